This is an optimization exercise on Yosys and OpenROAD, whose aim is a short achievable clock period and few clock cycles per item, not a production implementation.
Only simulation tests tie the RTL to the original design; equivalence was not proved.
Order is by start time. A run may have started before the one above it ended, and the first run may already hold edits.
Not every run is shown, and edits may drop behaviour that the tests do not exercise.
Power is estimated from default activity; no workload was simulated.

==> flow/design.v <==
package tpmm_pkg;
   localparam int DIM_W  = 14;
   localparam int PIX_W  = 13;
   localparam int TILE_W = 6;
   localparam int PH_W   = 24;
   localparam int PROD_W = DIM_W + TILE_W + 1;
   localparam logic [PH_W-1:0]  INVALID_LO     = 24'd255975;
   localparam logic [PH_W-1:0]  INVALID_HI     = 24'd256025;
   localparam logic [PH_W-1:0]  FRAME_MIN_INIT = 24'd255974;
   localparam logic [DIM_W-1:0] RESET_WIDTH    = 14'd1280;
   localparam logic [DIM_W-1:0] RESET_HEIGHT   = 14'd720;
   localparam logic REG_WIDTH  = 1'b0;
   localparam logic REG_HEIGHT = 1'b1;
   typedef struct packed {
      logic [PH_W-1:0] h_phase;
      logic [PH_W-1:0] v_phase;
   } req_type;
   typedef struct packed {
      logic [TILE_W-1:0] tile_col;
      logic [TILE_W-1:0] tile_row;
      logic [PH_W-1:0]   tile_h_max;
      logic [PH_W-1:0]   tile_h_min;
      logic [PH_W-1:0]   tile_v_max;
      logic [PH_W-1:0]   tile_v_min;
      logic [PH_W-1:0]   frame_h_max;
      logic [PH_W-1:0]   frame_h_min;
      logic [PH_W-1:0]   frame_v_max;
      logic [PH_W-1:0]   frame_v_min;
      logic              last_of_run;
      logic              frame_done;
   } rsp_type;
   typedef struct packed {
      logic [PH_W-1:0] hmax;
      logic [PH_W-1:0] hmin;
      logic [PH_W-1:0] vmax;
      logic [PH_W-1:0] vmin;
   } ent_type;
   typedef struct packed {
      logic col2;
      logic row2;
      logic col_adv;
      logic tile_end;
      logic row_last;
      logic row_end;
      logic frame_end;
   } geo_type;
   typedef enum logic [3:0] {
      ST_SWEEP,
      ST_IDLE,
      ST_MUL,
      ST_CMP,
      ST_RD,
      ST_WR,
      ST_POST,
      ST_ERD,
      ST_ELOAD
   } st_type;
   function automatic logic [DIM_W-1:0] clamp_dim(input logic [DIM_W-1:0] d,
                                                  input logic [DIM_W-1:0] hi);
      if (d < 14'd2) clamp_dim = 14'd2;
      else if (d > hi) clamp_dim = hi;
      else clamp_dim = d;
   endfunction
   function automatic logic phase_ok(input logic [PH_W-1:0] p);
      phase_ok = (p < INVALID_LO) || (p > INVALID_HI);
   endfunction
endpackage
module tpmm_ram #(
   parameter int WIDTH = 96,
   parameter int DEPTH = 64
) (
   input  logic                     clock,
   input  logic                     wr_en,
   input  logic [$clog2(DEPTH)-1:0] wr_addr,
   input  logic [WIDTH-1:0]         wr_data,
   input  logic [$clog2(DEPTH)-1:0] rd_addr,
   output logic [WIDTH-1:0]         rd_data
);
   logic [WIDTH-1:0] mem_ff [DEPTH];
   logic [WIDTH-1:0] rd_data_ff;
   always_ff @(posedge clock) begin
      if (wr_en) begin
         mem_ff[wr_addr] <= wr_data;
      end
      rd_data_ff <= mem_ff[rd_addr];
   end
   assign rd_data = rd_data_ff;
endmodule
module tpmm_geom #(
   parameter int TILES = 16
) (
   input  logic                         clock,
   input  logic                         capture,
   input  logic [tpmm_pkg::DIM_W-1:0]   width,
   input  logic [tpmm_pkg::DIM_W-1:0]   height,
   input  logic [tpmm_pkg::PIX_W-1:0]   pix_col,
   input  logic [tpmm_pkg::PIX_W-1:0]   pix_row,
   input  logic [tpmm_pkg::TILE_W-1:0]  tile_col,
   input  logic [tpmm_pkg::TILE_W-1:0]  tile_row,
   output tpmm_pkg::geo_type            flags
);
   localparam int PW = tpmm_pkg::PROD_W;
   localparam int DW = tpmm_pkg::DIM_W;
   localparam int KW = tpmm_pkg::TILE_W + 1;
   logic [DW-1:0] deff_w, deff_h;
   logic [KW-1:0] kc, kr;
   logic [PW-1:0] xc_ff, ac_ff, xr_ff, ar_ff;
   logic [PW-1:0] nc, nr;
   tpmm_pkg::geo_type flags_ff, flags_in;
   assign deff_w = (width > DW'(TILES)) ? width : DW'(TILES + 1);
   assign deff_h = (height > DW'(TILES)) ? height : DW'(TILES + 1);
   assign kc = KW'(tile_col) + KW'(1);
   assign kr = KW'(tile_row) + KW'(1);
   always_ff @(posedge clock) begin
      xc_ff <= PW'(deff_w) * PW'(kc);
      ac_ff <= PW'(pix_col) * PW'(TILES);
      xr_ff <= PW'(deff_h) * PW'(kr);
      ar_ff <= PW'(pix_row) * PW'(TILES);
      if (capture) begin
         flags_ff <= flags_in;
      end
   end
   assign nc = ac_ff + PW'(TILES);
   assign nr = ar_ff + PW'(TILES);
   always_comb begin
      flags_in.col2      = (kc < KW'(TILES)) && (ac_ff <= xc_ff) && (xc_ff < nc);
      flags_in.col_adv   = (kc < KW'(TILES)) && (nc > xc_ff);
      flags_in.row2      = (kr < KW'(TILES)) && (ar_ff <= xr_ff) && (xr_ff < nr);
      flags_in.tile_end  = nr > xr_ff;
      flags_in.row_last  = !(kr < KW'(TILES));
      flags_in.row_end   = DW'(pix_col) >= (width - DW'(1));
      flags_in.frame_end = DW'(pix_row) >= (height - DW'(1));
   end
   assign flags = flags_ff;
endmodule
module tiled_phase_min_max_unit #(
   parameter int TILES_PER_SIDE = 16,
   parameter int MAX_DIM        = 8192
) (
   input  logic                        clock,
   input  logic                        reset,
   input  logic                        req_valid,
   output logic                        req_stall,
   input  logic [47:0]                 req_payload,
   output logic                        rsp_valid,
   input  logic                        rsp_stall,
   output logic [205:0]                rsp_payload,
   input  logic                        csr_we,
   input  logic                        csr_index,
   input  logic [tpmm_pkg::DIM_W-1:0]  csr_wdata
);
   localparam int DW  = tpmm_pkg::DIM_W;
   localparam int PXW = tpmm_pkg::PIX_W;
   localparam int PHW = tpmm_pkg::PH_W;
   localparam int AW  = 18;
   localparam int NT  = 16;
   logic [DW-1:0]  csr_w_q, csr_h_q, w_cl, h_cl;
   logic [DW-1:0]  dw_q, dh_q, wm1_q, hm1_q;
   logic [PHW-1:0] init_h_q, init_v_q;
   assign w_cl = tpmm_pkg::clamp_dim(csr_w_q, DW'(MAX_DIM));
   assign h_cl = tpmm_pkg::clamp_dim(csr_h_q, DW'(MAX_DIM));
   always_ff @(posedge clock) begin
      if (reset) begin
         csr_w_q  <= tpmm_pkg::RESET_WIDTH;
         csr_h_q  <= tpmm_pkg::RESET_HEIGHT;
         dw_q     <= tpmm_pkg::RESET_WIDTH;
         dh_q     <= tpmm_pkg::RESET_HEIGHT;
         wm1_q    <= tpmm_pkg::RESET_WIDTH - DW'(1);
         hm1_q    <= tpmm_pkg::RESET_HEIGHT - DW'(1);
         init_h_q <= PHW'(tpmm_pkg::RESET_WIDTH) << 8;
         init_v_q <= PHW'(tpmm_pkg::RESET_HEIGHT) << 8;
      end else begin
         if (csr_we) begin
            if (csr_index == tpmm_pkg::REG_HEIGHT) csr_h_q <= csr_wdata;
            else csr_w_q <= csr_wdata;
         end
         dw_q     <= (w_cl > DW'(NT)) ? w_cl : DW'(NT + 1);
         dh_q     <= (h_cl > DW'(NT)) ? h_cl : DW'(NT + 1);
         wm1_q    <= w_cl - DW'(1);
         hm1_q    <= h_cl - DW'(1);
         init_h_q <= PHW'(w_cl) << 8;
         init_v_q <= PHW'(h_cl) << 8;
      end
   end
   logic          stall_q, rv_q;
   logic [47:0]   rp_q;
   logic [2:0]    qn_q, qn_in;
   logic [1:0]    qw_q, qr_q;
   logic [3:0][47:0] qd_q;
   logic          push, pop, head_v;
   logic [47:0]   head;
   assign req_stall = stall_q;
   assign push   = rv_q;
   assign head_v = (qn_q != 3'd0);
   assign head   = qd_q[qr_q];
   assign qn_in  = qn_q - {2'b00, pop} + {2'b00, push};
   always_ff @(posedge clock) begin
      rp_q <= req_payload;
      if (push) qd_q[qw_q] <= rp_q;
      if (reset) begin
         rv_q    <= 1'b0;
         stall_q <= 1'b0;
         qn_q    <= 3'd0;
         qw_q    <= 2'd0;
         qr_q    <= 2'd0;
      end else begin
         rv_q    <= req_valid && !stall_q;
         stall_q <= (qn_in >= 3'd2);
         qn_q    <= qn_in;
         if (push) qw_q <= qw_q + 2'd1;
         if (pop) qr_q <= qr_q + 2'd1;
      end
   end
   logic [PXW-1:0] c_q, r_q;
   logic [3:0]     tc_q, tr_q;
   logic [AW-1:0]  accc_q, accr_q;
   logic           sel_q;
   logic           busy_q, bwait_q;
   logic [4:0]     kc_q, kr_q;
   logic [DW-1:0]  c14, r14, ec, er;
   logic           tc_last, tr_last, col2, col_adv, row2, tile_end, row_end, frame_end;
   logic           adv1, ev_tile, ev_frame;
   logic           rot1;
   logic [3:0]     debt1;
   logic           f2v_q, f2go, hold2;
   logic           f2col2_q, f2rot_q;
   logic [3:0]     f2debt_q, debt_q;
   logic           f2sel_q, f2row2_q, f2rend_q, f2evt_q, f2evf_q, f2clr_q;
   logic [3:0]     f2tr_q;
   logic [PHW-1:0] f2h_q, f2v_ph_q;
   logic           f2hv_q, f2vv_q;
   logic [1:0]     pend_q, pend_clr;
   assign c14       = {1'b0, c_q};
   assign r14       = {1'b0, r_q};
   assign ec        = accc_q[AW-1:4];
   assign er        = accr_q[AW-1:4];
   assign tc_last   = (tc_q == 4'd15);
   assign tr_last   = (tr_q == 4'd15);
   assign col2      = !tc_last && (c14 == ec);
   assign col_adv   = !tc_last && (c14 >= ec);
   assign row2      = !tr_last && (r14 == er);
   assign tile_end  = (r14 >= er);
   assign row_end   = (c14 >= wm1_q);
   assign frame_end = (r14 >= hm1_q);
   assign ev_tile   = row_end && !frame_end && tile_end;
   assign ev_frame  = row_end && frame_end;
   assign rot1      = row_end ? (tc_q != 4'd0) : col_adv;
   assign debt1     = (row_end && tc_q != 4'd0) ? 4'd15 - tc_q : 4'd0;
   assign hold2 = pend_q[f2sel_q] || (pend_q[!f2sel_q] && f2row2_q) ||
                  ((pend_q != 2'b00) && f2rend_q);
   assign f2go  = f2v_q && !hold2 && (debt_q == 4'd0);
   assign adv1  = head_v && !busy_q && (!f2v_q || f2go);
   assign pop   = adv1;
   always_ff @(posedge clock) begin
      if (reset) begin
         c_q     <= '0;
         r_q     <= '0;
         tc_q    <= '0;
         tr_q    <= '0;
         accc_q  <= AW'(tpmm_pkg::RESET_WIDTH);
         accr_q  <= AW'(tpmm_pkg::RESET_HEIGHT);
         sel_q   <= 1'b0;
         busy_q  <= 1'b0;
         bwait_q <= 1'b0;
         kc_q    <= '0;
         kr_q    <= '0;
      end else if (csr_we) begin
         busy_q  <= 1'b1;
         bwait_q <= 1'b1;
         accc_q  <= '0;
         accr_q  <= '0;
         kc_q    <= '0;
         kr_q    <= '0;
      end else if (busy_q) begin
         if (bwait_q) begin
            bwait_q <= 1'b0;
         end else begin
            if (kc_q != {1'b0, tc_q} + 5'd1) begin
               accc_q <= accc_q + AW'(dw_q);
               kc_q   <= kc_q + 5'd1;
            end
            if (kr_q != {1'b0, tr_q} + 5'd1) begin
               accr_q <= accr_q + AW'(dh_q);
               kr_q   <= kr_q + 5'd1;
            end
            if (kc_q == {1'b0, tc_q} + 5'd1 && kr_q == {1'b0, tr_q} + 5'd1) busy_q <= 1'b0;
         end
      end else if (adv1) begin
         if (col_adv) begin
            tc_q   <= tc_q + 4'd1;
            accc_q <= accc_q + AW'(dw_q);
         end
         if (!row_end) begin
            c_q <= c_q + PXW'(1);
         end else begin
            c_q    <= '0;
            tc_q   <= '0;
            accc_q <= AW'(dw_q);
            if (frame_end) begin
               r_q    <= '0;
               tr_q   <= '0;
               accr_q <= AW'(dh_q);
               if (!row2) sel_q <= !sel_q;
            end else begin
               if (tile_end && !tr_last) begin
                  tr_q   <= tr_q + 4'd1;
                  accr_q <= accr_q + AW'(dh_q);
                  sel_q  <= !sel_q;
               end
               r_q <= r_q + PXW'(1);
            end
         end
      end
   end
   always_ff @(posedge clock) begin
      if (adv1) begin
         f2col2_q <= col2;
         f2rot_q  <= rot1;
         f2debt_q <= debt1;
         f2sel_q  <= sel_q;
         f2row2_q <= row2;
         f2rend_q <= row_end;
         f2evt_q  <= ev_tile;
         f2evf_q  <= ev_frame;
         f2clr_q  <= ev_frame && !row2;
         f2tr_q   <= tr_q;
         f2h_q    <= head[47:24];
         f2v_ph_q <= head[23:0];
         f2hv_q   <= tpmm_pkg::phase_ok(head[47:24]);
         f2vv_q   <= tpmm_pkg::phase_ok(head[23:0]);
      end
      if (reset) f2v_q <= 1'b0;
      else if (adv1) f2v_q <= 1'b1;
      else if (f2go) f2v_q <= 1'b0;
      if (reset) debt_q <= 4'd0;
      else if (f2go) debt_q <= f2debt_q;
      else if (debt_q != 4'd0) debt_q <= debt_q - 4'd1;
   end
   always_ff @(posedge clock) begin
      if (reset) begin
         pend_q <= 2'b00;
      end else begin
         for (int b = 0; b < 2; b++) begin
            if (f2go && (f2evt_q || f2evf_q) && f2sel_q == 1'(b)) pend_q[b] <= 1'b1;
            else if (f2go && f2evf_q && f2row2_q && f2sel_q != 1'(b)) pend_q[b] <= 1'b1;
            else if (pend_clr[b]) pend_q[b] <= 1'b0;
         end
      end
   end
   logic [1:0]     mm0_q, mm1_q, mrot_q, mclr_q;
   logic [PHW-1:0] mh_q, mv_q;
   logic           mhv_q, mvv_q;
   always_ff @(posedge clock) begin
      mh_q  <= f2h_q;
      mv_q  <= f2v_ph_q;
      mhv_q <= f2hv_q;
      mvv_q <= f2vv_q;
      if (reset) begin
         mm0_q  <= '0;
         mm1_q  <= '0;
         mrot_q <= '0;
         mclr_q <= 2'b11;
      end else begin
         for (int b = 0; b < 2; b++) begin
            mm0_q[b]  <= f2go && (f2sel_q == 1'(b) || f2row2_q);
            mm1_q[b]  <= f2go && (f2sel_q == 1'(b) || f2row2_q) && f2col2_q;
            mrot_q[b] <= (f2go && f2rot_q && !pend_q[b]) || (debt_q != 4'd0);
            mclr_q[b] <= f2go && f2clr_q && f2sel_q != 1'(b);
         end
      end
   end
   logic [1:0][NT-1:0][PHW-1:0] e_hmax, e_hmin, e_vmax, e_vmin;
   logic [1:0]                  eshift;
   for (genvar b = 0; b < 2; b++) begin : g_bank
      logic [PHW-1:0] m0_hmax, m0_hmin, m0_vmax, m0_vmin;
      logic [PHW-1:0] m1_hmax, m1_hmin, m1_vmax, m1_vmin;
      assign m0_hmax = (mm0_q[b] && mhv_q && (mh_q > e_hmax[b][0])) ? mh_q : e_hmax[b][0];
      assign m0_hmin = (mm0_q[b] && mhv_q && (mh_q < e_hmin[b][0])) ? mh_q : e_hmin[b][0];
      assign m0_vmax = (mm0_q[b] && mvv_q && (mv_q > e_vmax[b][0])) ? mv_q : e_vmax[b][0];
      assign m0_vmin = (mm0_q[b] && mvv_q && (mv_q < e_vmin[b][0])) ? mv_q : e_vmin[b][0];
      assign m1_hmax = (mm1_q[b] && mhv_q && (mh_q > e_hmax[b][1])) ? mh_q : e_hmax[b][1];
      assign m1_hmin = (mm1_q[b] && mhv_q && (mh_q < e_hmin[b][1])) ? mh_q : e_hmin[b][1];
      assign m1_vmax = (mm1_q[b] && mvv_q && (mv_q > e_vmax[b][1])) ? mv_q : e_vmax[b][1];
      assign m1_vmin = (mm1_q[b] && mvv_q && (mv_q < e_vmin[b][1])) ? mv_q : e_vmin[b][1];
      for (genvar i = 0; i < NT; i++) begin : g_ent
         logic [PHW-1:0] sh_hmax, sh_hmin, sh_vmax, sh_vmin;    
         logic [PHW-1:0] ro_hmax, ro_hmin, ro_vmax, ro_vmin;    
         logic [PHW-1:0] st_hmax, st_hmin, st_vmax, st_vmin;    
         if (i == NT - 1) begin : g_top
            assign sh_hmax = '0;
            assign sh_hmin = init_h_q;
            assign sh_vmax = '0;
            assign sh_vmin = init_v_q;
            assign ro_hmax = m0_hmax;
            assign ro_hmin = m0_hmin;
            assign ro_vmax = m0_vmax;
            assign ro_vmin = m0_vmin;
         end else begin : g_mid
            assign sh_hmax = e_hmax[b][i+1];
            assign sh_hmin = e_hmin[b][i+1];
            assign sh_vmax = e_vmax[b][i+1];
            assign sh_vmin = e_vmin[b][i+1];
            if (i == 0) begin : g_head
               assign ro_hmax = m1_hmax;
               assign ro_hmin = m1_hmin;
               assign ro_vmax = m1_vmax;
               assign ro_vmin = m1_vmin;
            end else begin : g_body
               assign ro_hmax = e_hmax[b][i+1];
               assign ro_hmin = e_hmin[b][i+1];
               assign ro_vmax = e_vmax[b][i+1];
               assign ro_vmin = e_vmin[b][i+1];
            end
         end
         if (i == 0) begin : g_st0
            assign st_hmax = m0_hmax;
            assign st_hmin = m0_hmin;
            assign st_vmax = m0_vmax;
            assign st_vmin = m0_vmin;
         end else if (i == 1) begin : g_st1
            assign st_hmax = m1_hmax;
            assign st_hmin = m1_hmin;
            assign st_vmax = m1_vmax;
            assign st_vmin = m1_vmin;
         end else begin : g_stn
            assign st_hmax = e_hmax[b][i];
            assign st_hmin = e_hmin[b][i];
            assign st_vmax = e_vmax[b][i];
            assign st_vmin = e_vmin[b][i];
         end
         always_ff @(posedge clock) begin
            if (mclr_q[b]) begin
               e_hmax[b][i] <= '0;
               e_hmin[b][i] <= init_h_q;
               e_vmax[b][i] <= '0;
               e_vmin[b][i] <= init_v_q;
            end else if (eshift[b]) begin
               e_hmax[b][i] <= sh_hmax;
               e_hmin[b][i] <= sh_hmin;
               e_vmax[b][i] <= sh_vmax;
               e_vmin[b][i] <= sh_vmin;
            end else if (mrot_q[b]) begin
               e_hmax[b][i] <= ro_hmax;
               e_hmin[b][i] <= ro_hmin;
               e_vmax[b][i] <= ro_vmax;
               e_vmin[b][i] <= ro_vmin;
            end else begin
               e_hmax[b][i] <= st_hmax;
               e_hmin[b][i] <= st_hmin;
               e_vmax[b][i] <= st_vmax;
               e_vmin[b][i] <= st_vmin;
            end
         end
      end
   end
   logic           est_q, ew1_q, eact_q, eph_q, etwo_q, eframe_q, ebank_q, cur_bank;
   logic [3:0]     eidx_q, erow_q;
   logic           fire, last_ent, oload;
   logic [PHW-1:0] r_hmax, r_hmin, r_vmax, r_vmin;
   logic           e1v_q, e1_last_q, e1_done_q;
   logic [3:0]     e1_col_q;
   logic [5:0]     e1_row_q;
   logic [PHW-1:0] e1_hmax_q, e1_hmin_q, e1_vmax_q, e1_vmin_q;
   logic [PHW-1:0] g_hmax_q, g_hmin_q, g_vmax_q, g_vmin_q;
   logic [PHW-1:0] g_hmax_n, g_hmin_n, g_vmax_n, g_vmin_n;
   logic [205:0]   rec;
   logic           ov_q;
   logic [205:0]   o_q;
   assign oload    = !ov_q || !rsp_stall;
   assign fire     = eact_q && (!e1v_q || oload);
   assign last_ent = (eidx_q == 4'd15);
   assign cur_bank = ebank_q ^ eph_q;
   assign r_hmax   = e_hmax[cur_bank][0];
   assign r_hmin   = e_hmin[cur_bank][0];
   assign r_vmax   = e_vmax[cur_bank][0];
   assign r_vmin   = e_vmin[cur_bank][0];
   always_comb begin
      eshift   = '0;
      pend_clr = '0;
      if (fire) eshift[cur_bank] = 1'b1;
      if (fire && last_ent) pend_clr[cur_bank] = 1'b1;
   end
   always_ff @(posedge clock) begin
      if (fire) begin
         e1_hmax_q <= r_hmax;
         e1_hmin_q <= r_hmin;
         e1_vmax_q <= r_vmax;
         e1_vmin_q <= r_vmin;
         e1_col_q  <= eidx_q;
         e1_row_q  <= {2'b00, erow_q} + {5'd0, eph_q};
         e1_last_q <= last_ent && (eph_q || !etwo_q);
         e1_done_q <= last_ent && (eph_q || !etwo_q) && eframe_q;
      end
      if (reset) begin
         ew1_q    <= 1'b0;
         est_q    <= 1'b0;
         eact_q   <= 1'b0;
         e1v_q    <= 1'b0;
      end else begin
         if (f2go && (f2evt_q || f2evf_q)) est_q <= 1'b1;
         else if (est_q && debt_q == 4'd0) est_q <= 1'b0;
         ew1_q <= est_q && debt_q == 4'd0;
         if (fire) e1v_q <= 1'b1;
         else if (oload) e1v_q <= 1'b0;
         if (f2go && (f2evt_q || f2evf_q)) begin
            ebank_q  <= f2sel_q;
            etwo_q   <= f2evf_q && f2row2_q;
            erow_q   <= f2tr_q;
            eframe_q <= f2evf_q;
            eidx_q   <= '0;
            eph_q    <= 1'b0;
         end
         if (ew1_q) eact_q <= 1'b1;
         if (fire) begin
            eidx_q <= eidx_q + 4'd1;
            if (last_ent) begin
               if (etwo_q && !eph_q) begin
                  eph_q <= 1'b1;
               end else begin
                  eph_q  <= 1'b0;
                  eact_q <= 1'b0;
               end
            end
         end
      end
   end
   assign g_hmax_n = (g_hmax_q < e1_hmax_q) ? e1_hmax_q : g_hmax_q;
   assign g_hmin_n = (g_hmin_q > e1_hmin_q) ? e1_hmin_q : g_hmin_q;
   assign g_vmax_n = (g_vmax_q < e1_vmax_q) ? e1_vmax_q : g_vmax_q;
   assign g_vmin_n = (g_vmin_q > e1_vmin_q) ? e1_vmin_q : g_vmin_q;
   assign rec = {2'b00, e1_col_q, e1_row_q,
                 e1_hmax_q, e1_hmin_q, e1_vmax_q, e1_vmin_q,
                 g_hmax_n, g_hmin_n, g_vmax_n, g_vmin_n, e1_last_q, e1_done_q};
   always_ff @(posedge clock) begin
      if (reset) begin
         g_hmax_q <= '0;
         g_hmin_q <= tpmm_pkg::FRAME_MIN_INIT;
         g_vmax_q <= '0;
         g_vmin_q <= tpmm_pkg::FRAME_MIN_INIT;
      end else if (e1v_q && oload) begin
         if (e1_done_q) begin
            g_hmax_q <= '0;
            g_hmin_q <= tpmm_pkg::FRAME_MIN_INIT;
            g_vmax_q <= '0;
            g_vmin_q <= tpmm_pkg::FRAME_MIN_INIT;
         end else begin
            g_hmax_q <= g_hmax_n;
            g_hmin_q <= g_hmin_n;
            g_vmax_q <= g_vmax_n;
            g_vmin_q <= g_vmin_n;
         end
      end
   end
   always_ff @(posedge clock) begin
      if (oload) o_q <= rec;
      if (reset) ov_q <= 1'b0;
      else if (oload) ov_q <= e1v_q;
   end
   assign rsp_valid   = ov_q;
   assign rsp_payload = o_q;
endmodule
==> flow/run.sh <==
#!/bin/bash
# synth_recipe.tcl (not shown) runs the flow's synth.tcl, then flattens the netlist and writes it again
# the make line also repeats each setting of config.mk as NAME=value (left out here)
make -C /OpenROAD-flow-scripts/flow DESIGN_CONFIG=/design/flow/config.mk WORK_HOME=/design/flow/orfs CLKGATE_MAP_FILE= SYNTH_SCRIPT=/design/flow/synth_recipe.tcl finish
==> flow/config.mk <==
export PLATFORM = sky130hd
export DESIGN_NAME = tiled_phase_min_max_unit
export DESIGN_NICKNAME = tiled_phase_min_max_unit
export VERILOG_FILES = /design/flow/design.v
export SDC_FILE = /design/flow/constraint.sdc
export NUM_CORES = 4
export LEC_CHECK = 0
export ABC_CLOCK_PERIOD_IN_PS = 2500
export CAP_MARGIN = 20
export CORE_MARGIN = 2
export CORE_UTILIZATION = 55
export SETUP_SLACK_MARGIN = 5
export SLEW_MARGIN = 20
==> flow/constraint.sdc <==
create_clock -name core_clock -period 10.0 [get_ports {clock}]
set_input_delay 2.0000 -clock core_clock [delete_from_list [all_inputs] [get_ports {clock}]]
set_output_delay 2.0000 -clock core_clock [all_outputs]
set_load 0.01 [all_outputs]
==> results.txt, run 1 <==
die width=558 um; share of layout cells above drive strength 1=6.38%; leakage power=71.7 nW; Critical Path Start Type=input port; PortBufs=272; Vias=118488; Worst-path clk slew=0.06 ns; design area=between 150000 and 200000 sq um; filler instances=around 26000; Post-layout nets=~17000; # DRC=0; Final Hold Fails=0; Setup Crit Path Kind=input port to flip-flop; area share of the largest cell type after synthesis=34.2%; HPWL after DPL=274 mm; clock latency on the worst-skew pair=around 0.95 ns; sequential area share after synthesis=59.6%; cell count after synthesis=16920; area grow syn2layout=12.0%; routability cong.=0.885; Synth top cells by count=nand2_1, dfxtp_1, edfxtp_1; fraction of registers with async set/reset=0%; Starting Density=55.3%; GRT Util Overall=27.4%; CTS H-tree depth=5; Tightest Pin Transition=about 1.2 ns; Avg WL per Cell=a little over 20 um; largest net degree at the start of global routing=234; fmax=0.201 GHz; Hold Path Class=flip-flop to flip-flop; largest area contributor in the netlist=edfxtp_1; placed standard-cell area=175000 sq um; Worst EP required=10.88 ns; outcome=timing/DRC/antenna clean; remaining antenna violation count after routing=0; vias in the first global route=110248; Setup WS post-layout=roughly 5 ns; Finished Core Util=61.9%; top-count cell post-synth=nand2_1; remaining max-slew budget at the tightest pin=20.7%; max-cap viol count=0; minimum clock period=4.98 ns; setup tns final=0 ns; Die Ht=558 um; post-synthesis instance area=approximately 170000 sq um; distinct cell type count after synthesis=91; fin. max-slew vios=0; clock sink count=4070; Die Footprint=around 310000 sq um; YS warnings=1; dominant cells by area after synthesis=edfxtp_1, dfxtp_1, nand2_1, a21oi_1, o21ai_0; Total Power=48.9 mW; Clock Path Buffers=4; Post-synth EDFFs=1924; CTS buffer count=approximately 420; DR pass1 iterations=8; core footprint=306000 sq um; Rows=203; leading register cell type out of synthesis=dfxtp_1; crit path max fanout=203; total gr overflow=0; Top Ports=between 200 and 300; vias per inst=5.59; CTS tree=done; initial antenna violation count=28; Routed WL=437 mm; First DRT Iteration DRCs=12423; post-synthesis register bit count=4070; Power Dens Cells=around 260 nW/um^2; hold buffers post-CTS=0; pre-CTS setup slack=1.94 ns; VDD IR-drop max=between 0.2 and 0.25 mV; root buf cell=clkbuf_16; syn_area_per_cell=9.99 sq um; CP arrival=5.86 ns; fin crit share=between 40% and 50%; setup repair after global routing missed its margin=true; final setup violation count=0; crit end category=flip-flop; Worst Skew=0.0338 ns; first-pass GRT wire length=667 mm
[registers in the layout, summed over array words and instances (netlist names), 18 cells and up]
signal / cells
mv_q: 24
e1_hmin_q: 24
e_vmin: 768
e_hmin: 768
e_vmax: 768
g_vmin_q: 24
o_q: 203
accr_q: 18
accc_q: 18
rp_q: 48
f2v_ph_q: 24
e1_hmax_q: 24
g_hmin_q: 24
e1_vmin_q: 24
e1_vmax_q: 24
g_vmax_q: 24
f2h_q: 24
qd_q: 192
e_hmax: 768
g_hmax_q: 24
mh_q: 24
[power breakdown]
part / switching [mW] / internal, mW
Sequential: 1.30 / 20.9
Clock: 6.62 / 9.38
Combinational: 7.51 / 3.18
Total: 15.4 / 33.4
[cell type report]
| type | count | area [sq um] | share of cell area (%) |
|---|---|---|---|
| clock inverter | 209 | 2150 | 1.14 |
| multi-input combinational | 10253 | 58700 | 31.0 |
| tap | 4100 | 5130 | 2.71 |
| inverter | 1478 | 5580 | 2.95 |
| timing repair buffer | 487 | 4840 | 2.56 |
| sequential | 4070 | 101000 | 53.3 |
| clock buffer | 584 | 12000 | 6.35 |
| antenna | 16 | 40.0 | 0.0212 |
| timing repair inverter | 1 | 16.3 | 0.00860 |
[per-layer routing]
metal  share of wire [%]  global-route usage (%)  vias to the layer above
met4                 3.3                    9.15                        0
li1                    -                       -                    57565
met2                  46                    43.5                     3109
met1                  45                    39.0                    57101
met5                   0                       0                        -
met3                 5.7                    3.18                      713
[layout by cell type, fill, tap and decap left out, types with 22 or more instances in the layout]
| master | synthesis | layout |
|---|---|---|
| mux2i_1 | 303 | 303 |
| a22o_1 | 103 | 103 |
| nor3_1 | 59 | 58 |
| nand2_1 | 3322 | 3315 |
| a211oi_1 | 95 | 93 |
| edfxtp_1 | 1924 | 1924 |
| xor2_1 | 36 | 35 |
| inv_1 | 1475 | 1472 |
| clkinv_1 | 3 | 40 |
| nand3_1 | 96 | 95 |
| clkbuf_1 | 952 | 90 |
| o22ai_1 | 163 | 163 |
| ha_1 | 572 | 569 |
| a22oi_1 | 41 | 41 |
| a221o_1 | 53 | 53 |
| a221oi_1 | 62 | 62 |
| a31oi_1 | 40 | 39 |
| clkdlybuf4s50_1 | 0 | 271 |
| mux2_2 | 57 | 57 |
| dfxtp_1 | 2146 | 2137 |
| o221ai_1 | 34 | 34 |
| clkbuf_16 | 0 | 437 |
| o21ai_0 | 1508 | 1495 |
| buf_4 | 8 | 181 |
| bufinv_16 | 0 | 38 |
| and3_1 | 73 | 73 |
| clkbuf_8 | 0 | 54 |
| a21o_1 | 199 | 198 |
| nor2b_1 | 570 | 570 |
| or3_1 | 29 | 28 |
| clkinv_2 | 0 | 98 |
| nor2_1 | 384 | 369 |
| nand4_1 | 144 | 144 |
| a21oi_1 | 1812 | 1808 |
| xnor2_1 | 42 | 42 |
| o21a_1 | 36 | 33 |
| and2_1 | 21 | 22 |
| a2bb2oi_1 | 55 | 55 |
| nand2b_1 | 53 | 52 |
| mux4_2 | 48 | 48 |
[through the flow]
step | hold WS, ns | cells
4_1_cts | 0.341 | 21174
3_3_place_gp | 0.323 | 20370
2_1_floorplan | 0.323 | 16924
3_5_place_dp | 0.327 | 20371
5_1_grt | 0.345 | 21188
6_report | 0.339 | 21198
[worst paths after layout]
kind / startpoint / endpoint / cells after the start / slack, ns
setup reg to reg: qw_q[0] / qd_q[180] / 8 / 5.32
hold reg to reg: f2v_ph_q[12] / mv_q[12] / 0 / 0.34
setup / recovery: rsp_stall / e_hmax[430] / 9 / 5.02
hold / removal: f2v_ph_q[12] / mv_q[12] / 0 / 0.34
[critical path, cell delays in order]
cell and delay, ns:
clkdlybuf4s50_1 0.69, nand3_4 0.17, nand2_4 0.20, nor2_4 0.07
nor2_4 0.63, buf_16 0.55, buf_12 0.62, o21ai_0 0.27
a21oi_1 0.18
[repair_timing]
| item | CTS | global route |
|---|---|---|
| setup endpoints to repair | 1665 | 1135 |
| gates resized for setup | 19 | 7 |
| setup buffers | 2 | 7 |
| gates cloned | 8 | 1 |
| pin swaps | 2 | 1 |
[logic make-up after synthesis]
family,after synthesis,share of synthesized area (%)
fa+ha+maj,575,4.27
flops,4070,59.6
buf+inv,2605,5.90
compound gates,4334,14.5
xor+xnor,79,0.414
mux,408,2.81
other cells,1,0.00222
simple gates,4848,12.4
Testbench counts, summed over its fixed seeds: cycles 79,240, pixels 79,048.
==> run 2: changes to the inputs <==
--- a/flow/design.v
+++ b/flow/design.v
@@ -185,30 +185,35 @@
    logic          stall_q, rv_q;
    logic [47:0]   rp_q;
    logic [2:0]    qn_q, qn_in;
-   logic [1:0]    qw_q, qr_q;
+   logic [3:0]    qw_q, qr_q;
    logic [3:0][47:0] qd_q;
    logic          push, pop, head_v;
    logic [47:0]   head;
    assign req_stall = stall_q;
    assign push   = rv_q;
    assign head_v = (qn_q != 3'd0);
-   assign head   = qd_q[qr_q];
    assign qn_in  = qn_q - {2'b00, pop} + {2'b00, push};
+   always_comb begin
+      head = '0;
+      for (int i = 0; i < 4; i++) head = head | (qd_q[i] & {48{qr_q[i]}});
+   end
    always_ff @(posedge clock) begin
       rp_q <= req_payload;
-      if (push) qd_q[qw_q] <= rp_q;
+      for (int i = 0; i < 4; i++) begin
+         if (push && qw_q[i]) qd_q[i] <= rp_q;
+      end
       if (reset) begin
          rv_q    <= 1'b0;
          stall_q <= 1'b0;
          qn_q    <= 3'd0;
-         qw_q    <= 2'd0;
-         qr_q    <= 2'd0;
+         qw_q    <= 4'b0001;
+         qr_q    <= 4'b0001;
       end else begin
          rv_q    <= req_valid && !stall_q;
          stall_q <= (qn_in >= 3'd2);
          qn_q    <= qn_in;
-         if (push) qw_q <= qw_q + 2'd1;
-         if (pop) qr_q <= qr_q + 2'd1;
+         if (push) qw_q <= {qw_q[2:0], qw_q[3]};
+         if (pop) qr_q <= {qr_q[2:0], qr_q[3]};
       end
    end
    logic [PXW-1:0] c_q, r_q;
@@ -455,25 +460,33 @@
    end
    logic           est_q, ew1_q, eact_q, eph_q, etwo_q, eframe_q, ebank_q, cur_bank;
    logic [3:0]     eidx_q, erow_q;
-   logic           fire, last_ent, oload;
-   logic [PHW-1:0] r_hmax, r_hmin, r_vmax, r_vmin;
-   logic           e1v_q, e1_last_q, e1_done_q;
-   logic [3:0]     e1_col_q;
-   logic [5:0]     e1_row_q;
-   logic [PHW-1:0] e1_hmax_q, e1_hmin_q, e1_vmax_q, e1_vmin_q;
+   logic           fire, last_ent, oload, deq;
+   logic [1:0]     eqn_q;
+   logic           eqw_q, eqr_q;
+   localparam int EQW = 12 + 4 * PHW;
+   logic [1:0][EQW-1:0] eq_q;
+   logic [EQW-1:0]      eq_in, eh;
+   logic [3:0]          eh_col;
+   logic [5:0]          eh_row;
+   logic                eh_last, eh_done;
+   logic [PHW-1:0]      eh_hmax, eh_hmin, eh_vmax, eh_vmin;
    logic [PHW-1:0] g_hmax_q, g_hmin_q, g_vmax_q, g_vmin_q;
    logic [PHW-1:0] g_hmax_n, g_hmin_n, g_vmax_n, g_vmin_n;
    logic [205:0]   rec;
    logic           ov_q;
    logic [205:0]   o_q;
    assign oload    = !ov_q || !rsp_stall;
-   assign fire     = eact_q && (!e1v_q || oload);
+   assign deq      = (eqn_q != 2'd0) && oload;
+   assign fire     = eact_q && (eqn_q != 2'd2);
    assign last_ent = (eidx_q == 4'd15);
    assign cur_bank = ebank_q ^ eph_q;
-   assign r_hmax   = e_hmax[cur_bank][0];
-   assign r_hmin   = e_hmin[cur_bank][0];
-   assign r_vmax   = e_vmax[cur_bank][0];
-   assign r_vmin   = e_vmin[cur_bank][0];
+   assign eq_in = {eidx_q, {2'b00, erow_q} + {5'd0, eph_q},
+                   last_ent && (eph_q || !etwo_q),
+                   last_ent && (eph_q || !etwo_q) && eframe_q,
+                   e_hmax[cur_bank][0], e_hmin[cur_bank][0],
+                   e_vmax[cur_bank][0], e_vmin[cur_bank][0]};
+   assign eh    = eqr_q ? eq_q[1] : eq_q[0];
+   assign {eh_col, eh_row, eh_last, eh_done, eh_hmax, eh_hmin, eh_vmax, eh_vmin} = eh;
    always_comb begin
       eshift   = '0;
       pend_clr = '0;
@@ -481,27 +494,22 @@
       if (fire && last_ent) pend_clr[cur_bank] = 1'b1;
    end
    always_ff @(posedge clock) begin
-      if (fire) begin
-         e1_hmax_q <= r_hmax;
-         e1_hmin_q <= r_hmin;
-         e1_vmax_q <= r_vmax;
-         e1_vmin_q <= r_vmin;
-         e1_col_q  <= eidx_q;
-         e1_row_q  <= {2'b00, erow_q} + {5'd0, eph_q};
-         e1_last_q <= last_ent && (eph_q || !etwo_q);
-         e1_done_q <= last_ent && (eph_q || !etwo_q) && eframe_q;
-      end
+      if (fire && !eqw_q) eq_q[0] <= eq_in;
+      if (fire && eqw_q) eq_q[1] <= eq_in;
       if (reset) begin
-         ew1_q    <= 1'b0;
-         est_q    <= 1'b0;
-         eact_q   <= 1'b0;
-         e1v_q    <= 1'b0;
+         ew1_q  <= 1'b0;
+         est_q  <= 1'b0;
+         eact_q <= 1'b0;
+         eqn_q  <= 2'd0;
+         eqw_q  <= 1'b0;
+         eqr_q  <= 1'b0;
       end else begin
          if (f2go && (f2evt_q || f2evf_q)) est_q <= 1'b1;
          else if (est_q && debt_q == 4'd0) est_q <= 1'b0;
          ew1_q <= est_q && debt_q == 4'd0;
-         if (fire) e1v_q <= 1'b1;
-         else if (oload) e1v_q <= 1'b0;
+         eqn_q <= eqn_q + {1'b0, fire} - {1'b0, deq};
+         if (fire) eqw_q <= !eqw_q;
+         if (deq) eqr_q <= !eqr_q;
          if (f2go && (f2evt_q || f2evf_q)) begin
             ebank_q  <= f2sel_q;
             etwo_q   <= f2evf_q && f2row2_q;
@@ -524,21 +532,20 @@
          end
       end
    end
-   assign g_hmax_n = (g_hmax_q < e1_hmax_q) ? e1_hmax_q : g_hmax_q;
-   assign g_hmin_n = (g_hmin_q > e1_hmin_q) ? e1_hmin_q : g_hmin_q;
-   assign g_vmax_n = (g_vmax_q < e1_vmax_q) ? e1_vmax_q : g_vmax_q;
-   assign g_vmin_n = (g_vmin_q > e1_vmin_q) ? e1_vmin_q : g_vmin_q;
-   assign rec = {2'b00, e1_col_q, e1_row_q,
-                 e1_hmax_q, e1_hmin_q, e1_vmax_q, e1_vmin_q,
-                 g_hmax_n, g_hmin_n, g_vmax_n, g_vmin_n, e1_last_q, e1_done_q};
+   assign g_hmax_n = (g_hmax_q < eh_hmax) ? eh_hmax : g_hmax_q;
+   assign g_hmin_n = (g_hmin_q > eh_hmin) ? eh_hmin : g_hmin_q;
+   assign g_vmax_n = (g_vmax_q < eh_vmax) ? eh_vmax : g_vmax_q;
+   assign g_vmin_n = (g_vmin_q > eh_vmin) ? eh_vmin : g_vmin_q;
+   assign rec = {2'b00, eh_col, eh_row, eh_hmax, eh_hmin, eh_vmax, eh_vmin,
+                 g_hmax_n, g_hmin_n, g_vmax_n, g_vmin_n, eh_last, eh_done};
    always_ff @(posedge clock) begin
       if (reset) begin
          g_hmax_q <= '0;
          g_hmin_q <= tpmm_pkg::FRAME_MIN_INIT;
          g_vmax_q <= '0;
          g_vmin_q <= tpmm_pkg::FRAME_MIN_INIT;
-      end else if (e1v_q && oload) begin
-         if (e1_done_q) begin
+      end else if (deq) begin
+         if (eh_done) begin
             g_hmax_q <= '0;
             g_hmin_q <= tpmm_pkg::FRAME_MIN_INIT;
             g_vmax_q <= '0;
@@ -554,7 +561,7 @@
    always_ff @(posedge clock) begin
       if (oload) o_q <= rec;
       if (reset) ov_q <= 1'b0;
-      else if (oload) ov_q <= e1v_q;
+      else if (oload) ov_q <= (eqn_q != 2'd0);
    end
    assign rsp_valid   = ov_q;
    assign rsp_payload = o_q;
==> flow/flow/run.sh (new file) <==
#!/bin/bash
set -o pipefail
export SETUP_SLACK_MARGIN=6.5
bash standard.sh > standard.log 2>&1
==> flow/standard.sh (new file) <==
#!/bin/bash
# synth_recipe.tcl (not shown) runs the flow's synth.tcl, then flattens the netlist and writes it again
# the make line also repeats each setting of config.mk as NAME=value (left out here)
make -C /OpenROAD-flow-scripts/flow DESIGN_CONFIG=/design/flow/config.mk WORK_HOME=/design/flow/orfs CLKGATE_MAP_FILE= SYNTH_SCRIPT=/design/flow/synth_recipe.tcl "${@:-finish}"
--- a/flow/config.mk
+++ b/flow/config.mk
@@ -9,5 +9,4 @@
 export CAP_MARGIN = 20
 export CORE_MARGIN = 2
 export CORE_UTILIZATION = 55
-export SETUP_SLACK_MARGIN = 5
 export SLEW_MARGIN = 20
removed: flow/run.sh
==> run 2 against run 1 <==
Against the previous run:
- cell count increased by 0.20%
- sequential share of layout area grew 0.77 points
- via count up 0.79%
- area after synthesis up 0.90%
- clock power grew 4%
- critical path depth is 8 lower
- global-route usage is 0.073 points higher
- total power rose by 8.7%
- sequential power grew 4%
- hold slack lost 0.018 ns
- critical path type is now flip-flop to output port
- critical endpoint is now rsp_payload[79]
==> results.txt, run 2 <==
Final Hold Fails=0 (unchanged); Die Footprint=314000 sq um (+0.89%); area share of the largest cell type after synthesis=35.8% (+1.6 points); YS warnings=1 (unchanged); die width=561 um (+0.45%); distinct cell type count after synthesis=92 (+1.1%); Vias=119425 (+0.79%); crit path max fanout=1 (-99.5%); Routed WL=447 mm (+2.3%); fin crit share=35.8% (-14 points); final setup violation count=0 (unchanged); initial antenna violation count=22 (-21%); # DRC=0 (unchanged); root buf cell=clkbuf_16; Int Power=35.6 mW (+6.4%); CP Buf/Inv Count=1 (-2); Worst Skew=0.0576 ns (+0.0238 ns); CTS buffer count=430 (+1.9%); leakage power=72.0 nW (+0.50%); Hold Path Class=flip-flop to flip-flop; commonest non-fill, non-tap cell in the layout=nand2_1; vias per inst=5.62 (+0.59%); Post-layout nets=17360 (+0.023%); NetSw=17.5 mW (+14%); largest family of logic cells by synthesized area=compound AO/OA/AOI/OAI gates; core footprint=309000 sq um (+0.91%); post-synthesis instance area=171000 sq um (+0.90%); mux contribution to synthesized area=2.27% (-0.54 points); Power Dens Cells=276 nW/um^2 (+6.7%); delay-heaviest family, CP=flip-flops; CTS tree=done; most frequent cells in the layout=nand2_1, dfxtp_1, edfxtp_1; Rows=204 (+0.49%); setup repair after global routing missed its margin=true; critical-path cell list=buf_2; dominant cells by area after synthesis=edfxtp_1, dfxtp_1, nand2_1, a21oi_1, ha_1; XOR/XNOR share of the synthesized area=0.390% (-0.024 points); VDD IR-drop max=0.210 mV (-6.9%); worst stage delay on the critical path=0.45 ns (-0.24 ns); Adder-Cell Fraction of Synth Area=4.21% (-0.060 points); filler instances=25662 (-1.5%); outcome=timing/DRC/antenna clean; GRT Util Overall=27.4% (+0.073 points); post-synthesis register bit count=4184 (+2.8%); hold buffers post-CTS=0 (unchanged); minimum clock period=3.58 ns (-1.40 ns); clock sink count=4184 (+2.8%); largest net degree at the start of global routing=227 (-3.0%); Avg WL per Cell=21.0 um (+2.0%); post-synthesis simple-gate area fraction=12.8% (+0.31 points); top-count cell post-synth=nand2_1; Switching Share=33.0% (+1.4 points); cell count after synthesis=16831 (-0.53%); largest area contributor in the netlist=edfxtp_1; Setup Crit Path Kind=flip-flop to output port; remaining antenna violation count after routing=0 (unchanged); fin. max-slew vios=0 (unchanged); Worst EP required=8.00 ns (-2.88 ns); remaining max-slew budget at the tightest pin=16.8% (-3.9 points); setup tns final=0 ns (unchanged); Synth top cells by count=nand2_1, dfxtp_1, edfxtp_1; Die Ht=561 um (+0.45%); crit end category=output port; Clock Power Share=31.5% (-1.2 points); fraction of registers with async set/reset=0% (unchanged); clock latency on the worst-skew pair=0.98 ns (+0.03 ns); compound-cell area share of the yosys netlist=14.0% (-0.57 points); area grow syn2layout=13.0%; Top Ports=276 (unchanged); DR pass1 iterations=9 (+1); fmax=0.279 GHz (+39%); vias in the first global route=110296 (+0.044%); CP arrival=1.58 ns (-4.28 ns); First DRT Iteration DRCs=12053 (-3.0%); CTS H-tree depth=5 (unchanged); syn_area_per_cell=10.1 sq um (+1.4%); placed cell count=20341 (-0.15%); PortBufs=272 (unchanged); Worst path slowest cell=edfxtp_1; Starting Density=55.3% (about the same); Critical Path Start Type=flip-flop; Post-synth EDFFs=2031 (+5.6%); Layout Cells excl Fill=21241 (+0.20%); Tightest Pin Transition=1.24 ns (+0.0518 ns); leading register cell type out of synthesis=dfxtp_1; Clock Path Buffers=4 (unchanged); routability cong.=0.870 (-1.7%); Comb pwr share=25.1% (+3.2 points); share of layout cells above drive strength 1=8.47% (+2.1 points); total gr overflow=0 (unchanged); Seq pwr share=43.4% (-2.0 points); sequential area share after synthesis=61.0% (+1.4 points); first-pass GRT wire length=676 mm (+1.3%); Worst-path clk slew=0.06 ns (about the same); max-cap viol count=0 (unchanged); HPWL after DPL=277 mm (+0.96%)
[run 2: cell types whose count changed after synthesis, sizes merged, moves of 62 or more]
cell | previous run | this run
a21o | 199 | 137
a21oi | 1816 | 1969
a22oi | 41 | 155
edfxtp | 1924 | 2031
inv | 1475 | 1287
nand2 | 3324 | 3223
nor2 | 385 | 692
o21ai | 1518 | 1245
o22ai | 164 | 12
[run 2: layout make-up]
type | count | area, sq um | share of cell area (%)
clock inverters | 212 | 2610 | 1.36
repair inverters | 1 | 8.76 | 0.00454
inverters | 1290 | 4870 | 2.53
multi-input cells | 10263 | 58300 | 30.2
repair buffers | 550 | 5280 | 2.74
clock buffers | 602 | 12300 | 6.40
flip-flops and latches | 4184 | 104000 | 54.0
well taps | 4120 | 5150 | 2.67
diodes | 19 | 47.5 | 0.0247
[run 2: routing by layer]
layer | part of all wire [%] | global-route usage (%)
met4 | 3.0 | 8.08
met2 | 44 | 41.0
met3 | 7.0 | 4.01
met5 | 0.026 | 0
met1 | 46 | 41.4
[run 2: worst paths after layout]
path               start               to  slack (ns)  depth (start not counted)
min reg2reg  f2v_ph_q[7]          mv_q[7]        0.32                          0
min          f2v_ph_q[7]          mv_q[7]        0.32                          0
max reg2reg     mv_q[17]       e_vmin[21]        6.53                         11
max              o_q[79]  rsp_payload[79]        6.42                          1
[run 2: power groups by stage]
| stage | Combinational (mW) | Sequential (mW) | Clock, mW |
|---|---|---|---|
| 3_3_place_gp | 12.6 | 23.4 | 0 |
| 3_5_place_dp | 12.7 | 23.4 | 0 |
| 4_1_cts | 13.0 | 23.1 | 17.0 |
| 5_1_grt | 14.6 | 23.3 | 17.7 |
| 6_report | 13.3 | 23.1 | 16.7 |
| 2_1_floorplan | 7.91 | 23.2 | 0 |
[run 2: logic make-up (layout without fill, tap and decap cells)]
group / Yosys count / count (layout)
AND/OR/NAND/NOR: 5058 / 5063
flip-flops: 4184 / 4184
AO/OA/AOI/OAI: 4170 / 4174
buffers and inverters: 2397 / 2655
adder cells (fa/ha/maj): 572 / 572
multiplexers: 373 / 373
XOR/XNOR: 76 / 76
other: 1 / 24
[run 2: per-stage QoR]
step | setup slack (ns) | util (%) | power (mW) | hold WS [ns] | cell area (sq um)
after floorplan | 6.07 | - | 31.1 | 0.323 | 171000
after global placement | 4.76 | 57.2 | 35.9 | 0.324 | 176000
after detailed placement | 4.71 | 57.2 | 36.1 | 0.327 | 176000
after CTS | 6.35 | 62.1 | 53.0 | 0.332 | 192000
after global routing | 6.37 | 62.4 | 55.6 | 0.339 | 193000
final | 6.42 | 62.4 | 53.1 | 0.322 | 193000
[run 2: repair_timing]
item                       in CTS  in global routing
setup endpoints to repair    2987               1882
pin swaps                       7                 13
setup buffers                  13                 21
resized for setup             997                127
gates cloned                   21                 12
Testbench counts for the RTL of run 2, summed over its fixed seeds: cycles 79,240, pixels 79,048.
==> run 3: changes to the inputs <==
--- a/flow/design.v
+++ b/flow/design.v
@@ -352,9 +352,12 @@
          end
       end
    end
-   logic [1:0]     mm0_q, mm1_q, mrot_q, mclr_q;
+   logic [1:0]     mm0_q, mm1_q, mrot_q, mclr_q, mrot_d, mov_q, shq_q, shift_d;
    logic [PHW-1:0] mh_q, mv_q;
    logic           mhv_q, mvv_q;
+   always_comb begin
+      for (int b = 0; b < 2; b++) mrot_d[b] = (f2go && f2rot_q && !pend_q[b]) || (debt_q != 4'd0);
+   end
    always_ff @(posedge clock) begin
       mh_q  <= f2h_q;
       mv_q  <= f2v_ph_q;
@@ -364,18 +367,21 @@
          mm0_q  <= '0;
          mm1_q  <= '0;
          mrot_q <= '0;
+         mov_q  <= '0;
+         shq_q  <= '0;
          mclr_q <= 2'b11;
       end else begin
          for (int b = 0; b < 2; b++) begin
             mm0_q[b]  <= f2go && (f2sel_q == 1'(b) || f2row2_q);
             mm1_q[b]  <= f2go && (f2sel_q == 1'(b) || f2row2_q) && f2col2_q;
-            mrot_q[b] <= (f2go && f2rot_q && !pend_q[b]) || (debt_q != 4'd0);
+            mrot_q[b] <= mrot_d[b];
+            shq_q[b]  <= shift_d[b];
+            mov_q[b]  <= mrot_d[b] || shift_d[b];
             mclr_q[b] <= f2go && f2clr_q && f2sel_q != 1'(b);
          end
       end
    end
    logic [1:0][NT-1:0][PHW-1:0] e_hmax, e_hmin, e_vmax, e_vmin;
-   logic [1:0]                  eshift;
    for (genvar b = 0; b < 2; b++) begin : g_bank
       logic [PHW-1:0] m0_hmax, m0_hmin, m0_vmax, m0_vmin;
       logic [PHW-1:0] m1_hmax, m1_hmin, m1_vmax, m1_vmin;
@@ -388,67 +394,58 @@
       assign m1_vmax = (mm1_q[b] && mvv_q && (mv_q > e_vmax[b][1])) ? mv_q : e_vmax[b][1];
       assign m1_vmin = (mm1_q[b] && mvv_q && (mv_q < e_vmin[b][1])) ? mv_q : e_vmin[b][1];
       for (genvar i = 0; i < NT; i++) begin : g_ent
-         logic [PHW-1:0] sh_hmax, sh_hmin, sh_vmax, sh_vmin;    
-         logic [PHW-1:0] ro_hmax, ro_hmin, ro_vmax, ro_vmin;    
+         logic [PHW-1:0] nx_hmax, nx_hmin, nx_vmax, nx_vmin;    
          logic [PHW-1:0] st_hmax, st_hmin, st_vmax, st_vmin;    
+         logic           to_init;
          if (i == NT - 1) begin : g_top
-            assign sh_hmax = '0;
-            assign sh_hmin = init_h_q;
-            assign sh_vmax = '0;
-            assign sh_vmin = init_v_q;
-            assign ro_hmax = m0_hmax;
-            assign ro_hmin = m0_hmin;
-            assign ro_vmax = m0_vmax;
-            assign ro_vmin = m0_vmin;
-         end else begin : g_mid
-            assign sh_hmax = e_hmax[b][i+1];
-            assign sh_hmin = e_hmin[b][i+1];
-            assign sh_vmax = e_vmax[b][i+1];
-            assign sh_vmin = e_vmin[b][i+1];
-            if (i == 0) begin : g_head
-               assign ro_hmax = m1_hmax;
-               assign ro_hmin = m1_hmin;
-               assign ro_vmax = m1_vmax;
-               assign ro_vmin = m1_vmin;
-            end else begin : g_body
-               assign ro_hmax = e_hmax[b][i+1];
-               assign ro_hmin = e_hmin[b][i+1];
-               assign ro_vmax = e_vmax[b][i+1];
-               assign ro_vmin = e_vmin[b][i+1];
-            end
-         end
-         if (i == 0) begin : g_st0
-            assign st_hmax = m0_hmax;
-            assign st_hmin = m0_hmin;
-            assign st_vmax = m0_vmax;
-            assign st_vmin = m0_vmin;
-         end else if (i == 1) begin : g_st1
-            assign st_hmax = m1_hmax;
-            assign st_hmin = m1_hmin;
-            assign st_vmax = m1_vmax;
-            assign st_vmin = m1_vmin;
-         end else begin : g_stn
+            assign to_init = mclr_q[b] || shq_q[b];
+            assign nx_hmax = m0_hmax;
+            assign nx_hmin = m0_hmin;
+            assign nx_vmax = m0_vmax;
+            assign nx_vmin = m0_vmin;
             assign st_hmax = e_hmax[b][i];
             assign st_hmin = e_hmin[b][i];
             assign st_vmax = e_vmax[b][i];
             assign st_vmin = e_vmin[b][i];
+         end else if (i == 0) begin : g_head
+            assign to_init = mclr_q[b];
+            assign nx_hmax = m1_hmax;
+            assign nx_hmin = m1_hmin;
+            assign nx_vmax = m1_vmax;
+            assign nx_vmin = m1_vmin;
+            assign st_hmax = m0_hmax;
+            assign st_hmin = m0_hmin;
+            assign st_vmax = m0_vmax;
+            assign st_vmin = m0_vmin;
+         end else begin : g_body
+            assign to_init = mclr_q[b];
+            assign nx_hmax = e_hmax[b][i+1];
+            assign nx_hmin = e_hmin[b][i+1];
+            assign nx_vmax = e_vmax[b][i+1];
+            assign nx_vmin = e_vmin[b][i+1];
+            if (i == 1) begin : g_st1
+               assign st_hmax = m1_hmax;
+               assign st_hmin = m1_hmin;
+               assign st_vmax = m1_vmax;
+               assign st_vmin = m1_vmin;
+            end else begin : g_stn
+               assign st_hmax = e_hmax[b][i];
+               assign st_hmin = e_hmin[b][i];
+               assign st_vmax = e_vmax[b][i];
+               assign st_vmin = e_vmin[b][i];
+            end
          end
          always_ff @(posedge clock) begin
-            if (mclr_q[b]) begin
+            if (to_init) begin
                e_hmax[b][i] <= '0;
                e_hmin[b][i] <= init_h_q;
                e_vmax[b][i] <= '0;
                e_vmin[b][i] <= init_v_q;
-            end else if (eshift[b]) begin
-               e_hmax[b][i] <= sh_hmax;
-               e_hmin[b][i] <= sh_hmin;
-               e_vmax[b][i] <= sh_vmax;
-               e_vmin[b][i] <= sh_vmin;
-            end else if (mrot_q[b]) begin
-               e_hmax[b][i] <= ro_hmax;
-               e_hmin[b][i] <= ro_hmin;
-               e_vmax[b][i] <= ro_vmax;
-               e_vmin[b][i] <= ro_vmin;
+            end else if ((i == NT - 1) ? mrot_q[b] : mov_q[b]) begin
+               e_hmax[b][i] <= nx_hmax;
+               e_hmin[b][i] <= nx_hmin;
+               e_vmax[b][i] <= nx_vmax;
+               e_vmin[b][i] <= nx_vmin;
             end else begin
                e_hmax[b][i] <= st_hmax;
                e_hmin[b][i] <= st_hmin;
@@ -459,85 +456,108 @@
       end
    end
    logic           est_q, ew1_q, eact_q, eph_q, etwo_q, eframe_q, ebank_q, cur_bank;
+   logic           cur_bank_q;
    logic [3:0]     eidx_q, erow_q;
-   logic           fire, last_ent, oload, deq;
-   logic [1:0]     eqn_q;
-   logic           eqw_q, eqr_q;
+   logic           fire, fire_q, fire_d, last_ent, deq, evt;
+   logic           eact_d, eph_d, ebank_d;
+   logic [2:0]     eqn_d;
+   logic [2:0]     eqn_q;    
    localparam int EQW = 12 + 4 * PHW;
-   logic [1:0][EQW-1:0] eq_q;
-   logic [EQW-1:0]      eq_in, eh;
-   logic [3:0]          eh_col;
-   logic [5:0]          eh_row;
-   logic                eh_last, eh_done;
-   logic [PHW-1:0]      eh_hmax, eh_hmin, eh_vmax, eh_vmin;
+   logic [2:0][EQW-1:0] eq_q;
+   logic [EQW-1:0]      eq_in;
    logic [PHW-1:0] g_hmax_q, g_hmin_q, g_vmax_q, g_vmin_q;
-   logic [PHW-1:0] g_hmax_n, g_hmin_n, g_vmax_n, g_vmin_n;
-   logic [205:0]   rec;
    logic           ov_q;
    logic [205:0]   o_q;
-   assign oload    = !ov_q || !rsp_stall;
-   assign deq      = (eqn_q != 2'd0) && oload;
-   assign fire     = eact_q && (eqn_q != 2'd2);
+   assign deq      = ov_q && !rsp_stall;
+   assign fire     = fire_q;
    assign last_ent = (eidx_q == 4'd15);
-   assign cur_bank = ebank_q ^ eph_q;
+   assign cur_bank = cur_bank_q;
    assign eq_in = {eidx_q, {2'b00, erow_q} + {5'd0, eph_q},
                    last_ent && (eph_q || !etwo_q),
                    last_ent && (eph_q || !etwo_q) && eframe_q,
                    e_hmax[cur_bank][0], e_hmin[cur_bank][0],
                    e_vmax[cur_bank][0], e_vmin[cur_bank][0]};
-   assign eh    = eqr_q ? eq_q[1] : eq_q[0];
-   assign {eh_col, eh_row, eh_last, eh_done, eh_hmax, eh_hmin, eh_vmax, eh_vmin} = eh;
    always_comb begin
-      eshift   = '0;
       pend_clr = '0;
-      if (fire) eshift[cur_bank] = 1'b1;
       if (fire && last_ent) pend_clr[cur_bank] = 1'b1;
+      evt     = f2go && (f2evt_q || f2evf_q);
+      eact_d  = eact_q;
+      eph_d   = eph_q;
+      ebank_d = evt ? f2sel_q : ebank_q;
+      if (evt) eph_d = 1'b0;
+      if (ew1_q) eact_d = 1'b1;
+      if (fire && last_ent) begin
+         if (etwo_q && !eph_q) begin
+            eph_d = 1'b1;
+         end else begin
+            eph_d  = 1'b0;
+            eact_d = 1'b0;
+         end
+      end
+      if (fire && !deq) eqn_d = {eqn_q[1:0], 1'b1};
+      else if (deq && !fire) eqn_d = {1'b0, eqn_q[2:1]};
+      else eqn_d = eqn_q;
+      fire_d = eact_d && !eqn_d[2];
+      for (int b = 0; b < 2; b++) shift_d[b] = fire_d && ((ebank_d ^ eph_d) == 1'(b));
    end
    always_ff @(posedge clock) begin
-      if (fire && !eqw_q) eq_q[0] <= eq_in;
-      if (fire && eqw_q) eq_q[1] <= eq_in;
+      for (int k = 0; k < 3; k++) begin
+         if (fire && (deq ? (eqn_q[k] && (k == 2 || !eqn_q[(k + 1) % 3]))
+                          : (!eqn_q[k] && (k == 0 || eqn_q[(k + 2) % 3]))))
+            eq_q[k] <= eq_in;
+         else if (deq)
+            eq_q[k] <= (k < 2) ? eq_q[(k + 1) % 3] : eq_q[k];
+      end
       if (reset) begin
          ew1_q  <= 1'b0;
+         fire_q <= 1'b0;
          est_q  <= 1'b0;
          eact_q <= 1'b0;
-         eqn_q  <= 2'd0;
-         eqw_q  <= 1'b0;
-         eqr_q  <= 1'b0;
+         eqn_q  <= 3'd0;
       end else begin
          if (f2go && (f2evt_q || f2evf_q)) est_q <= 1'b1;
          else if (est_q && debt_q == 4'd0) est_q <= 1'b0;
          ew1_q <= est_q && debt_q == 4'd0;
-         eqn_q <= eqn_q + {1'b0, fire} - {1'b0, deq};
-         if (fire) eqw_q <= !eqw_q;
-         if (deq) eqr_q <= !eqr_q;
-         if (f2go && (f2evt_q || f2evf_q)) begin
-            ebank_q  <= f2sel_q;
+         eqn_q  <= eqn_d;
+         fire_q <= fire_d;
+         eact_q  <= eact_d;
+         eph_q   <= eph_d;
+         ebank_q <= ebank_d;
+         cur_bank_q <= ebank_d ^ eph_d;
+         if (evt) begin
             etwo_q   <= f2evf_q && f2row2_q;
             erow_q   <= f2tr_q;
             eframe_q <= f2evf_q;
             eidx_q   <= '0;
-            eph_q    <= 1'b0;
-         end
-         if (ew1_q) eact_q <= 1'b1;
-         if (fire) begin
-            eidx_q <= eidx_q + 4'd1;
-            if (last_ent) begin
-               if (etwo_q && !eph_q) begin
-                  eph_q <= 1'b1;
-               end else begin
-                  eph_q  <= 1'b0;
-                  eact_q <= 1'b0;
-               end
-            end
          end
+         if (fire) eidx_q <= eidx_q + 4'd1;
       end
    end
-   assign g_hmax_n = (g_hmax_q < eh_hmax) ? eh_hmax : g_hmax_q;
-   assign g_hmin_n = (g_hmin_q > eh_hmin) ? eh_hmin : g_hmin_q;
-   assign g_vmax_n = (g_vmax_q < eh_vmax) ? eh_vmax : g_vmax_q;
-   assign g_vmin_n = (g_vmin_q > eh_vmin) ? eh_vmin : g_vmin_q;
-   assign rec = {2'b00, eh_col, eh_row, eh_hmax, eh_hmin, eh_vmax, eh_vmin,
-                 g_hmax_n, g_hmin_n, g_vmax_n, g_vmin_n, eh_last, eh_done};
+   logic [EQW-1:0] h0, h1;
+   logic [PHW-1:0] gp_hmax, gp_hmin, gp_vmax, gp_vmin;
+   logic [205:0]   rec_a, rec_b;
+   function automatic logic [205:0] mkrec(input logic [EQW-1:0] h,
+                                          input logic [PHW-1:0] ghmax, input logic [PHW-1:0] ghmin,
+                                          input logic [PHW-1:0] gvmax, input logic [PHW-1:0] gvmin);
+      logic [3:0]     col;
+      logic [5:0]     row;
+      logic           last, done;
+      logic [PHW-1:0] hmax, hmin, vmax, vmin;
+      {col, row, last, done, hmax, hmin, vmax, vmin} = h;
+      mkrec = {2'b00, col, row, hmax, hmin, vmax, vmin,
+               (ghmax < hmax) ? hmax : ghmax, (ghmin > hmin) ? hmin : ghmin,
+               (gvmax < vmax) ? vmax : gvmax, (gvmin > vmin) ? vmin : gvmin,
+               last, done};
+   endfunction
+   assign h0 = eq_q[0];
+   assign h1 = eq_q[1];
+   logic [4*PHW-1:0] gp_q, gp_d;
+   assign {gp_hmax, gp_hmin, gp_vmax, gp_vmin} = gp_q;
+   assign rec_a  = mkrec(h1, gp_hmax, gp_hmin, gp_vmax, gp_vmin);
+   assign rec_b  = mkrec(h0, g_hmax_q, g_hmin_q, g_vmax_q, g_vmin_q);
+   assign gp_d   = (deq ? rec_a[0] : rec_b[0]) ?
+                   {24'd0, tpmm_pkg::FRAME_MIN_INIT, 24'd0, tpmm_pkg::FRAME_MIN_INIT} :
+                   (deq ? rec_a[97:2] : rec_b[97:2]);
    always_ff @(posedge clock) begin
       if (reset) begin
          g_hmax_q <= '0;
@@ -545,23 +565,17 @@
          g_vmax_q <= '0;
          g_vmin_q <= tpmm_pkg::FRAME_MIN_INIT;
       end else if (deq) begin
-         if (eh_done) begin
-            g_hmax_q <= '0;
-            g_hmin_q <= tpmm_pkg::FRAME_MIN_INIT;
-            g_vmax_q <= '0;
-            g_vmin_q <= tpmm_pkg::FRAME_MIN_INIT;
-         end else begin
-            g_hmax_q <= g_hmax_n;
-            g_hmin_q <= g_hmin_n;
-            g_vmax_q <= g_vmax_n;
-            g_vmin_q <= g_vmin_n;
-         end
+         g_hmax_q <= gp_hmax;
+         g_hmin_q <= gp_hmin;
+         g_vmax_q <= gp_vmax;
+         g_vmin_q <= gp_vmin;
       end
    end
    always_ff @(posedge clock) begin
-      if (oload) o_q <= rec;
+      o_q  <= deq ? rec_a : rec_b;
+      gp_q <= gp_d;
       if (reset) ov_q <= 1'b0;
-      else if (oload) ov_q <= (eqn_q != 2'd0);
+      else ov_q <= deq ? eqn_q[1] : eqn_q[0];
    end
    assign rsp_valid   = ov_q;
    assign rsp_payload = o_q;
==> flow/flow/run.sh (replaced) <==
#!/bin/bash
set -o pipefail
export SETUP_SLACK_MARGIN=7
bash standard.sh > standard.log 2>&1
--- a/flow/config.mk
+++ b/flow/config.mk
@@ -8,5 +8,5 @@
 export ABC_CLOCK_PERIOD_IN_PS = 2500
 export CAP_MARGIN = 20
 export CORE_MARGIN = 2
-export CORE_UTILIZATION = 55
+export CORE_UTILIZATION = 65
 export SLEW_MARGIN = 20
==> run 3 against run 2 <==
Against the previous run:
- non-clock buffer count increased by 178
- first-iteration DRC count increased by 11%
- synthesized cell count decreased by 4.0%
- utilization increased by 13 points
- routed wire length increased by 6.3%
- sequential share of layout area decreased by 2.2 points
- clock power about the same
- critical path depth unchanged
- design area increased by 7.8%
- critical path type unchanged
- largest power group unchanged
==> results.txt, run 3 <==
crit path max fanout=1 (unchanged); placed standard-cell area=184000 sq um (+4.5%); remaining max-slew budget at the tightest pin=14.8% (-2.0 points); share of layout cells above drive strength 1=12.8% (+4.3 points); Worst-path clk slew=0.06 ns (about the same); Post-layout nets=17119 (-1.4%); delay-heaviest family, CP=flip-flops; # DRC=0 (unchanged); total gr overflow=0 (unchanged); VDD IR-drop max=0.225 mV (+7.3%); Vias=121924 (+2.1%); Layout Cells excl Fill=20350 (-4.2%); routability cong.=0.907 (+4.3%); setup tns final=0 ns (unchanged); design area=208000 sq um (+7.8%); DR pass1 iterations=9 (unchanged); die width=529 um (-5.7%); outcome=timing/DRC/antenna clean; cell count after synthesis=16161 (-4.0%); HPWL after DPL=287 mm (+3.6%); Setup Crit Path Kind=flip-flop to output port; area of the multi-input gates=66300 sq um (+14%); CTS buffer count=428 (-0.47%); minimum clock period=3.45 ns (-0.129 ns); remaining antenna violation count after routing=0 (unchanged); max-cap viol count=0 (unchanged); setup repair after global routing missed its margin=true; Routed WL=475 mm (+6.3%); first-pass GRT wire length=705 mm (+4.3%); distinct cell type count after synthesis=89 (-3.3%); fmax=0.290 GHz (+3.7%); CTS tree=done; Synth top cells by count=dfxtp_1, mux2i_1, edfxtp_1; Avg WL per Cell=23.3 um (+11%); worst stage delay on the critical path=0.37 ns (-0.08 ns); First DRT Iteration DRCs=13409 (+11%); Hold Path Class=flip-flop to flip-flop; vias per inst=5.99 (+6.6%); Post-synth EDFFs=1936 (-4.7%); Top Ports=276 (unchanged); leakage power=85.5 nW (+19%); sequential area share after synthesis=59.9% (-1.1 points); most frequent cells in the layout=dfxtp_1, edfxtp_1, nor2_1; post-synthesis instance area=179000 sq um (+5.0%); largest area contributor in the netlist=edfxtp_1; Worst path slowest cell=dfxtp_4; Die Footprint=280000 sq um (-11%); CTS H-tree depth=5 (unchanged); area share of the largest cell type after synthesis=32.5% (-3.3 points); fin. max-slew vios=0 (unchanged); critical-path cell list=buf_6; core footprint=274000 sq um (-11%); hold buffers post-CTS=0 (unchanged); syn_area_per_cell=11.1 sq um (+9.3%); final hold slack=0.340 ns (+0.0178 ns); area grow syn2layout=16.1%; Power Dens Cells=252 nW/um^2 (-8.6%); PortBufs=272 (unchanged); top-count cell post-synth=dfxtp_1; Final Hold Fails=0 (unchanged); placed cell count=19229 (-5.5%); YS warnings=1 (unchanged); commonest non-fill, non-tap cell in the layout=dfxtp_1; leading register cell type out of synthesis=dfxtp_1; fin crit share=34.5% (-1.3 points); Total Power=52.3 mW (-1.4%); CP Buf/Inv Count=1 (unchanged); fraction of registers with async set/reset=0% (unchanged); Finished Core Util=75.9% (+13 points); Setup WS post-layout=6.55 ns (+0.129 ns); Worst Skew=0.0653 ns (+0.00771 ns); initial antenna violation count=20 (-9.1%); Clock Path Buffers=4 (unchanged); Die Ht=529 um (-5.7%); pre-CTS setup slack=4.20 ns (-0.509 ns); Critical Path Start Type=flip-flop; clock latency on the worst-skew pair=0.99 ns (about the same); Starting Density=65.4% (+10 points); dominant cells by area after synthesis=edfxtp_1, dfxtp_1, mux2i_1, ha_1, nor2_1; largest net degree at the start of global routing=238 (+4.8%); filler instances=17780 (-31%); crit end category=output port; clock sink count=4392 (+5.0%); Worst EP required=8.00 ns (about the same); GRT Util Overall=32.7% (+5.2 points); root buf cell=clkbuf_16; post-synthesis register bit count=4392 (+5.0%); Rows=192 (-5.9%); final setup violation count=0 (unchanged); CP arrival=1.45 ns (-0.13 ns); Register Area=108000 sq um (+3.5%); vias in the first global route=117838 (+6.8%); Tightest Pin Transition=1.28 ns (+0.0384 ns)
## run 3: changes by cell type after synthesis, moves of 103 or more
cell,before,now
inv_1,1284,1474
o22ai_1,12,115
a21oi_1,1969,619
nor2_1,691,1840
nand2_1,3223,855
a211oi_1,112,281
mux2i_1,264,1953
o21ai_0,1164,1288
clkbuf_1,991,845
dfxtp_1,2153,2456
## run 3: layout make-up
cell class	count	share of cell area, %
flip-flops and latches	4392	51.8
multi-input cells	9352	31.9
clock buffers	602	5.90
repair buffers	728	4.49
inverters	1479	2.70
well taps	3589	2.16
clock inverters	199	0.978
repair inverters	3	0.0126
diodes	6	0.00722
## run 3: where the power goes
part / internal, mW / leakage (nW) / switching (mW) / total [mW]
logic: 4.80 / 38.8 / 7.63 / 12.4
registers: 22.0 / 39.7 / 1.57 / 23.5
clock network: 9.40 / 7.03 / 6.97 / 16.4
## run 3: logic make-up (layout without fill, tap and decap cells)
family / Yosys count / count (layout) / share of synthesized area (%)
other: 1 / 11 / 0.00210
buffers and inverters: 2433 / 3011 / 5.16
XOR/XNOR: 77 / 77 / 0.377
adder cells (fa/ha/maj): 667 / 667 / 4.68
multiplexers: 2008 / 2008 / 11.3
flip-flops: 4392 / 4392 / 59.9
AND/OR/NAND/NOR: 3762 / 3772 / 9.37
AO/OA/AOI/OAI: 2821 / 2823 / 9.20
## run 3: what timing repair did
item / 4_1_cts / 5_1_grt
endpoints found under the hold margin: 0 / 0
pin swaps: 65 / 116
cloned: 47 / 11
setup endpoints to repair: 4054 / 1802
setup buffers: 137 / 119
resized for setup: 1793 / 624
## run 3: worst paths after layout
check / startpoint / endpoint / slack, ns / cells after the start
setup / recovery: o_q[169] / rsp_payload[169] / 6.55 / 1
hold / removal: f2v_ph_q[17] / mv_q[17] / 0.34 / 0
setup reg to reg: mh_q[8] / e_hmin[374] / 6.83 / 12
hold reg to reg: f2v_ph_q[17] / mv_q[17] / 0.34 / 0
## run 3: per-layer routing
layer  vias up  wire [um]  GRT usage [%]  part of all wire, %
met5         -        230              0                0.048
met3       903      45500           5.83                  9.6
met4        10      20800           12.4                  4.4
met2      5195     206000           48.8                   43
met1     59390     202000           47.6                   43
li1      56426          -              -                    -
Testbench counts for the RTL of run 3, summed over its fixed seeds: cycles 79,240, pixels 79,048.
==> run 4: changes to the inputs <==
--- a/flow/config.mk
+++ b/flow/config.mk
@@ -9,4 +9,6 @@
 export CAP_MARGIN = 20
 export CORE_MARGIN = 2
 export CORE_UTILIZATION = 65
+export CTS_CLUSTER_DIAMETER = 60
+export CTS_CLUSTER_SIZE = 24
 export SLEW_MARGIN = 20
==> run 4 against run 3 <==
Against the previous run:
- cell count down 1.3%
- sequential power about the same
- area after synthesis unchanged
- critical path depth unchanged
- total power shrank 7.9%
- clock skew decreased by 0.026 ns
- clock-buffer cell count is 257 lower
- utilization shrank 1.6 points
- via count fell by 0.81%
- design area decreased by 2.1%
- routed wire length down 1.7%
==> results.txt, run 4 <==
Final Hold Fails=0 (unchanged); Die Footprint=280000 sq um (unchanged); DR pass1 iterations=9 (unchanged); crit path max fanout=1 (unchanged); Worst EP required=8.00 ns (about the same); total gr overflow=0 (unchanged); critical-path cell list=buf_6; filler instances=18427 (+3.6%); max-cap viol count=0 (unchanged); Critical Path Start Type=flip-flop; share of layout cells above drive strength 1=12.3% (-0.45 points); clock latency on the worst-skew pair=0.94 ns (-0.05 ns); crit end category=output port; Die Ht=529 um (unchanged); Avg WL per Cell=23.3 um (-0.34%); distinct cell type count after synthesis=89 (unchanged); Routed WL=467 mm (-1.7%); VDD IR-drop max=0.239 mV (+5.9%); fmax=0.290 GHz (about the same); syn_area_per_cell=11.1 sq um (unchanged); Finished Core Util=74.3% (-1.6 points); leakage power=82.9 nW (-3.1%); remaining max-slew budget at the tightest pin=7.26% (-7.5 points); delay-heaviest family, CP=flip-flops; setup tns final=0 ns (unchanged); CP Buf/Inv Count=1 (unchanged); area share of the largest cell type after synthesis=32.5% (unchanged); First DRT Iteration DRCs=13412 (+0.022%); GRT Util Overall=32.0% (-0.64 points); die width=529 um (unchanged); Post-layout nets=16999 (-0.70%); # DRC=0 (unchanged); Clock Path Buffers=4 (unchanged); hold buffers post-CTS=0 (unchanged); cell count after synthesis=16161 (unchanged); Starting Density=65.4% (unchanged); minimum clock period=3.45 ns (-0.000600 ns); most frequent cells in the layout=dfxtp_1, edfxtp_1, nor2_1; area grow syn2layout=13.7%; Power Dens Cells=237 nW/um^2 (-5.9%); first-pass GRT wire length=691 mm (-2.0%); fraction of registers with async set/reset=0% (unchanged); CTS H-tree depth=5 (unchanged); dominant cells by area after synthesis=edfxtp_1, dfxtp_1, mux2i_1, ha_1, nor2_1; post-synthesis register bit count=4392 (unchanged); largest area contributor in the netlist=edfxtp_1; CTS buffer count=268 (-37%); leading register cell type out of synthesis=dfxtp_1; Tightest Pin Transition=1.39 ns (+0.113 ns); setup repair after global routing missed its margin=true; vias per inst=6.02 (+0.55%); Synth top cells by count=dfxtp_1, mux2i_1, edfxtp_1; routability cong.=0.907 (unchanged); remaining antenna violation count after routing=0 (unchanged); sequential area share after synthesis=59.9% (unchanged); clock sink count=4392 (unchanged); Worst-path clk slew=0.10 ns (+0.04 ns); Setup Crit Path Kind=flip-flop to output port; Top Ports=276 (unchanged); Hold Path Class=flip-flop to flip-flop; Layout Cells excl Fill=20076 (-1.3%); fin. max-slew vios=0 (unchanged); CTS tree=done; commonest non-fill, non-tap cell in the layout=dfxtp_1; post-synthesis instance area=179000 sq um (unchanged); worst stage delay on the critical path=0.37 ns (about the same); placed cell count=19229 (unchanged); top-count cell post-synth=dfxtp_1; Post-synth EDFFs=1936 (unchanged); vias in the first global route=115172 (-2.3%); core footprint=274000 sq um (unchanged); outcome=timing/DRC/antenna clean; Vias=120939 (-0.81%); YS warnings=1 (unchanged); final setup violation count=0 (unchanged); Worst Skew=0.0398 ns (-0.0255 ns); fin crit share=34.5% (about the same); initial antenna violation count=17 (-15%); Worst path slowest cell=dfxtp_2; Total Power=48.2 mW (-7.9%); root buf cell=clkbuf_16; HPWL after DPL=287 mm (unchanged); CP arrival=1.45 ns (about the same); largest net degree at the start of global routing=238 (unchanged); Rows=192 (unchanged); PortBufs=272 (unchanged); final hold slack=0.346 ns (+0.00586 ns)
==> run 4: worst paths after layout <==
| path | from | to | slack, ns | depth (start not counted) |
|---|---|---|---|---|
| setup / recovery | o_q[201] | rsp_payload[201] | 6.55 | 1 |
| hold / removal | f2h_q[16] | mh_q[16] | 0.35 | 0 |
| setup reg to reg | mh_q[15] | e_hmax[389] | 6.81 | 13 |
| hold reg to reg | f2h_q[16] | mh_q[16] | 0.35 | 0 |
==> run 4: area by class of cell <==
cell class                      instances  area (sq um)  share of cell area (%)
Sequential cell                      4392        108000                    53.0
Multi-Input combinational cell       9352         66900                    32.9
Timing Repair Buffer                  768          9730                    4.78
Clock buffer                          345          7430                    3.65
Inverter                             1479          5610                    2.76
Tap cell                             3589          4490                    2.21
Clock inverter                        140          1510                   0.740
Timing Repair inverter                  3          26.3                  0.0129
Antenna cell                            8          20.0                 0.00984
==> run 4: kinds of logic after synthesis <==
logic type | after synthesis | share of synthesized area, %
other cells | 1 | 0.00210
simple gates | 3762 | 9.37
buf+inv | 2433 | 5.16
fa+ha+maj | 667 | 4.68
xor+xnor | 77 | 0.377
compound gates | 2821 | 9.20
flops | 4392 | 59.9
mux | 2008 | 11.3
==> run 4: power by group <==
| group | internal (mW) | switching, mW | total [mW] |
|---|---|---|---|
| clock | 5.65 | 6.40 | 12.1 |
| combinational | 4.98 | 7.69 | 12.7 |
| sequential | 21.9 | 1.57 | 23.5 |
| total | 32.6 | 15.7 | 48.2 |
==> run 4: through the flow <==
stage                     instance area [sq um]  worst slack [ns]
final                                    203000              6.55
after CTS                                198000              6.48
after global placement                   184000              4.26
after global routing                     203000              6.51
after detailed placement                 184000              4.20
after floorplan                          179000              5.30
==> run 4: metal layers <==
layer	track usage (%)	wire length, um
met3	5.12	44600
met4	11.2	17400
met1	47.5	200000
met2	47.8	205000
met5	0	99
==> run 4: timing repair <==
action,CTS,global route
pin swaps,66,172
setup endpoints to repair,3970,2112
setup buffers,151,138
gates resized for setup,1768,742
gates cloned,42,23

port drivers added, routing unchanged:
The results above use ideal ports. As a check the final layouts listed here were re-extracted and re-timed, cells and wires unchanged. Step 1 (the two cells are an assumption about what drives the block):
set clk [get_ports {clock}]
set_driving_cell -lib_cell sky130_fd_sc_hd__clkbuf_16 $clk
set_driving_cell -lib_cell sky130_fd_sc_hd__buf_2 [delete_from_list [all_inputs] $clk]
Step 2 moves the port delays by t, midway between the first and last clock arrival at a register: inputs arrive t later, outputs are due t later. That takes back most of the time a late clock gives input paths. a / b / c = no drivers / after step 1 / after step 2; a / b = the first two.
run | t (ns) | setup WS [ns] | worst setup path at the end
run 1 | 1.044 | 5.020 / 5.103 / 4.059 | input to register
run 2 | 1.053 | 6.421 / 6.320 / 5.564 | input to register
run 3 | 1.060 | 6.550 / 6.445 / 5.993 | input to register
run 4 | 1.025 | 6.551 / 6.446 / 6.036 | input to register
After both steps every run listed still meets setup and hold. The setup slack of run 1, which loses most, moves by +0.083 ns with the drivers and by -0.961 ns with both steps.
